Source: an optimization exercise on an open RTL-to-GDS flow (aim: small area and a short achievable clock period). Production flows keep margins and buffers that such runs may drop. In this exercise RTL edits were held to simulation tests only and were not proved equivalent to the original. The runs stand in the order in which they began. Some may have run side by side, so a run need not build on the results above it, and the first need not be the original design. Not every run is shown, and edits may drop behaviour that the tests do not exercise.

`flow/run.sh`:
```
#!/bin/bash
# synth_recipe.tcl (not shown) runs the flow's synth.tcl, then flattens the netlist and writes it again
# the make line also repeats each setting of config.mk as NAME=value (left out here)
make -C /OpenROAD-flow-scripts/flow DESIGN_CONFIG=/design/flow/config.mk WORK_HOME=/design/flow/orfs CLKGATE_MAP_FILE= SYNTH_SCRIPT=/design/flow/synth_recipe.tcl finish
```
`flow/config.mk`:
```
export PLATFORM = sky130hd
export DESIGN_NAME = e_mdu
export DESIGN_NICKNAME = e_mdu
export VERILOG_FILES = /design/flow/design.v
export SDC_FILE = /design/flow/constraint.sdc
export NUM_CORES = 4
export LEC_CHECK = 0
export CAP_MARGIN = 20
export CORE_MARGIN = 2
export CORE_UTILIZATION = 40
export SLEW_MARGIN = 20
```
`flow/constraint.sdc`:
```
create_clock -name core_clock -period 120.0 [get_ports {clk}]
set_input_delay 24.0000 -clock core_clock [delete_from_list [all_inputs] [get_ports {clk}]]
set_output_delay 24.0000 -clock core_clock [all_outputs]
set_load 0.01 [all_outputs]
```
`flow/design.v`:
```
module e_mdu_add35 #(
  parameter logic [34:0] SEC = 35'h0_2040_8101
) (
  input  logic [34:0] a,
  input  logic [34:0] b,
  input  logic        ci,
  output logic [34:0] s
);
  logic [34:0] s0;      
  logic [35:0] c;       
  logic [34:0] p;       
  logic [35:0] si;      
  genvar j;
  generate
    for (j = 0; j < 35; j++) begin : g_bit
      logic cin;
      if (j == 0) begin : g_b0
        assign cin   = ci;
        assign p[j]  = 1'b1;
        assign si[j] = 1'b0;
      end else if (SEC[j]) begin : g_first
        assign cin   = 1'b0;
        assign p[j]  = 1'b1;
        assign si[j] = c[j] | (si[j-1] & p[j-1] & s0[j-1]);
      end else begin : g_mid
        assign cin   = c[j];
        assign p[j]  = p[j-1] & s0[j-1];
        assign si[j] = si[j-1];
      end
      assign s0[j]  = a[j] ^ b[j] ^ cin;
      assign c[j+1] = (a[j] & b[j]) | (a[j] & cin) | (b[j] & cin);
      assign s[j]   = s0[j] ^ (si[j] & p[j]);
    end
  endgenerate
endmodule
module e_mdu #(
  parameter int MULT_CYCLES = 5,
  parameter int DIV_CYCLES  = 10
) (
  input  logic        clk,
  input  logic        reset,
  input  logic [3:0]  E_MDUOp,
  input  logic        E_Start,
  input  logic [31:0] E_A,
  input  logic [31:0] E_B,
  input  logic        E_Req,
  output logic        E_Busy,
  output logic [31:0] E_RDHI,
  output logic [31:0] E_RDLO
);
  logic        r_busy, r_div, r_sgn, r_sa;
  logic [3:0]  r_cnt;
  logic [31:0] r_hi, r_lo;
  logic [31:0] r_ma;     
  logic [34:0] r_mb;     
  logic [34:0] r_acc;    
  logic w_mul, w_div, w_sgn, w_start, w_ext, w_last;
  assign w_mul   = (E_MDUOp == 4'd1) | (E_MDUOp == 4'd2);
  assign w_div   = (E_MDUOp == 4'd3) | (E_MDUOp == 4'd4);
  assign w_sgn   = (E_MDUOp == 4'd1) | (E_MDUOp == 4'd3);
  assign w_start = ~r_busy & E_Start & (w_mul | w_div) & ~E_Req;
  assign w_ext   = (E_MDUOp == 4'd3) & E_A[31];
  assign w_last  = (r_cnt == 4'd1);
  logic [34:0] w_mext;
  assign w_mext = {{3{r_sgn & r_ma[31]}}, r_ma};
  logic w_dsign;
  assign w_dsign = r_sgn & r_ma[31];
  logic [34:0] w_x [4];
  logic [34:0] w_y [4];
  logic [34:0] w_s [4];
  logic [3:0]  w_one, w_two, w_neg;
  logic [3:0]  w_abit;
  assign w_abit = {r_mb[32], r_mb[33], r_mb[34], 1'b0};
  genvar r;
  generate
    for (r = 0; r < 4; r++) begin : g_row
      logic b2, b1, b0;
      logic sx;
      assign b2 = r_mb[2*r+1];
      assign b1 = r_mb[2*r];
      if (r == 0) begin : g_bp0
        assign b0 = r_mb[32];
      end else begin : g_bpn
        assign b0 = r_mb[2*r-1];
      end
      if (r == 0) begin : g_x0
        assign w_x[r] = r_acc;
        assign sx = r_acc[34];
      end else begin : g_xn
        assign w_x[r] = r_div ? {w_s[r-1][33:0], w_abit[r]}
                              : {{2{w_s[r-1][34]}}, w_s[r-1][34:2]};
        assign sx = w_s[r-1][33];
      end
      assign w_one[r] = r_div ? ~(w_last & (r == 0))
                      : w_last ? ((r == 0) & ~r_sgn & r_mb[32])
                      : (b1 ^ b0);
      assign w_two[r] = r_div ? (w_last & (r == 0))
                      : ~w_last & ((b2 & ~b1 & ~b0) | (~b2 & b1 & b0));
      assign w_neg[r] = r_div ? ~(sx ^ w_dsign) : (~w_last & b2);
      assign w_y[r] = ((w_mext & {35{w_one[r]}}) | ({w_mext[33:0], 1'b0} & {35{w_two[r]}}))
                    ^ {35{w_neg[r]}};
      e_mdu_add35 u_add (.a(w_x[r]), .b(w_y[r]), .ci(w_neg[r]), .s(w_s[r]));
    end
  endgenerate
  logic w_rz, w_cz, w_usec, w_sub;
  assign w_rz   = (r_acc[34:1] == 34'd0);
  assign w_cz   = (w_s[0][34:1] == 34'd0);
  assign w_sub  = ~(r_acc[34] ^ w_dsign);
  assign w_usec = r_sa ? ((~r_acc[34] & ~w_rz) | w_cz) : r_acc[34];
  logic [30:0] w_qinc;
  assign w_qinc = r_mb[30:0] + {30'd0, w_usec & w_sub};
  logic w_commit;
  assign w_commit = r_busy & w_last & ~(r_div & (r_ma == 32'd0));
  always_ff @(posedge clk) begin
    if (!reset) r_busy <= 1'b0;
    else if (!r_busy) r_busy <= w_start;
    else if (w_last) r_busy <= 1'b0;
  end
  always_ff @(posedge clk) begin
    if (!r_busy) begin
      r_cnt <= w_div ? 4'(DIV_CYCLES) : 4'(MULT_CYCLES);
      r_div <= w_div;
      r_sgn <= w_sgn;
      r_sa  <= w_ext;
      r_ma  <= E_B;
      r_mb  <= {{3{w_ext}}, E_A};
      r_acc <= {35{w_ext}};
    end else begin
      r_cnt <= r_cnt - 4'd1;
      if (r_div) begin
        r_acc <= {w_s[3][33:0], r_mb[31]};
        r_mb  <= {r_mb[30:0], w_neg[0], w_neg[1], w_neg[2], w_neg[3]};
      end else begin
        r_acc <= {{2{w_s[3][34]}}, w_s[3][34:2]};
        r_mb  <= {r_mb[34:33], r_mb[7], w_s[3][1:0], w_s[2][1:0], w_s[1][1:0],
                  w_s[0][1:0], r_mb[31:8]};
      end
    end
  end
  always_ff @(posedge clk) begin
    if (!reset) begin
      r_hi <= '0;
      r_lo <= '0;
    end else if (!r_busy) begin
      if (!E_Req && E_MDUOp == 4'd5) r_hi <= E_A;
      if (!E_Req && E_MDUOp == 4'd6) r_lo <= E_A;
    end else if (w_commit) begin
      if (r_div) begin
        r_hi <= w_usec ? w_s[0][32:1] : r_acc[32:1];
        r_lo <= {w_qinc, ~w_usec};
      end else begin
        r_hi <= w_s[0][31:0];
        r_lo <= r_mb[31:0];
      end
    end
  end
  assign E_Busy = r_busy;
  assign E_RDHI = r_hi;
  assign E_RDLO = r_lo;
endmodule
```
==> summary.txt, run 1 <==
STA
  – Max transition margin: 32.2%
  – Final count of hold timing violations: 0
  – Final period util: 26.9%
  – Max frequency: 31.0 MHz
  – Tightest Pin Transition: 1.02 ns
  – Setup TNS: 0 ns
  – Final Skew: 0.0141 ns
  – Minimum clock period: 32.22 ns
  – Max Slew Vio Count: 0
  – RSZ-0062 raised after global routing: no
  – Final setup vio count: 0

Global routing
  – Met1 Use GR: 39.7%
  – Largest net degree at the start of global routing: 66
  – First-pass GRT wire length: 93000 µm
  – Met2 Use GR: 41.6%
  – Initial antenna violation count: 1
  – Vias in the first global route: 14549
  – Grt ovf: 0
  – Most Used Layer, Global Route: met2
  – Total GRT Usage: 28.0%
  – Grt met3 use: 6.02%

Floorplanning
  – Die Span Y: 211 µm
  – Starting Density: 40.6%
  – Number of cell rows: 75
  – IO Pins: 137
  – Die Footprint: 44300 µm²
  – Die W: 211 µm
  – CORE AREA: 42000 µm²

Yosys
  – Top_reg_cell synth: dfxtp_1
  – Number of synthesized flops with an enable pin: 37
  – Mapped cell area: 17100 µm²
  – Synth Register Bits: 174
  – Most frequent cell after synthesis: xnor2_1
  – Synth unique cells: 81
  – Syn Nets: 2192
  – Ys Warns: 6
  – Top cell type's share of synthesized area: 16.1%
  – Post-synth ARST share: 0%
  – Syn Inst Count: 1953
  – Seq/Total Area, Yosys: 22.6%
  – Commonest cells post-synth: xnor2_1, dfxtp_1, nand2_1, a22oi_1, nor2_1
  – Syn avg cell area: 8.74 µm²
  – Yosys top cell by area: dfxtp_1
  – Synth top area cells: dfxtp_1, fa_1, xnor2_1

Drt
  – DRC viols: 0
  – First-pass iteration count of the detailed router: 5
  – Drt total wl: 61000 µm
  – DRT iter0 DRCs: 1682
  – Avg WL per Cell: 24.2 µm
  – Vias post-DR: 15015
  – Vias per inst: 5.97
  – Routed Antenna Nets: 0

Worst setup path
  – Crit Path Class: flip-flop to flip-flop
  – CP required: 120.33 ns
  – Critical path endpoint category: flip-flop
  – CP most frequent cell: fa_1
  – CP max-delay cell: or4b_4
  – Arrival @ worst endpoint: 32.55 ns
  – Worst Setup Start Kind: flip-flop
  – Slowest Stage Delay on Critical Path: 0.57 ns
  – Bufs and invs on worst path: 8
  – CP delay by family, top: adder cells
  – Worst-path maximum fanout: 35

Clocking
  – Clock Sink Count: 174
  – Post_cts resized: 0
  – CTS Buffer Depth: 2
  – CTS tree: done
  – Clk pin slew, worst setup/hold paths: 0.08 ns
  – Worst-Skew Late Latency: 0.50 ns
  – Post-CTS setup buffer count: 0
  – Root Buffer: clkbuf_16
  – TritonCTS buffer count: 17
  – Hold buffer count at CTS: 0
  – H-tree levels: 4

Place
  – PortBufs: 136
  – HPWL after DPL: 46500 µm
  – Placer congestion estimate: 0.976

Finish
  – Share of cells above drive strength 1: 5.87%
  – Final net count: 2202
  – Ant diodes: 0
  – Fin util: 45.8%
  – Area delta synth->final: 12.8%

Run
  – Maxcap violations: 0

Hold path
  – Hold/Removal Path Class: flip-flop to flip-flop

Outcome
  – Outcome: timing/DRC/antenna clean
==> path summary, 6_finish.rpt <==
path,endpoint,depth (start not counted),from,slack (ns)
worst max-delay path,r_acc[32],134,r_cnt[0],87.78
worst max register to register,r_acc[32],134,r_cnt[0],87.78
worst min-delay path,r_lo[30],2,r_lo[30],0.46
worst min register to register,r_lo[30],2,r_lo[30],0.46
==> through the flow <==
stage	std cells	setup slack [ns]	hold slack, ns	instance area (µm²)
after CTS	2515	87.72	0.461	19200
after detailed placement	2483	87.84	0.451	18700
after global placement	2483	88.27	0.452	18700
final	2515	87.78	0.457	19200
after floorplan	1953	90.38	0.464	17100
after global routing	2515	85.41	0.487	19200
==> worst register-to-register path: cells and delay by family (launching register included) <==
| kind | cells | cell delay (ns) |
|---|---|---|
| AOI/OAI and AO/OA | 7 | 1.12 |
| and+or+nand+nor | 67 | 12.16 |
| adders and majority gates | 41 | 14.17 |
| xor gates and xnor gates | 11 | 2.32 |
| DFF | 1 | 0.39 |
| buffers and inverters | 8 | 1.95 |
==> layout make-up <==
type,count,area [µm²]
Fill cell,4143,22800
Multi-Input combinational cell,1535,12300
Timing Repair Buffer,163,1560
Clock inverter,12,116
Clock buffer,20,457
Sequential cell,174,3850
Tap cell,539,674
Inverter,72,273
==> cells by family (layout without fill, tap and decap cells) <==
kind of cell / Yosys count / after routing / synth area share [%]
compound gates: 522 / 522 / 20.5
simple gates: 501 / 501 / 15.1
flops: 174 / 174 / 22.6
mux: 95 / 95 / 5.67
fa+ha+maj: 167 / 167 / 17.3
buf+inv: 244 / 267 / 5.68
xor+xnor: 250 / 250 / 13.1
==> per-layer routing <==
metal  routed length [µm]  share of wire (%)  vias up
met4                 2210                3.6        2
met1                27300                 45     7303
met5                   13              0.021        -
met3                 5140                8.4       93
met2                26300                 43      659
li1                     -                  -     6958
==> registers in the layout (all words and copies together), names as in the netlist, 4 cells and up <==
signal and flops:
r_hi 32, r_mb 35, r_lo 32, r_ma 32, r_acc 35, r_cnt 4
==> placed cells by master (no fill, tap or decap), drive strengths merged, types with 28 or more instances in the layout <==
master | netlist | layout
xor2 | 100 | 100
xnor2 | 147 | 147
edfxtp | 37 | 37
a22oi | 124 | 124
mux2i | 82 | 82
nor3 | 39 | 39
inv | 72 | 79
o21ai | 105 | 105
nand3 | 28 | 28
a21oi | 120 | 120
fa | 116 | 116
nor2 | 121 | 121
nand2 | 132 | 132
nor2b | 41 | 41
dfxtp | 137 | 137
clkdlybuf4s50 | 0 | 136
ha | 51 | 51
Power of run 1 is left out: the tool's default activity adds up to more than one toggle a clock period on the data nets, which glitch-free logic cannot reach.
==> run 2, diff against run 1 <==
--- a/flow/design.v
+++ b/flow/design.v
@@ -1,4 +1,4 @@
 module e_mdu_add35 #(
-  parameter logic [34:0] SEC = 35'h0_2040_8101
+  parameter logic [34:0] SEC = 35'h0_0101_0421
 ) (
   input  logic [34:0] a,
@@ -49,5 +49,5 @@
   output logic [31:0] E_RDLO
 );
-  logic        r_busy, r_div, r_sgn, r_sa;
+  logic        r_busy, r_div, r_sgn, r_sa, r_last;
   logic [3:0]  r_cnt;
   logic [31:0] r_hi, r_lo;
@@ -61,5 +61,5 @@
   assign w_start = ~r_busy & E_Start & (w_mul | w_div) & ~E_Req;
   assign w_ext   = (E_MDUOp == 4'd3) & E_A[31];
-  assign w_last  = (r_cnt == 4'd1);
+  assign w_last  = r_last;
   logic [34:0] w_mext;
   assign w_mext = {{3{r_sgn & r_ma[31]}}, r_ma};
@@ -109,5 +109,13 @@
   assign w_usec = r_sa ? ((~r_acc[34] & ~w_rz) | w_cz) : r_acc[34];
   logic [30:0] w_qinc;
-  assign w_qinc = r_mb[30:0] + {30'd0, w_usec & w_sub};
+  logic [31:0] w_qc;
+  assign w_qc[0] = w_usec & w_sub;
+  genvar q;
+  generate
+    for (q = 0; q < 31; q++) begin : g_qinc
+      assign w_qinc[q] = r_mb[q] ^ w_qc[q];
+      assign w_qc[q+1] = r_mb[q] & w_qc[q];
+    end
+  endgenerate
   logic w_commit;
   assign w_commit = r_busy & w_last & ~(r_div & (r_ma == 32'd0));
@@ -116,4 +124,7 @@
     else if (!r_busy) r_busy <= w_start;
     else if (w_last) r_busy <= 1'b0;
+  end
+  always_ff @(posedge clk) begin
+    r_last <= r_busy & (r_cnt == 4'd2);
   end
   always_ff @(posedge clk) begin
--- a/flow/config.mk
+++ b/flow/config.mk
@@ -6,4 +6,5 @@
 export NUM_CORES = 4
 export LEC_CHECK = 0
+export ABC_AREA = 1
 export CAP_MARGIN = 20
 export CORE_MARGIN = 2
==> run 2 against run 1 <==
Clock skew up 0.0055 ns. Sequential cell count up 1. First-iteration DRC count down 19%. Count of clock-buffer cells in the layout unchanged. Die area down 3.0%. Critical path type unchanged. Still clean on timing, DRC and antenna. Via count up 2.8%. Global-route usage down 2.1 points.
==> summary.txt, run 2 <==
STA
  – Final count of hold timing violations: 0
  – Final setup vio count: 0
  – Tightest Pin Transition: 1.07 ns
  – Max transition margin: 28.7%
  – Max frequency: 36.8 MHz
  – Max Slew Vio Count: 0
  – Final Skew: 0.0196 ns
  – Setup TNS: 0 ns
  – RSZ-0062 raised after global routing: no
  – Fin worst setup slack: 92.82 ns
  – Final period util: 22.7%
  – Minimum clock period: 27.18 ns

Finish
  – Top Registers: r_acc (35), r_mb (35)
  – Area delta synth->final: 14.1%
  – Commonest non-fill, non-tap cell in the layout: nand2_1
  – Share of cells above drive strength 1: 6.47%
  – Ant diodes: 0
  – Filler cells: 4095
  – Final net count: 2477
  – Most frequent cells in the layout: nand2_1, inv_1, o21ai_0, dfxtp_1, clkdlybuf4s50_1

Global routing
  – Total GRT Usage: 25.9%
  – First-pass GRT wire length: 86500 µm
  – Initial antenna violation count: 0
  – Grt ovf: 0
  – Largest net degree at the start of global routing: 165
  – Vias in the first global route: 14866

Drt
  – Avg WL per Cell: 20.2 µm
  – DRT iter0 DRCs: 1355
  – First-pass iteration count of the detailed router: 5
  – Vias post-DR: 15433
  – Routed Antenna Nets: 0
  – Vias per inst: 5.60
  – Drt total wl: 55800 µm
  – DRC viols: 0

Yosys
  – Number of synthesized flops with an enable pin: 37
  – Top cell type's share of synthesized area: 16.7%
  – Syn Inst Count: 2159
  – Mapped cell area: 16500 µm²
  – Synth Register Bits: 175
  – Simple-gate share of the synthesized area: 20.7%
  – Seq/Total Area, Yosys: 23.4%
  – Most frequent cell after synthesis: nand2_1
  – Synth unique cells: 57
  – Ys Warns: 6
  – Mux contribution to synthesized area: 0.121%
  – XOR/XNOR share of the synthesized area: 9.00%
  – Top_reg_cell synth: dfxtp_1
  – Largest family of logic cells by synthesized area: simple AND/OR/NAND/NOR gates
  – Syn avg cell area: 7.66 µm²
  – Post-synthesis compound-gate area fraction: 17.8%
  – Commonest cells post-synth: nand2_1, inv_1, o21ai_0, dfxtp_1, o22ai_1
  – Syn Nets: 2423
  – Adder-cell share of the synthesized area: 19.8%
  – Post-synth ARST share: 0%
  – Yosys top cell by area: dfxtp_1
  – Synth top area cells: dfxtp_1, fa_1, nand2_1

Worst setup path
  – CP most frequent cell: nor2_1
  – Bufs and invs on worst path: 38
  – Slowest Stage Delay on Critical Path: 0.63 ns
  – WP depth: 167
  – Arrival @ worst endpoint: 27.55 ns
  – Worst Setup Start Kind: flip-flop
  – CP max-delay cell: buf_4
  – Worst-path maximum fanout: 164
  – Crit Path Class: flip-flop to flip-flop
  – CP required: 120.37 ns
  – Reg2reg path depth: 167
  – Critical path endpoint category: flip-flop
  – CP delay by family, top: simple AND/OR/NAND/NOR gates

Clocking
  – Hold buffer count at CTS: 0
  – H-tree levels: 4
  – Root Buffer: clkbuf_16
  – Clock Sink Count: 175
  – Post-CTS setup buffer count: 0
  – TritonCTS buffer count: 17
  – Worst-Skew Late Latency: 0.51 ns
  – Clk pin slew, worst setup/hold paths: 0.08 ns
  – CTS tree: done
  – CTS Buffer Depth: 2
  – Post_cts resized: 0

Place
  – Pre-CTS WS: 92.85 ns
  – PortBufs: 136
  – Placer congestion estimate: 0.924
  – HPWL after DPL: 43500 µm

Hold path
  – Hold Path Depth: 1
  – Hold/Removal Path Class: flip-flop to flip-flop

Floorplanning
  – IO Pins: 137
  – Die W: 207 µm
  – Number of cell rows: 74
  – Die Span Y: 207 µm
  – Starting Density: 40.5%
  – CORE AREA: 40800 µm²
  – Die Footprint: 43000 µm²

Outcome
  – Outcome: timing/DRC/antenna clean

Run
  – Maxcap violations: 0
## run 2: cell count changes after synthesis, moves of 39 or more
cell,previous run,this run
a21oi_1,119,70
a22oi_1,124,1
inv_1,70,250
mux2i_1,82,2
nand2_1,132,423
nand3_1,27,112
nor2b_1,39,0
o22ai_1,1,127
xnor2_1,146,95
## run 2: layout make-up
cell class / instances / area [µm²] / share of cell area (%)
Timing Repair Buffer: 157 / 1530 / 8.09
Inverter: 268 / 1010 / 5.35
Clock inverter: 12 / 155 / 0.822
Clock buffer: 20 / 479 / 2.54
Tap cell: 532 / 666 / 3.53
Multi-Input combinational cell: 1594 / 11200 / 59.1
Sequential cell: 175 / 3870 / 20.5
## run 2: final timing paths
| check | slack (ns) | to | start |
|---|---|---|---|
| worst max-delay path | 92.82 | r_acc[32] | r_div |
| worst min-delay path | 0.42 | r_last | r_cnt[3] |
| worst max register to register | 92.82 | r_acc[32] | r_div |
| worst min register to register | 0.42 | r_last | r_cnt[3] |
## run 2: cells by family (layout without fill, tap and decap cells)
| family | Yosys count | count (layout) |
|---|---|---|
| and+or+nand+nor | 756 | 756 |
| adders and majority gates | 192 | 192 |
| buffers and inverters | 390 | 457 |
| muxes | 2 | 2 |
| xor gates and xnor gates | 170 | 170 |
| AOI/OAI and AO/OA | 474 | 474 |
| DFF | 175 | 175 |
## run 2: per-stage QoR
step                      utilization, %  cells  hold slack, ns  area (µm²)
after CTS                           46.2   2758           0.425       18900
after detailed placement            44.6   2726           0.413       18200
after global routing                46.2   2758           0.449       18900
after floorplan                        -   2159           0.395       16500
final                               46.2   2758           0.422       18900
after global placement              44.6   2726           0.407       18200
## run 2: metal layers
| layer | vias up | GRT usage [%] | wire [µm] |
|---|---|---|---|
| met4 | 0 | 10.1 | 1780 |
| met3 | 89 | 4.67 | 3720 |
| met1 | 7364 | 35.9 | 25600 |
| met2 | 578 | 40.1 | 24600 |
| met5 | - | 0 | 0 |
| li1 | 7402 | - | - |
Power of run 2 is left out for the same reason.
==> run 3, diff against run 2 <==
--- a/flow/config.mk
+++ b/flow/config.mk
@@ -9,4 +9,5 @@
 export CAP_MARGIN = 20
 export CORE_MARGIN = 2
-export CORE_UTILIZATION = 40
+export CORE_UTILIZATION = 65
+export PLACE_DENSITY = 0.75
 export SLEW_MARGIN = 20
==> run 3 against run 2 <==
Worst setup slack worse by 0.40 ns. Critical endpoint is now r_acc[33]. Register-to-register slack worse by 0.40 ns. First-iteration DRC count grew 68%. Final area shrank 1.4%. Critical path type unchanged. Count of clock-buffer cells in the layout is 3 lower. Via count up 4.6%. Wire length is 4.5% lower. Critical path depth unchanged. Final cell count down 7.3%. Sequential share of layout area grew 0.29 points. Sequential cell count stayed put.
==> summary.txt, run 3 <==
Yosys
  – Adder-cell share of the synthesized area: 19.8%
  – Commonest cells post-synth: nand2_1, inv_1, o21ai_0, dfxtp_1, o22ai_1
  – Top cell type's share of synthesized area: 16.7%
  – Synth unique cells: 57
  – Yosys top cell by area: dfxtp_1
  – Syn Nets: 2423
  – Ys Warns: 6
  – Syn avg cell area: 7.66 µm²
  – Mapped cell area: 16500 µm²
  – Synth top area cells: dfxtp_1, fa_1, nand2_1
  – Number of synthesized flops with an enable pin: 37
  – Mux contribution to synthesized area: 0.121%
  – Top_reg_cell synth: dfxtp_1
  – Simple-gate share of the synthesized area: 20.7%
  – Largest family of logic cells by synthesized area: simple AND/OR/NAND/NOR gates
  – Syn Inst Count: 2159
  – Post-synthesis compound-gate area fraction: 17.8%
  – XOR/XNOR share of the synthesized area: 9.00%
  – Post-synth ARST share: 0%
  – Seq/Total Area, Yosys: 23.4%
  – Synth Register Bits: 175
  – Most frequent cell after synthesis: nand2_1

Clocking
  – CTS tree: done
  – Worst-Skew Late Latency: 0.46 ns
  – Clk pin slew, worst setup/hold paths: 0.08 ns
  – CTS Buffer Depth: 2
  – Clock Sink Count: 175
  – Root Buffer: clkbuf_16
  – Hold buffer count at CTS: 0
  – Post_cts resized: 0
  – Post-CTS setup buffer count: 0
  – TritonCTS buffer count: 17
  – H-tree levels: 4

Floorplanning
  – IO Pins: 137
  – CORE AREA: 25100 µm²
  – Die W: 164 µm
  – Starting Density: 65.9%
  – Number of cell rows: 58
  – Die Footprint: 26700 µm²
  – Die Span Y: 164 µm

STA
  – Final period util: 23.0%
  – Setup TNS: 0 ns
  – Fin worst setup slack: 92.41 ns
  – Final count of hold timing violations: 0
  – Max frequency: 36.2 MHz
  – Final Skew: 0.0236 ns
  – Max transition margin: 27.8%
  – Minimum clock period: 27.59 ns
  – Tightest Pin Transition: 1.07 ns
  – RSZ-0062 raised after global routing: no
  – Final setup vio count: 0
  – Max Slew Vio Count: 0

Worst setup path
  – CP most frequent cell: nor2_1
  – Worst Setup Start Kind: flip-flop
  – Critical path endpoint category: flip-flop
  – CP max-delay cell: buf_4
  – Crit Path Class: flip-flop to flip-flop
  – Arrival @ worst endpoint: 27.89 ns
  – CP required: 120.31 ns
  – Bufs and invs on worst path: 38
  – Slowest Stage Delay on Critical Path: 0.66 ns
  – Worst-path maximum fanout: 87
  – CP delay by family, top: simple AND/OR/NAND/NOR gates

Finish
  – Final net count: 2477
  – Ant diodes: 0
  – Final non-filler cell total: 2556
  – Filler cells: 2025
  – Area delta synth->final: 12.5%
  – Commonest non-fill, non-tap cell in the layout: nand2_1
  – Most frequent cells in the layout: nand2_1, inv_1, o21ai_0, dfxtp_1, clkdlybuf4s50_1
  – Share of cells above drive strength 1: 6.51%
  – Top Registers: r_acc (35), r_mb (35)

Run
  – Maxcap violations: 0

Hold path
  – Hold/Removal Path Class: flip-flop to flip-flop

Place
  – PortBufs: 136
  – HPWL after DPL: 40900 µm
  – Pre-CTS WS: 92.79 ns
  – Cells after DPL: 2524
  – Placer congestion estimate: 0.983

Global routing
  – Grt ovf: 0
  – Largest net degree at the start of global routing: 88
  – Vias in the first global route: 15251
  – Total GRT Usage: 40.3%
  – First-pass GRT wire length: 82900 µm
  – Initial antenna violation count: 0

Drt
  – Vias per inst: 6.31
  – Avg WL per Cell: 20.8 µm
  – Routed Antenna Nets: 0
  – Vias post-DR: 16139
  – DRC viols: 0
  – DRT iter0 DRCs: 2273
  – Drt total wl: 53200 µm
  – First-pass iteration count of the detailed router: 9

Outcome
  – Outcome: timing/DRC/antenna clean
==> run 3: cell counts after synthesis <==
Identical to the previous run, type by type.
==> run 3: path summary, 6_finish.rpt <==
check	start	to	slack, ns	depth (start not counted)
max	r_div	r_acc[33]	92.41	167
min	r_cnt[3]	r_last	0.42	1
max reg2reg	r_div	r_acc[33]	92.41	167
min reg2reg	r_cnt[3]	r_last	0.42	1
==> run 3: through the flow <==
| step | utilization (%) | area [µm²] | hold slack [ns] |
|---|---|---|---|
| 2_1_floorplan | - | 16500 | 0.395 |
| 3_3_place_gp | 71.5 | 18000 | 0.405 |
| 3_5_place_dp | 71.5 | 18000 | 0.414 |
| 4_1_cts | 74.1 | 18600 | 0.426 |
| 5_1_grt | 74.1 | 18600 | 0.443 |
| 6_report | 74.1 | 18600 | 0.420 |
==> run 3: cells by family after synthesis <==
| kind of cell | Yosys count |
|---|---|
| muxes | 2 |
| DFF | 175 |
| AOI/OAI and AO/OA | 474 |
| adders and majority gates | 192 |
| buffers and inverters | 390 |
| and+or+nand+nor | 756 |
| xor gates and xnor gates | 170 |
==> run 3: cell type report <==
class	count	area, µm²	share of cell area (%)
multi-input cells	1594	11200	60.0
flip-flops and latches	175	3870	20.8
repair buffers	157	1510	8.14
inverters	268	1010	5.42
clock buffers	17	425	2.29
well taps	330	413	2.22
clock inverters	15	208	1.12
==> run 3: per-layer routing <==
layer,up-vias,GRT usage (%),part of all wire (%)
li1,7393,-,-
met1,7545,53.9,40
met2,1022,62.5,44
met3,179,8.10,11
met4,0,19.8,5.4
met5,-,0,0
Power of run 3 is left out for the same reason.
==> run 4, diff against run 3 <==
==> flow/design.v (replaced) <==
module e_mdu_add35 #(
  parameter logic [34:0] SEC = 35'h0_2081_1111
) (
  input  logic [34:0] a,
  input  logic [34:0] b,
  input  logic        ci,
  output logic [34:0] s
);
  logic [34:0] s0;      
  logic [35:0] c;       
  logic [34:0] p;       
  logic [34:0] pa;      
  logic [35:0] si;      
  genvar j;
  generate
    for (j = 0; j < 35; j++) begin : g_bit
      logic cin;
      if (j == 0) begin : g_b0
        assign cin   = ci;
        assign p[j]  = 1'b1;
        assign si[j] = 1'b0;
      end else if (SEC[j]) begin : g_first
        assign cin   = 1'b0;
        assign p[j]  = 1'b1;
        assign si[j] = c[j] | (si[j-1] & pa[j-1]);
      end else begin : g_mid
        assign cin   = c[j];
        assign p[j]  = p[j-1] & s0[j-1];
        assign si[j] = si[j-1];
      end
      assign s0[j]  = a[j] ^ b[j] ^ cin;
      assign c[j+1] = (a[j] & b[j]) | (a[j] & cin) | (b[j] & cin);
      if (j == 0 || SEC[j]) begin : g_pa0
        assign pa[j] = s0[j];
      end else begin : g_pan
        assign pa[j] = pa[j-1] & s0[j];
      end
      assign s[j]   = s0[j] ^ (si[j] & p[j]);
    end
  endgenerate
endmodule
module e_mdu #(
  parameter int MULT_CYCLES = 5,
  parameter int DIV_CYCLES  = 10
) (
  input  logic        clk,
  input  logic        reset,
  input  logic [3:0]  E_MDUOp,
  input  logic        E_Start,
  input  logic [31:0] E_A,
  input  logic [31:0] E_B,
  input  logic        E_Req,
  output logic        E_Busy,
  output logic [31:0] E_RDHI,
  output logic [31:0] E_RDLO
);
  logic        r_busy, r_busy_o, r_last;
  logic        r_div, r_mul;      
  logic        r_sgn, r_sa, r_dsign;
  logic [3:0]  r_cnt;
  logic [31:0] r_hi, r_lo;
  logic [31:0] r_ma;     
  logic [34:0] r_mb;     
  logic [34:0] r_acc;    
  logic        r_one0, r_two0, r_neg0;   
  logic w_mul, w_div, w_sgn, w_start, w_ext;
  assign w_mul   = (E_MDUOp == 4'd1) | (E_MDUOp == 4'd2);
  assign w_div   = (E_MDUOp == 4'd3) | (E_MDUOp == 4'd4);
  assign w_sgn   = (E_MDUOp == 4'd1) | (E_MDUOp == 4'd3);
  assign w_start = ~r_busy & E_Start & (w_mul | w_div) & ~E_Req;
  assign w_ext   = (E_MDUOp == 4'd3) & E_A[31];
  logic [34:0] w_mext;
  assign w_mext = {{3{r_sgn & r_ma[31]}}, r_ma};
  logic [34:0] w_x [4];
  logic [34:0] w_y [4];
  logic [34:0] w_s [4];
  logic [3:0]  w_one, w_two, w_neg;
  logic [3:0]  w_abit;
  assign w_abit = {r_mb[32], r_mb[33], r_mb[34], 1'b0};
  function automatic logic [2:0] booth(input logic b2, input logic b1, input logic b0);
    booth = {b1 ^ b0, (b2 & ~b1 & ~b0) | (~b2 & b1 & b0), b2};
  endfunction
  genvar r;
  generate
    for (r = 0; r < 4; r++) begin : g_row
      if (r == 0) begin : g_r0
        assign w_x[r]   = r_acc;
        assign w_one[r] = r_one0;
        assign w_two[r] = r_two0;
        assign w_neg[r] = r_div ? ~(r_acc[34] ^ r_dsign) : r_neg0;
      end else begin : g_rn
        logic [2:0] d;
        assign d = booth(r_mb[2*r+1], r_mb[2*r], r_mb[2*r-1]);
        assign w_x[r]   = r_mul ? {{2{w_s[r-1][34]}}, w_s[r-1][34:2]}
                                : {w_s[r-1][33:0], w_abit[r]};
        assign w_one[r] = r_div | (~r_last & d[2]);
        assign w_two[r] = r_mul & ~r_last & d[1];
        assign w_neg[r] = r_div ? ~(w_s[r-1][33] ^ r_dsign) : (~r_last & d[0]);
      end
      assign w_y[r] = ((w_mext & {35{w_one[r]}}) | ({w_mext[33:0], 1'b0} & {35{w_two[r]}}))
                    ^ {35{w_neg[r]}};
      e_mdu_add35 u_add (.a(w_x[r]), .b(w_y[r]), .ci(w_neg[r]), .s(w_s[r]));
    end
  endgenerate
  logic [2:0] w_d0n;
  logic       w_lastn;
  assign w_lastn = r_busy & (r_cnt == 4'd2);
  assign w_d0n   = w_lastn ? {~r_sgn & r_mb[7], 2'b00}
                           : booth(r_mb[9], r_mb[8], r_mb[7]);
  logic w_rz, w_cz, w_usec, w_sub;
  assign w_rz   = (r_acc[34:1] == 34'd0);
  assign w_cz   = (w_s[0][34:1] == 34'd0);
  assign w_sub  = ~(r_acc[34] ^ r_dsign);
  assign w_usec = r_sa ? ((~r_acc[34] & ~w_rz) | w_cz) : r_acc[34];
  logic [30:0] w_qinc;
  logic [31:0] w_qc;
  assign w_qc[0] = w_usec & w_sub;
  genvar q;
  generate
    for (q = 0; q < 31; q++) begin : g_qinc
      assign w_qinc[q] = r_mb[q] ^ w_qc[q];
      assign w_qc[q+1] = r_mb[q] & w_qc[q];
    end
  endgenerate
  logic w_commit;
  assign w_commit = r_busy & r_last & ~(r_div & (r_ma == 32'd0));
  always_ff @(posedge clk) begin
    if (!reset) begin
      r_busy   <= 1'b0;
      r_busy_o <= 1'b0;
    end else if (!r_busy) begin
      r_busy   <= w_start;
      r_busy_o <= w_start;
    end else if (r_last) begin
      r_busy   <= 1'b0;
      r_busy_o <= 1'b0;
    end
  end
  always_ff @(posedge clk) begin
    r_last <= w_lastn;
  end
  always_ff @(posedge clk) begin
    if (!r_busy) begin
      r_cnt   <= w_div ? 4'(DIV_CYCLES) : 4'(MULT_CYCLES);
      r_div   <= w_div;
      r_mul   <= w_mul;
      r_sgn   <= w_sgn;
      r_sa    <= w_ext;
      r_dsign <= (E_MDUOp == 4'd3) & E_B[31];
      r_ma    <= E_B;
      r_mb    <= {{3{w_ext}}, E_A};
      r_acc   <= {35{w_ext}};
      {r_one0, r_two0, r_neg0} <= w_div ? 3'b100 : booth(E_A[1], E_A[0], 1'b0);
    end else begin
      r_cnt <= r_cnt - 4'd1;
      {r_one0, r_two0, r_neg0} <= r_div ? {~w_lastn, w_lastn, 1'b0} : w_d0n;
      if (r_div) begin
        r_acc <= {w_s[3][33:0], r_mb[31]};
        r_mb  <= {r_mb[30:0], w_neg[0], w_neg[1], w_neg[2], w_neg[3]};
      end else begin
        r_acc <= {{2{w_s[3][34]}}, w_s[3][34:2]};
        r_mb  <= {r_mb[34:33], r_mb[7], w_s[3][1:0], w_s[2][1:0], w_s[1][1:0],
                  w_s[0][1:0], r_mb[31:8]};
      end
    end
  end
  always_ff @(posedge clk) begin
    if (!reset) begin
      r_hi <= '0;
      r_lo <= '0;
    end else if (!r_busy) begin
      if (!E_Req && E_MDUOp == 4'd5) r_hi <= E_A;
      if (!E_Req && E_MDUOp == 4'd6) r_lo <= E_A;
    end else if (w_commit) begin
      if (r_div) begin
        r_hi <= w_usec ? w_s[0][32:1] : r_acc[32:1];
        r_lo <= {w_qinc, ~w_usec};
      end else begin
        r_hi <= w_s[0][31:0];
        r_lo <= r_mb[31:0];
      end
    end
  end
  assign E_Busy = r_busy_o;
  assign E_RDHI = r_hi;
  assign E_RDLO = r_lo;
endmodule
--- a/flow/config.mk
+++ b/flow/config.mk
@@ -9,5 +9,4 @@
 export CAP_MARGIN = 20
 export CORE_MARGIN = 2
-export CORE_UTILIZATION = 65
-export PLACE_DENSITY = 0.75
+export CORE_UTILIZATION = 40
 export SLEW_MARGIN = 20
==> run 4 against run 3 <==
Die area increased by 61%. Critical path depth down 159. Final area up 1.7%. Fmax rose by 7.4%. Global-route usage fell by 14 points. Worst setup slack gained 1.9 ns. Register-to-register slack better by 6.4 ns. First-iteration DRC count shrank 35%. Critical endpoint is now r_hi[13].
==> summary.txt, run 4 <==
Drt
  – Vias post-DR: 15574
  – DRC viols: 0
  – Avg WL per Cell: 20.9 µm
  – DRT iter0 DRCs: 1488
  – Vias per inst: 5.76
  – Drt total wl: 56400 µm
  – First-pass iteration count of the detailed router: 8
  – Routed Antenna Nets: 0

STA
  – Final setup vio count: 0
  – Max Slew Vio Count: 0
  – Final count of hold timing violations: 0
  – Minimum clock period: 25.69 ns
  – Tightest Pin Transition: 1.03 ns
  – Final Skew: 0.0224 ns
  – RSZ-0062 raised after global routing: no
  – Final period util: 21.4%
  – Setup TNS: 0 ns
  – Max frequency: 38.9 MHz
  – Max transition margin: 30.3%

Worst setup path
  – CP max-delay cell: nand2_2
  – Critical Path Sink: r_hi[13]
  – CP required: 120.36 ns
  – Slowest Stage Delay on Critical Path: 0.73 ns
  – R2R Path End: r_acc[31]
  – Crit-path cells: clkdlybuf4s50_1 -> inv_1 -> nor2_1 -> nand3_1 -> nand2_2 -> inv_1 -> nor2_1 -> a21oi_1
  – Arrival @ worst endpoint: 26.05 ns
  – Reg2reg path depth: 88
  – Critical path endpoint category: flip-flop
  – Worst-path maximum fanout: 61
  – FF-to-FF Start: r_dsign
  – Critical path origin: E_MDUOp[2]
  – Crit Path Class: input port to flip-flop
  – Worst reg-to-reg setup slack: 98.86 ns
  – Worst Setup Start Kind: input port

Floorplanning
  – CORE AREA: 40800 µm²
  – Die W: 207 µm
  – Die Footprint: 43000 µm²
  – Starting Density: 40.5%
  – Number of cell rows: 74
  – Die Span Y: 207 µm
  – IO Pins: 137

Clocking
  – Clock Sink Count: 181
  – TritonCTS buffer count: 17
  – Root Buffer: clkbuf_16
  – Hold buffer count at CTS: 0
  – Worst-Skew Late Latency: 0.48 ns
  – Post_cts resized: 0
  – Post-CTS setup buffer count: 0
  – CTS tree: done
  – Clk pin slew, worst setup/hold paths: 0.09 ns
  – H-tree levels: 4
  – CTS Buffer Depth: 2

Run
  – Maxcap violations: 0

Yosys
  – Top cell type's share of synthesized area: 17.2%
  – Yosys top cell by area: dfxtp_1
  – Syn Inst Count: 2103
  – Number of synthesized flops with an enable pin: 39
  – Synth Register Bits: 181
  – Commonest cells post-synth: nand2_1, inv_1, o21ai_0, dfxtp_1, o22ai_1
  – Mapped cell area: 16500 µm²
  – Most frequent cell after synthesis: nand2_1
  – Syn avg cell area: 7.87 µm²
  – Synth top area cells: dfxtp_1, fa_1, nand2_1
  – Ys Warns: 6
  – Top_reg_cell synth: dfxtp_1
  – Post-synth ARST share: 0%
  – Syn Nets: 2363
  – Synth unique cells: 59
  – Seq/Total Area, Yosys: 24.3%

Global routing
  – First-pass GRT wire length: 87800 µm
  – Initial antenna violation count: 0
  – Total GRT Usage: 26.1%
  – Largest net degree at the start of global routing: 75
  – Vias in the first global route: 14928
  – Met2 Use GR: 40.0%
  – Grt met3 use: 3.75%
  – Most Used Layer, Global Route: met2
  – Met1 Use GR: 38.2%
  – Grt ovf: 0

Hold path
  – Hold/Removal Path Class: flip-flop to flip-flop

Place
  – HPWL after DPL: 43900 µm
  – PortBufs: 136
  – Placer congestion estimate: 0.891

Finish
  – Area delta synth->final: 14.3%
  – Most frequent cells in the layout: nand2_1, inv_1, o21ai_0, dfxtp_1, clkdlybuf4s50_1
  – Top Registers: r_acc (35), r_mb (35)
  – Share of cells above drive strength 1: 7.08%
  – Final net count: 2421
  – Filler cells: 4006
  – Ant diodes: 0
  – Commonest non-fill, non-tap cell in the layout: nand2_1

Outcome
  – Outcome: timing/DRC/antenna clean
[run 4: changes by cell type after synthesis, sizes merged, moves of 10 or more]
cell,delta
nand2,+61
nor2,-55
a21oi,-51
inv,-43
a41oi,+29
o21ai,+23
nand3,-19
buf,-15
o211ai,+14
or2,-14
clkbuf,+10
[run 4: logic make-up (layout without fill, tap and decap cells)]
kind of cell | after synthesis | after routing | synth area share, %
compound gates | 475 | 475 | 18.5
xor+xnor | 171 | 171 | 9.05
fa+ha+maj | 188 | 188 | 19.1
buf+inv | 345 | 416 | 7.93
flops | 181 | 181 | 24.3
mux | 5 | 5 | 0.302
simple gates | 738 | 738 | 20.8
[run 4: metal layers]
metal | vias to the layer above | routed length (µm)
met5 | - | 0
met4 | 0 | 1330
met3 | 59 | 4600
met2 | 701 | 24600
met1 | 7457 | 25900
li1 | 7357 | -
[run 4: area by class of cell]
class	count	area, µm²	area share, %
Timing Repair Buffer	156	1510	7.98
Clock buffer	17	425	2.25
Sequential cell	181	4010	21.2
Multi-Input combinational cell	1577	11300	59.5
Inverter	228	856	4.52
Clock inverter	15	196	1.04
Tap cell	532	666	3.52
[run 4: worst min-delay path by stage]
stage                        start        to  slack [ns]  cells after the start
after detailed placement  r_busy_o  r_busy_o        0.46                      1
after global placement    r_cnt[0]  r_cnt[0]        0.45                      1
after global routing      r_busy_o  r_busy_o        0.52                      1
after floorplan           r_cnt[0]  r_cnt[0]        0.43                      1
after CTS                 r_busy_o  r_busy_o        0.48                      1
final                     r_busy_o  r_busy_o        0.48                      1
[run 4: worst max-delay path, delay by kind of cell]
kind | cells | cell delay [ns]
AND/OR/NAND/NOR | 4 | 1.18
AO/OA/AOI/OAI | 1 | 0.07
buffers and inverters | 3 | 0.77
[run 4: stage by stage]
stage / area [µm²] / worst slack [ns] / hold WS [ns] / utilization [%] / cells
after floorplan: 16500 / 94.84 / 0.435 / - / 2103
after global placement: 18300 / 93.86 / 0.450 / 44.8 / 2674
after detailed placement: 18300 / 93.81 / 0.463 / 44.8 / 2674
after CTS: 18900 / 94.30 / 0.483 / 46.3 / 2706
after global routing: 18900 / 94.01 / 0.516 / 46.3 / 2706
final: 18900 / 94.31 / 0.483 / 46.3 / 2706
Power of run 4 is left out for the same reason.
==> run 5, diff against run 4 <==
==> flow/flow/run.sh (new file) <==
#!/bin/bash
set -euo pipefail
echo 'export BUFFER_PORTS_ARGS = -buffer_cell sky130_fd_sc_hd__buf_2' >> config.mk
bash standard.sh > standard.log 2>&1
==> flow/standard.sh (new file) <==
#!/bin/bash
# synth_recipe.tcl (not shown) runs the flow's synth.tcl, then flattens the netlist and writes it again
# the make line also repeats each setting of config.mk as NAME=value (left out here)
make -C /OpenROAD-flow-scripts/flow DESIGN_CONFIG=/design/flow/config.mk WORK_HOME=/design/flow/orfs CLKGATE_MAP_FILE= SYNTH_SCRIPT=/design/flow/synth_recipe.tcl "${@:-finish}"
--- a/flow/config.mk
+++ b/flow/config.mk
@@ -11,2 +11,3 @@
 export CORE_UTILIZATION = 40
 export SLEW_MARGIN = 20
+export BUFFER_PORTS_ARGS = -buffer_cell sky130_fd_sc_hd__buf_2
removed: flow/run.sh
==> run 5 against run 4 <==
Sequential cell count did not move. Wire length rose by 0.77%. Synthesized cell count did not move. Synthesized area did not move. Global-route usage rose by 0.28 points. Worst setup slack improved by 0.37 ns. Count of clock-buffer cells in the layout rose by 1. Die area did not move. Non-clock buffer count rose by 2. Still clean. Critical path depth did not move. Clock skew fell by 0.0037 ns. Largest cell class unchanged.
==> summary.txt, run 5 <==
Worst setup path
  – Worst-path maximum fanout: 61
  – Reg2reg path depth: 90
  – FF-to-FF Start: r_dsign
  – Worst Setup Start Kind: input port
  – Critical Path Sink: r_hi[7]
  – R2R Path End: r_acc[31]
  – Critical path origin: E_MDUOp[2]
  – Critical path endpoint category: flip-flop
  – Arrival @ worst endpoint: 25.67 ns
  – Crit Path Class: input port to flip-flop
  – CP required: 120.35 ns
  – Worst reg-to-reg setup slack: 98.66 ns

Drt
  – Vias per inst: 5.78
  – DRC viols: 0
  – Avg WL per Cell: 21.0 µm
  – DRT iter0 DRCs: 1740
  – Routed Antenna Nets: 0
  – Vias post-DR: 15651
  – Drt total wl: 56900 µm
  – First-pass iteration count of the detailed router: 5

Yosys
  – Syn Nets: 2363
  – Top_reg_cell synth: dfxtp_1
  – Commonest cells post-synth: nand2_1, inv_1, o21ai_0, dfxtp_1, o22ai_1
  – Ys Warns: 6
  – Yosys top cell by area: dfxtp_1
  – Seq/Total Area, Yosys: 24.3%
  – Top cell type's share of synthesized area: 17.2%
  – Post-synth ARST share: 0%
  – Number of synthesized flops with an enable pin: 39
  – Mapped cell area: 16500 µm²
  – Syn avg cell area: 7.87 µm²
  – Synth top area cells: dfxtp_1, fa_1, nand2_1
  – Most frequent cell after synthesis: nand2_1
  – Synth Register Bits: 181
  – Synth unique cells: 59
  – Syn Inst Count: 2103

STA
  – Final setup vio count: 0
  – Final period util: 21.1%
  – Minimum clock period: 25.32 ns
  – Setup TNS: 0 ns
  – WHS: 0.470 ns
  – Final Skew: 0.0187 ns
  – Tightest Pin Transition: 1.04 ns
  – Max transition margin: 29.9%
  – Max frequency: 39.5 MHz
  – Fin worst setup slack: 94.68 ns
  – RSZ-0062 raised after global routing: no
  – Final count of hold timing violations: 0
  – Max Slew Vio Count: 0

Floorplanning
  – CORE AREA: 40800 µm²
  – IO Pins: 137
  – Die Span Y: 207 µm
  – Number of cell rows: 74
  – Die Footprint: 43000 µm²
  – Starting Density: 40.5%
  – Die W: 207 µm

Hold path
  – Hold/Removal Path Class: flip-flop to flip-flop

Global routing
  – Vias in the first global route: 15045
  – Initial antenna violation count: 0
  – Largest net degree at the start of global routing: 116
  – Grt ovf: 0
  – Total GRT Usage: 26.4%
  – First-pass GRT wire length: 88700 µm

Clocking
  – Clk pin slew, worst setup/hold paths: 0.09 ns
  – Post_cts resized: 0
  – Worst-Skew Late Latency: 0.48 ns
  – Clock Sink Count: 181
  – H-tree levels: 4
  – TritonCTS buffer count: 17
  – CTS Buffer Depth: 2
  – Root Buffer: clkbuf_16
  – CTS tree: done
  – Hold buffer count at CTS: 0
  – Post-CTS setup buffer count: 0

Finish
  – Area delta synth->final: 10.4%
  – Final instance area: 18300 µm²
  – Top Registers: r_acc (35), r_mb (35)
  – Final net count: 2423
  – Most frequent cells in the layout: nand2_1, inv_1, o21ai_0, dfxtp_1, buf_2
  – Ant diodes: 0
  – Share of cells above drive strength 1: 13.4%
  – Commonest non-fill, non-tap cell in the layout: nand2_1

Place
  – PortBufs: 136
  – Placer congestion estimate: 0.904
  – Pre-CTS WS: 94.24 ns
  – HPWL after DPL: 43800 µm
  – Placed cell areas: 17600 µm²

Run
  – Maxcap violations: 0

Outcome
  – Outcome: timing/DRC/antenna clean
-- run 5: worst max-delay path: stages --
cell and delay [ns]:
buf_2 0.10, inv_1 0.04, nor2_1 0.16, nand3_1 0.14, nand2_2 0.73, inv_1 0.22
nor2_1 0.16, a21oi_1 0.08
-- run 5: through the flow --
step / util, % / cells
global route: 44.7 / 2708
CTS: 44.7 / 2708
floorplan: - / 2103
global placement: 43.2 / 2676
detailed placement: 43.2 / 2676
finish: 44.7 / 2708
-- run 5: layout make-up --
| cell class | instances | area [µm²] |
|---|---|---|
| Multi-Input combinational cell | 1577 | 11300 |
| Inverter | 228 | 856 |
| Sequential cell | 181 | 4010 |
| Timing Repair Buffer | 158 | 858 |
| Clock inverter | 14 | 173 |
| Clock buffer | 18 | 450 |
| Fill cell | 4129 | 22600 |
| Tap cell | 532 | 666 |
-- run 5: worst min-delay path by stage --
stage                     startpoint        to  slack (ns)  cells after the start
after floorplan             r_cnt[0]  r_cnt[0]        0.43                      1
after global placement      r_busy_o  r_busy_o        0.45                      1
after detailed placement    r_busy_o  r_busy_o        0.45                      1
after CTS                   r_busy_o  r_busy_o        0.47                      1
after global routing        r_busy_o  r_busy_o        0.49                      1
final                       r_busy_o  r_busy_o        0.47                      1
-- run 5: kinds of logic (layout without fill, tap and decap cells) --
family | count (synthesis) | count (layout) | share of synthesized area [%]
AOI/OAI and AO/OA | 475 | 475 | 18.5
xor gates and xnor gates | 171 | 171 | 9.05
adders and majority gates | 188 | 188 | 19.1
buffers and inverters | 345 | 418 | 7.93
DFF | 181 | 181 | 24.3
muxes | 5 | 5 | 0.302
and+or+nand+nor | 738 | 738 | 20.8
-- run 5: per-layer routing --
layer | GRT usage (%) | part of all wire (%) | vias up
li1 | - | - | 7350
met1 | 38.0 | 46 | 7574
met2 | 40.8 | 44 | 667
met3 | 4.22 | 7.6 | 60
met4 | 7.27 | 2.2 | 0
met5 | 0 | 0 | -
Power of run 5 is left out for the same reason.
==> run 6, diff against run 5 <==
==> flow/flow/run.sh (replaced) <==
#!/bin/bash
set -euo pipefail
cat >> config.mk <<'EOC'
export BUFFER_PORTS_ARGS = -buffer_cell sky130_fd_sc_hd__buf_2
export SETUP_SLACK_MARGIN = 95.2
EOC
bash standard.sh > standard.log 2>&1
--- a/flow/config.mk
+++ b/flow/config.mk
@@ -12,2 +12,3 @@
 export SLEW_MARGIN = 20
 export BUFFER_PORTS_ARGS = -buffer_cell sky130_fd_sc_hd__buf_2
+export SETUP_SLACK_MARGIN = 95.2
==> run 6 against run 5 <==
Still clean. Synthesized area is the same. Sequential cell count unchanged. Synthesized cell count did not move. First-iteration DRC count down 22%. Count of clock-buffer cells in the layout unchanged. Final area increased by 5.2%. Utilization up 2.3 points. Wire length up 2.7%. Via count grew 1.4%. Register-to-register slack improved by 0.02 ns. Worst setup slack better by 0.35 ns. Clock skew shrank 0.00079 ns. Critical endpoint is now E_RDHI[1].
==> summary.txt, run 6 <==
Clocking
  – CTS Buffer Depth: 2
  – H-tree levels: 4
  – TritonCTS buffer count: 17
  – Clock Sink Count: 181
  – Clk pin slew, worst setup/hold paths: 0.08 ns
  – CTS tree: done
  – Worst-Skew Late Latency: 0.48 ns
  – Hold buffer count at CTS: 0
  – Root Buffer: clkbuf_16

Finish
  – Final instance area: 19200 µm²
  – Commonest non-fill, non-tap cell in the layout: nand2_1
  – Area delta synth->final: 16.1%
  – Share of cells above drive strength 1: 18.4%
  – Final net count: 2462
  – Top Registers: r_acc (35), r_mb (35)
  – Ant diodes: 0
  – Most frequent cells in the layout: nand2_1, inv_1, o21ai_0, o22ai_1, fa_1

Yosys
  – Top cell type's share of synthesized area: 17.2%
  – Seq/Total Area, Yosys: 24.3%
  – Top_reg_cell synth: dfxtp_1
  – Syn Nets: 2363
  – Yosys top cell by area: dfxtp_1
  – Number of synthesized flops with an enable pin: 39
  – Ys Warns: 6
  – Most frequent cell after synthesis: nand2_1
  – Commonest cells post-synth: nand2_1, inv_1, o21ai_0, dfxtp_1, o22ai_1
  – Post-synth ARST share: 0%
  – Synth unique cells: 59
  – Mapped cell area: 16500 µm²
  – Synth top area cells: dfxtp_1, fa_1, nand2_1
  – Syn Inst Count: 2103
  – Syn avg cell area: 7.87 µm²
  – Synth Register Bits: 181

Global routing
  – Vias in the first global route: 15543
  – Largest net degree at the start of global routing: 84
  – First-pass GRT wire length: 90400 µm
  – Initial antenna violation count: 0
  – Grt ovf: 0
  – Total GRT Usage: 27.1%

STA
  – Max transition margin: 41.9%
  – RSZ-0062 raised after global routing: yes
  – Setup TNS: 0 ns
  – Final setup vio count: 0
  – Final Skew: 0.0179 ns
  – Tightest Pin Transition: 0.872 ns
  – Minimum clock period: 24.97 ns
  – Final period util: 20.8%
  – Max frequency: 40.1 MHz
  – Final count of hold timing violations: 0
  – Max Slew Vio Count: 0

Place
  – PortBufs: 136
  – HPWL after DPL: 43800 µm
  – Placed cell areas: 17700 µm²
  – Placer congestion estimate: 0.885

Worst setup path
  – Critical Path Sink: E_RDHI[1]
  – Slowest Stage Delay on Critical Path: 0.38 ns
  – Critical path origin: r_hi[1]
  – Arrival @ worst endpoint: 0.96 ns
  – Critical path endpoint category: output pin
  – WP depth: 1
  – CP delay by family, top: flip-flops
  – Worst-path maximum fanout: 2
  – Bufs and invs on worst path: 1
  – Worst Setup Start Kind: flip-flop
  – Crit Path Class: flip-flop to output pin
  – Reg2reg path depth: 90
  – Worst reg-to-reg setup slack: 98.68 ns
  – FF-to-FF Start: r_dsign
  – CP max-delay cell: dfxtp_2
  – R2R Path End: r_acc[31]
  – Crit-path cells: buf_6
  – CP required: 96.00 ns

Outcome
  – Outcome: timing/DRC/antenna clean

Floorplanning
  – Number of cell rows: 74
  – IO Pins: 137
  – Die Span Y: 207 µm
  – Die Footprint: 43000 µm²
  – CORE AREA: 40800 µm²
  – Die W: 207 µm
  – Starting Density: 40.5%

Drt
  – Drt total wl: 58400 µm
  – Vias post-DR: 15868
  – DRC viols: 0
  – Avg WL per Cell: 21.3 µm
  – Routed Antenna Nets: 0
  – DRT iter0 DRCs: 1362
  – First-pass iteration count of the detailed router: 5
  – Vias per inst: 5.78

Run
  – Maxcap violations: 0

Hold path
  – Hold/Removal Path Class: flip-flop to flip-flop
run 6: kinds of logic (layout without fill, tap and decap cells):
logic type               count (synthesis)  after routing  share of synthesized area, %
multiplexers                             5              5                         0.302
flip-flops                             181            181                          24.3
adder cells (fa/ha/maj)                188            188                          19.1
AO/OA/AOI/OAI                          475            475                          18.5
AND/OR/NAND/NOR                        738            745                          20.8
buffers and inverters                  345            450                          7.93
XOR/XNOR                               171            171                          9.05
run 6: routing by layer:
layer | vias to the layer above | global-route usage [%] | part of all wire (%)
li1 | 7433 | - | -
met1 | 7661 | 38.3 | 44
met2 | 685 | 41.3 | 44
met3 | 89 | 4.75 | 8.5
met4 | 0 | 10.0 | 3.2
met5 | - | 0 | 0
run 6: cell type report:
| class | instances | area, µm² |
|---|---|---|
| clock inverter | 14 | 134 |
| clock buffer | 18 | 429 |
| multi-input combinational | 1584 | 11400 |
| timing repair buffer | 190 | 1550 |
| fill | 4123 | 21600 |
| inverter | 228 | 871 |
| sequential | 181 | 4120 |
| tap | 532 | 666 |
run 6: through the flow:
step	hold slack, ns	util (%)	setup WS [ns]	std cells
after floorplan	0.435	-	95.08	2103
after global placement	0.446	43.3	94.21	2676
after detailed placement	0.453	43.3	94.22	2677
after CTS	0.480	46.5	95.02	2735
after global routing	0.496	47.0	95.02	2747
final	0.478	47.0	95.04	2747
run 6: worst min path at each step:
stage / from / end / slack [ns] / cells after the start
floorplan: r_cnt[0] / r_cnt[0] / 0.43 / 1
global placement: r_busy_o / r_busy_o / 0.45 / 1
detailed placement: r_busy_o / r_busy_o / 0.45 / 1
CTS: r_busy_o / r_busy_o / 0.48 / 1
global route: r_busy_o / r_busy_o / 0.50 / 1
finish: r_busy_o / r_busy_o / 0.48 / 1
run 6: repair_timing:
item,in CTS,in global routing
gates cloned,7,1
pin swaps,0,5
gates resized for setup,142,34
endpoints found under the setup margin,156,129
setup buffers,19,10
Power of run 6 is left out for the same reason.
==> run 7, diff against run 6 <==
==> flow/flow/run.sh (replaced) <==
#!/bin/bash
set -euo pipefail
echo 'export BUFFER_PORTS_ARGS = -buffer_cell sky130_fd_sc_hd__buf_1' >> config.mk
bash standard.sh > standard.log 2>&1
--- a/flow/config.mk
+++ b/flow/config.mk
@@ -11,4 +11,3 @@
 export CORE_UTILIZATION = 40
 export SLEW_MARGIN = 20
-export BUFFER_PORTS_ARGS = -buffer_cell sky130_fd_sc_hd__buf_2
-export SETUP_SLACK_MARGIN = 95.2
+export BUFFER_PORTS_ARGS = -buffer_cell sky130_fd_sc_hd__buf_1
==> run 7 against run 6 <==
Critical endpoint is now r_hi[13]. Die area unchanged. Largest cell class unchanged. Non-clock buffer count down 31. Sequential cell count unchanged. Hold slack worse by 0.0069 ns. Final area down 5.9%.
==> summary.txt, run 7 <==
Outcome
  – Outcome: timing/DRC/antenna clean

Floorplanning
  – Starting Density: 40.5%
  – IO Pins: 137
  – Die Span Y: 207 µm
  – CORE AREA: 40800 µm²
  – Die Footprint: 43000 µm²
  – Number of cell rows: 74
  – Die W: 207 µm

Clocking
  – Worst-Skew Late Latency: 0.48 ns
  – CTS tree: done
  – Clk pin slew, worst setup/hold paths: 0.07 ns
  – Post_cts resized: 0
  – Root Buffer: clkbuf_16
  – Clock Sink Count: 181
  – H-tree levels: 4
  – TritonCTS buffer count: 17
  – Post-CTS setup buffer count: 0
  – CTS Buffer Depth: 2
  – Hold buffer count at CTS: 0

Yosys
  – Synth top area cells: dfxtp_1, fa_1, nand2_1
  – Syn avg cell area: 7.87 µm²
  – Ys Warns: 6
  – Yosys top cell by area: dfxtp_1
  – Commonest cells post-synth: nand2_1, inv_1, o21ai_0, dfxtp_1, o22ai_1
  – Most frequent cell after synthesis: nand2_1
  – Top cell type's share of synthesized area: 17.2%
  – Post-synth ARST share: 0%
  – Synth Register Bits: 181
  – Mapped cell area: 16500 µm²
  – Syn Inst Count: 2103
  – Number of synthesized flops with an enable pin: 39
  – Syn Nets: 2363
  – Seq/Total Area, Yosys: 24.3%
  – Top_reg_cell synth: dfxtp_1
  – Synth unique cells: 59

Place
  – Cells after DPL: 2677
  – Placer congestion estimate: 0.889
  – Pre-CTS WS: 94.25 ns
  – PortBufs: 136
  – HPWL after DPL: 43600 µm

STA
  – Tightest Pin Transition: 0.985 ns
  – Max frequency: 39.5 MHz
  – Final period util: 21.1%
  – Minimum clock period: 25.30 ns
  – Final setup vio count: 0
  – Setup TNS: 0 ns
  – Final Skew: 0.0174 ns
  – Max transition margin: 33.5%
  – Max Slew Vio Count: 0
  – Final count of hold timing violations: 0
  – RSZ-0062 raised after global routing: no
  – WHS: 0.471 ns
  – Fin worst setup slack: 94.70 ns

Worst setup path
  – CP max-delay cell: nand2_2
  – Crit-path cells: buf_1 -> inv_1 -> nor2_1 -> nand3_1 -> nand2_2 -> inv_1 -> nor2_1 -> a21oi_1
  – WP depth: 8
  – CP delay by family, top: simple AND/OR/NAND/NOR gates
  – Critical path endpoint category: flip-flop
  – Reg2reg path depth: 89
  – Crit Path Class: input port to flip-flop
  – CP required: 120.35 ns
  – Worst reg-to-reg setup slack: 98.83 ns
  – Arrival @ worst endpoint: 25.65 ns
  – R2R Path End: r_acc[31]
  – Slowest Stage Delay on Critical Path: 0.72 ns
  – Critical path origin: E_MDUOp[2]
  – Bufs and invs on worst path: 3
  – FF-to-FF Start: r_dsign
  – Worst-path maximum fanout: 61
  – Worst Setup Start Kind: input port

Global routing
  – Vias in the first global route: 14730
  – First-pass GRT wire length: 86700 µm
  – Largest net degree at the start of global routing: 81
  – Initial antenna violation count: 0
  – Total GRT Usage: 25.9%
  – Grt ovf: 0

Drt
  – Avg WL per Cell: 20.9 µm
  – Met2 wire length: 24000 µm
  – Routed length on met1: 26100 µm
  – Top Metal Used: met4
  – Routed wl met3: 4540 µm
  – Vias post-DR: 15473
  – DRT iter0 DRCs: 1498
  – DRC viols: 0
  – Routed Antenna Nets: 0
  – First-pass iteration count of the detailed router: 5
  – Vias per inst: 5.71
  – Drt total wl: 56500 µm

Finish
  – Area delta synth->final: 9.19%
  – Top Registers: r_acc (35), r_mb (35)
  – Commonest non-fill, non-tap cell in the layout: nand2_1
  – Final net count: 2424
  – Final non-filler cell total: 2708
  – Share of cells above drive strength 1: 7.17%
  – Ant diodes: 0
  – Most frequent cells in the layout: nand2_1, inv_1, o21ai_0, dfxtp_1, buf_1

Hold path
  – Hold Path Depth: 1
  – WHS Endpoint: r_cnt[0]
  – Hold/Removal Path Class: flip-flop to flip-flop
  – Min-delay src: r_cnt[0]

Run
  – Maxcap violations: 0
## run 7: cell types whose count changed in the layout (fill, tap and decap cells not counted), sizes merged
cell	change
buf	-31
bufinv	+1
clkbuf	+1
clkinv	-1
inv	-2
nand2	-7
## run 7: cell families after synthesis
kind of cell	share of synthesized area [%]
AOI/OAI and AO/OA	18.5
buffers and inverters	7.93
DFF	24.3
xor gates and xnor gates	9.05
adders and majority gates	19.1
muxes	0.302
and+or+nand+nor	20.8
## run 7: worst max-delay path by stage
stage,endpoint,slack [ns]
2_1_floorplan,r_mb[33],94.84
3_3_place_gp,r_acc[31],94.22
3_5_place_dp,r_hi[13],94.25
4_1_cts,r_hi[13],94.73
5_1_grt,r_hi[13],94.52
6_report,r_hi[13],94.70
## run 7: through the flow
| step | util [%] | area (µm²) |
|---|---|---|
| 2_1_floorplan | - | 16500 |
| 3_3_place_gp | 42.8 | 17500 |
| 3_5_place_dp | 42.8 | 17500 |
| 4_1_cts | 44.2 | 18100 |
| 5_1_grt | 44.2 | 18100 |
| 6_report | 44.2 | 18100 |
## run 7: layout make-up
class                           instances  area [µm²]
Fill cell                            4168       22800
Inverter                              228         856
Clock inverter                         12         131
Multi-Input combinational cell       1577       11300
Timing Repair Buffer                  159         684
Clock buffer                           19         464
Tap cell                              532         666
Sequential cell                       181        4010
## run 7: routing by layer
| metal | global-route usage, % | vias up |
|---|---|---|
| li1 | - | 7343 |
| met1 | 37.6 | 7380 |
| met2 | 38.4 | 667 |
| met3 | 4.84 | 83 |
| met4 | 9.11 | 0 |
| met5 | 0 | - |
Power of run 7 is left out for the same reason.
==> run 8, diff against run 7 <==
==> flow/flow/run.sh (replaced) <==
#!/bin/bash
set -euo pipefail
cat >> config.mk <<'EOC'
export BUFFER_PORTS_ARGS = -buffer_cell sky130_fd_sc_hd__buf_1
export SETUP_SLACK_MARGIN = 94.75
EOC
bash standard.sh > standard.log 2>&1
--- a/flow/config.mk
+++ b/flow/config.mk
@@ -12,2 +12,3 @@
 export SLEW_MARGIN = 20
 export BUFFER_PORTS_ARGS = -buffer_cell sky130_fd_sc_hd__buf_1
+export SETUP_SLACK_MARGIN = 94.75
==> run 8 against run 7 <==
Clock skew hardly changed. Utilization barely moved. Via count up 0.12%. Critical path type is now flip-flop to output pin. Critical endpoint is now E_RDHI[3].
==> summary.txt, run 8 <==
Drt
  – Avg WL per Cell: 20.9 µm
  – Drt total wl: 56500 µm
  – Routed Antenna Nets: 0
  – Vias per inst: 5.72
  – DRT iter0 DRCs: 1498
  – Vias post-DR: 15492
  – First-pass iteration count of the detailed router: 5
  – DRC viols: 0

Finish
  – Commonest non-fill, non-tap cell in the layout: nand2_1
  – Ant diodes: 0
  – Final net count: 2424
  – Area delta synth->final: 9.22%
  – Fin util: 44.3%
  – Share of cells above drive strength 1: 7.17%
  – Most frequent cells in the layout: nand2_1, inv_1, o21ai_0, dfxtp_1, buf_1
  – Top Registers: r_acc (35), r_mb (35)

Floorplanning
  – Die Span Y: 207 µm
  – Die Footprint: 43000 µm²
  – Die W: 207 µm
  – Number of cell rows: 74
  – IO Pins: 137
  – Starting Density: 40.5%
  – CORE AREA: 40800 µm²

STA
  – Max frequency: 39.9 MHz
  – Final Skew: 0.0173 ns
  – Setup TNS: 0 ns
  – Final period util: 20.9%
  – Final setup vio count: 0
  – Tightest Pin Transition: 0.964 ns
  – WHS: 0.471 ns
  – Minimum clock period: 25.06 ns
  – Fin worst setup slack: 94.94 ns
  – Final count of hold timing violations: 0
  – Max transition margin: 35.8%
  – RSZ-0062 raised after global routing: no
  – Max Slew Vio Count: 0

Clocking
  – Clk pin slew, worst setup/hold paths: 0.07 ns
  – TritonCTS buffer count: 17
  – CTS Buffer Depth: 2
  – Worst-Skew Late Latency: 0.48 ns
  – CTS tree: done
  – Post_cts resized: 2
  – Clock Sink Count: 181
  – Post-CTS setup buffer count: 0
  – Hold buffer count at CTS: 0
  – H-tree levels: 4
  – Root Buffer: clkbuf_16

Worst setup path
  – Reg2reg path depth: 89
  – CP required: 96.00 ns
  – Crit-path cells: buf_1
  – Critical path endpoint category: output pin
  – Worst-path maximum fanout: 2
  – FF-to-FF Start: r_dsign
  – Bufs and invs on worst path: 1
  – Crit Path Class: flip-flop to output pin
  – CP delay by family, top: flip-flops
  – Worst Setup Start Kind: flip-flop
  – Arrival @ worst endpoint: 1.06 ns
  – R2R Path End: r_acc[31]
  – Worst reg-to-reg setup slack: 98.84 ns
  – Slowest Stage Delay on Critical Path: 0.41 ns
  – CP max-delay cell: dfxtp_1

Place
  – PortBufs: 136
  – Placer congestion estimate: 0.889
  – HPWL after DPL: 43600 µm
  – Pre-CTS WS: 94.25 ns

Hold path
  – Hold Path Depth: 1
  – WHS Endpoint: r_cnt[0]
  – Hold/Removal Path Class: flip-flop to flip-flop
  – Min-delay src: r_cnt[0]

Yosys
  – Seq/Total Area, Yosys: 24.3%
  – Synth unique cells: 59
  – Ys Warns: 6
  – Most frequent cell after synthesis: nand2_1
  – Commonest cells post-synth: nand2_1, inv_1, o21ai_0, dfxtp_1, o22ai_1
  – Top cell type's share of synthesized area: 17.2%
  – Syn avg cell area: 7.87 µm²
  – Mapped cell area: 16500 µm²
  – Yosys top cell by area: dfxtp_1
  – Synth top area cells: dfxtp_1, fa_1, nand2_1
  – Post-synth ARST share: 0%
  – Syn Nets: 2363
  – Syn Inst Count: 2103
  – Number of synthesized flops with an enable pin: 39
  – Top_reg_cell synth: dfxtp_1
  – Synth Register Bits: 181

Global routing
  – First-pass GRT wire length: 86700 µm
  – Largest net degree at the start of global routing: 81
  – Total GRT Usage: 25.9%
  – Grt ovf: 0
  – Vias in the first global route: 14730
  – Initial antenna violation count: 0

Outcome
  – Outcome: timing/DRC/antenna clean

Run
  – Maxcap violations: 0
## run 8: cell counts after synthesis
Identical to the previous run, type by type.
## run 8: metrics by stage
stage | instance area [µm²] | instances
after CTS | 18100 | 2708
after global routing | 18100 | 2708
final | 18100 | 2708
after floorplan | 16500 | 2103
after global placement | 17500 | 2677
after detailed placement | 17500 | 2677
## run 8: how the worst max path moves through the flow
stage,startpoint,end,slack [ns],cells after the start
3_3_place_gp,E_MDUOp[0],r_acc[31],94.22,8
4_1_cts,r_lo[29],E_RDLO[29],94.94,1
5_1_grt,E_MDUOp[2],r_lo[28],94.82,7
2_1_floorplan,E_MDUOp[0],r_mb[33],94.84,8
6_report,r_hi[3],E_RDHI[3],94.94,1
3_5_place_dp,E_MDUOp[2],r_hi[13],94.25,8
## run 8: area by class of cell
| cell class | instances | area (µm²) |
|---|---|---|
| clock inverters | 12 | 131 |
| flip-flops and latches | 181 | 4010 |
| clock buffers | 19 | 464 |
| well taps | 532 | 666 |
| repair buffers | 159 | 684 |
| multi-input cells | 1577 | 11300 |
| inverters | 228 | 856 |
| fillers | 4167 | 22800 |
## run 8: logic make-up after synthesis
kind of cell | after synthesis | share of synthesized area [%]
adder cells (fa/ha/maj) | 188 | 19.1
AND/OR/NAND/NOR | 738 | 20.8
AO/OA/AOI/OAI | 475 | 18.5
buffers and inverters | 345 | 7.93
multiplexers | 5 | 0.302
XOR/XNOR | 171 | 9.05
flip-flops | 181 | 24.3
## run 8: layer usage
metal  vias up  GRT usage (%)  wire, µm
met1      7379           37.6     26100
met3        73           4.84      4640
li1       7335              -         -
met2       705           38.4     24000
met5         -              0         0
met4         0           9.11      1720
## run 8: worst reg2reg max path, delay by kind of cell, from the launching register on
family	cells	cell delay [ns]
and+or+nand+nor	42	5.47
adders and majority gates	29	11.63
xor gates and xnor gates	6	1.68
buffers and inverters	9	1.33
DFF	1	0.50
AOI/OAI and AO/OA	3	0.39
Power of run 8 is left out for the same reason.
==> run 9, diff against run 8 <==
==> flow/flow/run.sh (replaced) <==
#!/bin/bash
set -euo pipefail
echo 'export BUFFER_PORTS_ARGS = -buffer_cell sky130_fd_sc_hd__buf_1' >> config.mk
bash standard.sh > standard.log 2>&1
--- a/flow/config.mk
+++ b/flow/config.mk
@@ -10,5 +10,6 @@
 export CORE_MARGIN = 2
 export CORE_UTILIZATION = 40
+export CTS_BUF_LIST = sky130_fd_sc_hd__clkbuf_8
+export CTS_CLUSTER_DIAMETER = 40
 export SLEW_MARGIN = 20
 export BUFFER_PORTS_ARGS = -buffer_cell sky130_fd_sc_hd__buf_1
-export SETUP_SLACK_MARGIN = 94.75
==> run 9 against run 8 <==
Still clean on timing, DRC and antenna. Wire length shrank 0.31%. Hold slack gained 0.0039 ns. Final area shrank 1.1%. Critical path depth grew 7.
==> summary.txt, run 9 <==
Yosys
  – Synth top area cells: dfxtp_1, fa_1, nand2_1
  – Syn avg cell area: 7.87 µm²
  – Top_reg_cell synth: dfxtp_1
  – Mapped cell area: 16500 µm²
  – Yosys top cell by area: dfxtp_1
  – Commonest cells post-synth: nand2_1, inv_1, o21ai_0, dfxtp_1, o22ai_1
  – Post-synth ARST share: 0%
  – Syn Nets: 2363
  – Seq/Total Area, Yosys: 24.3%
  – Syn Inst Count: 2103
  – Synth unique cells: 59
  – Most frequent cell after synthesis: nand2_1
  – Number of synthesized flops with an enable pin: 39
  – Ys Warns: 6
  – Top cell type's share of synthesized area: 17.2%
  – Synth Register Bits: 181

Floorplanning
  – Die W: 207 µm
  – Die Span Y: 207 µm
  – Starting Density: 40.5%
  – Number of cell rows: 74
  – IO Pins: 137
  – Die Footprint: 43000 µm²
  – CORE AREA: 40800 µm²

Drt
  – Vias per inst: 5.70
  – DRT iter0 DRCs: 1445
  – Met2 wire length: 24000 µm
  – Drt total wl: 56400 µm
  – Top Metal Used: met4
  – First-pass iteration count of the detailed router: 7
  – Vias post-DR: 15424
  – Routed wl met3: 4510 µm
  – Routed length on met1: 26100 µm
  – Avg WL per Cell: 20.8 µm
  – Routed Antenna Nets: 0
  – DRC viols: 0

Clocking
  – CTS tree: done
  – Clk pin slew, worst setup/hold paths: 0.10 ns
  – TritonCTS buffer count: 17
  – CTS Buffer Depth: 2
  – H-tree levels: 4
  – Clock Sink Count: 181
  – Root Buffer: clkbuf_8
  – Post_cts resized: 0
  – Post-CTS setup buffer count: 0
  – Hold buffer count at CTS: 0
  – Worst-Skew Late Latency: 0.54 ns

Worst setup path
  – FF-to-FF Start: r_dsign
  – Worst Setup Start Kind: input port
  – CP required: 120.41 ns
  – Worst-path maximum fanout: 61
  – Critical path endpoint category: flip-flop
  – Arrival @ worst endpoint: 25.65 ns
  – Reg2reg path depth: 89
  – Critical path origin: E_MDUOp[2]
  – R2R Path End: r_acc[31]
  – Worst reg-to-reg setup slack: 98.80 ns
  – Crit Path Class: input port to flip-flop

Global routing
  – First-pass GRT wire length: 86300 µm
  – Vias in the first global route: 14643
  – Largest net degree at the start of global routing: 81
  – Total GRT Usage: 25.8%
  – Initial antenna violation count: 0
  – Grt ovf: 0

Hold path
  – WHS Endpoint: r_cnt[0]
  – Min-delay src: r_cnt[0]
  – Hold Path Depth: 1
  – Hold/Removal Path Class: flip-flop to flip-flop

STA
  – Final count of hold timing violations: 0
  – Setup TNS: 0 ns
  – Final setup vio count: 0
  – Final period util: 21.0%
  – Minimum clock period: 25.23 ns
  – Max frequency: 39.6 MHz
  – Final Skew: 0.0256 ns
  – Tightest Pin Transition: 0.994 ns
  – RSZ-0062 raised after global routing: no
  – Max Slew Vio Count: 0
  – Max transition margin: 33.5%

Finish
  – Area delta synth->final: 8.06%
  – Final net count: 2424
  – Final instance area: 17900 µm²
  – Top Registers: r_acc (35), r_mb (35)
  – Share of cells above drive strength 1: 7.17%
  – Ant diodes: 0
  – Most frequent cells in the layout: nand2_1, inv_1, o21ai_0, dfxtp_1, buf_1
  – Commonest non-fill, non-tap cell in the layout: nand2_1

Place
  – Placed cell areas: 17500 µm²
  – Placer congestion estimate: 0.889
  – HPWL after DPL: 43600 µm
  – PortBufs: 136

Outcome
  – Outcome: timing/DRC/antenna clean

Run
  – Maxcap violations: 0
## run 9: cell count changes in the layout (fill, tap and decap cells not counted), sizes merged
cell    change
clkbuf      -1
bufinv      +1
## run 9: layout make-up
class / instances / area [µm²]
Clock buffer: 18 / 248
Clock inverter: 13 / 161
Fill cell: 4195 / 23000
Inverter: 228 / 856
Multi-Input combinational cell: 1577 / 11300
Sequential cell: 181 / 4010
Tap cell: 532 / 666
Timing Repair Buffer: 159 / 684
## run 9: through the flow
step | setup WS (ns) | cells | hold slack, ns | utilization [%]
after CTS | 94.81 | 2708 | 0.476 | 43.8
after floorplan | 94.84 | 2103 | 0.435 | -
after detailed placement | 94.25 | 2677 | 0.459 | 42.8
after global placement | 94.22 | 2677 | 0.449 | 42.8
after global routing | 94.59 | 2708 | 0.496 | 43.8
final | 94.77 | 2708 | 0.475 | 43.8
## run 9: layer usage
layer,track usage [%],vias up
met2,38.3,644
met5,0,-
met3,4.77,74
met4,8.99,0
li1,-,7327
met1,37.5,7379
## run 9: worst max-delay path, cell delays in order
cell     delay [ns]
buf_1          0.11
inv_1          0.05
nor2_1         0.16
nand3_1        0.13
nand2_2        0.72
inv_1          0.22
nor2_1         0.15
a21oi_1        0.08
## run 9: worst max-delay path by stage
stage | to | slack [ns] | cells after the start
after global routing | r_hi[13] | 94.59 | 8
after CTS | r_hi[13] | 94.81 | 8
after detailed placement | r_hi[13] | 94.25 | 8
after floorplan | r_mb[33] | 94.84 | 8
after global placement | r_acc[31] | 94.22 | 8
final | r_hi[13] | 94.77 | 8
## run 9: cells by family after synthesis
logic type      after synthesis  synth area share, %
compound gates              475                 18.5
xor+xnor                    171                 9.05
fa+ha+maj                   188                 19.1
buf+inv                     345                 7.93
flops                       181                 24.3
mux                           5                0.302
simple gates                738                 20.8
Power of run 9 is left out for the same reason.
==> run 10, diff against run 9 <==
==> flow/flow/run.sh (replaced) <==
#!/bin/bash
set -euo pipefail
cat >> config.mk <<'EOC'
export BUFFER_PORTS_ARGS = -buffer_cell sky130_fd_sc_hd__buf_1
export SETUP_SLACK_MARGIN = 94.75
EOC
bash standard.sh > standard.log 2>&1
--- a/flow/config.mk
+++ b/flow/config.mk
@@ -14,2 +14,3 @@
 export SLEW_MARGIN = 20
 export BUFFER_PORTS_ARGS = -buffer_cell sky130_fd_sc_hd__buf_1
+export SETUP_SLACK_MARGIN = 94.75
==> run 10 against run 9 <==
Worst setup slack improved by 0.11 ns. Non-clock buffer count unchanged. Still clean. Critical path depth decreased by 7. Sequential share of layout area about the same. Final cell count unchanged. Fmax increased by 0.43%. Clock skew about the same. Highest routed layer unchanged.
==> summary.txt, run 10 <==
Yosys
  – Mapped cell area: 16500 µm²
  – Post-synth ARST share: 0%
  – Syn Nets: 2363
  – Number of synthesized flops with an enable pin: 39
  – Syn Inst Count: 2103
  – Synth top area cells: dfxtp_1, fa_1, nand2_1
  – Yosys top cell by area: dfxtp_1
  – Synth unique cells: 59
  – Top_reg_cell synth: dfxtp_1
  – Most frequent cell after synthesis: nand2_1
  – Ys Warns: 6
  – Syn avg cell area: 7.87 µm²
  – Top cell type's share of synthesized area: 17.2%
  – Commonest cells post-synth: nand2_1, inv_1, o21ai_0, dfxtp_1, o22ai_1
  – Seq/Total Area, Yosys: 24.3%
  – Synth Register Bits: 181

STA
  – Minimum clock period: 25.12 ns
  – Max transition margin: 22.9%
  – Max frequency: 39.8 MHz
  – Fin worst setup slack: 94.88 ns
  – Final Skew: 0.0256 ns
  – Max Slew Vio Count: 0
  – Final period util: 20.9%
  – RSZ-0062 raised after global routing: no
  – Setup TNS: 0 ns
  – Final setup vio count: 0
  – Final count of hold timing violations: 0
  – Tightest Pin Transition: 1.14 ns

Finish
  – Final net count: 2424
  – Ant diodes: 0
  – Most frequent cells in the layout: nand2_1, inv_1, o21ai_0, dfxtp_1, buf_1
  – Top Registers: r_acc (35), r_mb (35)
  – Filler cells: 4194
  – Commonest non-fill, non-tap cell in the layout: nand2_1
  – Area delta synth->final: 8.09%
  – Share of cells above drive strength 1: 7.17%
  – Final instance area: 17900 µm²

Worst setup path
  – CP delay by family, top: flip-flops
  – CP required: 96.00 ns
  – Crit Path Class: flip-flop to output pin
  – Arrival @ worst endpoint: 1.12 ns
  – Critical path endpoint category: output pin
  – Bufs and invs on worst path: 1
  – CP max-delay cell: dfxtp_1
  – Worst Setup Start Kind: flip-flop
  – Slowest Stage Delay on Critical Path: 0.42 ns
  – Worst-path maximum fanout: 2
  – Critical path origin: r_hi[2]
  – FF-to-FF Start: r_dsign
  – Crit-path cells: buf_1

Global routing
  – First-pass GRT wire length: 86300 µm
  – Total GRT Usage: 25.8%
  – Grt ovf: 0
  – Vias in the first global route: 14643
  – Initial antenna violation count: 0
  – Largest net degree at the start of global routing: 81

Place
  – HPWL after DPL: 43600 µm
  – Placed cell areas: 17500 µm²
  – Placer congestion estimate: 0.889
  – Pre-CTS WS: 94.25 ns
  – PortBufs: 136

Floorplanning
  – Starting Density: 40.5%
  – Die Footprint: 43000 µm²
  – CORE AREA: 40800 µm²
  – Number of cell rows: 74
  – Die Span Y: 207 µm
  – Die W: 207 µm
  – IO Pins: 137

Clocking
  – CTS Buffer Depth: 2
  – H-tree levels: 4
  – Clk pin slew, worst setup/hold paths: 0.10 ns
  – Root Buffer: clkbuf_8
  – TritonCTS buffer count: 17
  – Post-CTS setup buffer count: 0
  – CTS tree: done
  – Worst-Skew Late Latency: 0.54 ns
  – Clock Sink Count: 181

Drt
  – Drt total wl: 56400 µm
  – DRC viols: 0
  – DRT iter0 DRCs: 1445
  – Vias post-DR: 15429
  – Avg WL per Cell: 20.8 µm
  – Routed Antenna Nets: 0
  – First-pass iteration count of the detailed router: 7
  – Vias per inst: 5.70

Hold path
  – Hold/Removal Path Class: flip-flop to flip-flop
  – Min-delay src: r_cnt[0]

Run
  – Maxcap violations: 0

Outcome
  – Outcome: timing/DRC/antenna clean
-- run 10: cell counts after synthesis --
Identical to the previous run, type by type.
-- run 10: worst paths after layout --
kind | to | slack, ns | depth (start not counted)
setup / recovery | E_RDHI[2] | 94.88 | 1
setup reg to reg | r_acc[31] | 98.80 | 89
hold reg to reg | r_cnt[0] | 0.47 | 1
hold / removal | r_cnt[0] | 0.47 | 1
-- run 10: cell families after synthesis --
group / after synthesis / synth area share, %
muxes: 5 / 0.302
DFF: 181 / 24.3
xor gates and xnor gates: 171 / 9.05
AOI/OAI and AO/OA: 475 / 18.5
buffers and inverters: 345 / 7.93
and+or+nand+nor: 738 / 20.8
adders and majority gates: 188 / 19.1
-- run 10: final cells by class --
| cell class | count | area, µm² | area share, % |
|---|---|---|---|
| clock buffer | 18 | 248 | 1.39 |
| clock inverter | 13 | 161 | 0.902 |
| inverter | 228 | 856 | 4.78 |
| multi-input combinational | 1577 | 11300 | 62.9 |
| sequential | 181 | 4010 | 22.4 |
| tap | 532 | 666 | 3.72 |
| timing repair buffer | 159 | 684 | 3.83 |
-- run 10: repair_timing --
action | CTS | global route
setup endpoints to repair | 0 | 32
gates resized for setup | 0 | 1
hold buffers | 0 | 0
-- run 10: metal layers --
| layer | wire, µm | GRT usage (%) | vias to the layer above |
|---|---|---|---|
| met3 | 4480 | 4.77 | 76 |
| met1 | 26100 | 37.5 | 7376 |
| met4 | 1770 | 8.99 | 0 |
| met2 | 24100 | 38.3 | 653 |
| li1 | - | - | 7324 |
| met5 | 0 | 0 | - |
-- run 10: metrics by stage --
stage	hold slack (ns)	utilization (%)	std cells
2_1_floorplan	0.435	-	2103
3_3_place_gp	0.449	42.8	2677
3_5_place_dp	0.459	42.8	2677
4_1_cts	0.476	43.8	2708
5_1_grt	0.496	43.8	2708
6_report	0.475	43.8	2708
Power of run 10 is left out for the same reason.
==> run 11, diff against run 10 <==
==> flow/flow/run.sh (replaced) <==
#!/bin/bash
set -euo pipefail
cat >> config.mk <<'EOC'
export BUFFER_PORTS_ARGS = -buffer_cell sky130_fd_sc_hd__buf_1
export SETUP_SLACK_MARGIN = 95.0
EOC
bash standard.sh > standard.log 2>&1
--- a/flow/config.mk
+++ b/flow/config.mk
@@ -14,3 +14,3 @@
 export SLEW_MARGIN = 20
 export BUFFER_PORTS_ARGS = -buffer_cell sky130_fd_sc_hd__buf_1
-export SETUP_SLACK_MARGIN = 94.75
+export SETUP_SLACK_MARGIN = 95.0
==> run 11 against run 10 <==
Still clean on timing, DRC and antenna. Wire length up 0.13%. First-iteration DRC count up 5.1%. Non-clock buffer count up 8. Die area unchanged. Clock skew about the same. Utilization up 1.7 points. Sequential cell count unchanged. Critical path depth unchanged. Sequential share of layout area down 0.32 points. Via count up 0.56%. Critical endpoint is now E_RDLO[29]. Largest cell class unchanged.
==> summary.txt, run 11 <==
Outcome
  – Outcome: timing/DRC/antenna clean

Finish
  – Most frequent cells in the layout: nand2_1, inv_1, o21ai_0, o22ai_1, fa_1
  – Ant diodes: 0
  – Commonest non-fill, non-tap cell in the layout: nand2_1
  – Fin util: 45.5%
  – Area delta synth->final: 12.2%
  – Final non-filler cell total: 2717
  – Top Registers: r_acc (35), r_mb (35)
  – Final net count: 2432
  – Share of cells above drive strength 1: 13.5%

Clocking
  – CTS Buffer Depth: 2
  – Clock Sink Count: 181
  – TritonCTS buffer count: 17
  – H-tree levels: 4
  – Worst-Skew Late Latency: 0.54 ns
  – Clk pin slew, worst setup/hold paths: 0.12 ns
  – CTS tree: done
  – Root Buffer: clkbuf_8

Global routing
  – Grt ovf: 0
  – Total GRT Usage: 26.2%
  – Initial antenna violation count: 0
  – Vias in the first global route: 14765
  – Largest net degree at the start of global routing: 81
  – First-pass GRT wire length: 87900 µm

Yosys
  – Syn Nets: 2363
  – Simple-gate share of the synthesized area: 20.8%
  – Syn Inst Count: 2103
  – Adder-cell share of the synthesized area: 19.1%
  – Yosys top cell by area: dfxtp_1
  – Mapped cell area: 16500 µm²
  – Post-synthesis compound-gate area fraction: 18.5%
  – Top cell type's share of synthesized area: 17.2%
  – Largest family of logic cells by synthesized area: simple AND/OR/NAND/NOR gates
  – Seq/Total Area, Yosys: 24.3%
  – Post-synth ARST share: 0%
  – Ys Warns: 6
  – Commonest cells post-synth: nand2_1, inv_1, o21ai_0, dfxtp_1, o22ai_1
  – Syn avg cell area: 7.87 µm²
  – XOR/XNOR share of the synthesized area: 9.05%
  – Most frequent cell after synthesis: nand2_1
  – Number of synthesized flops with an enable pin: 39
  – Synth unique cells: 59
  – Mux contribution to synthesized area: 0.302%
  – Synth Register Bits: 181
  – Top_reg_cell synth: dfxtp_1
  – Synth top area cells: dfxtp_1, fa_1, nand2_1

Floorplanning
  – Die Footprint: 43000 µm²
  – Starting Density: 40.5%
  – CORE AREA: 40800 µm²
  – IO Pins: 137
  – Die W: 207 µm
  – Number of cell rows: 74
  – Die Span Y: 207 µm

Worst setup path
  – CP required: 96.00 ns
  – CP max-delay cell: dfxtp_4
  – Arrival @ worst endpoint: 1.04 ns
  – Slowest Stage Delay on Critical Path: 0.38 ns
  – CP delay by family, top: flip-flops
  – Crit-path cells: buf_6
  – Worst Setup Start Kind: flip-flop
  – Worst-path maximum fanout: 2
  – Bufs and invs on worst path: 1
  – Crit Path Class: flip-flop to output pin
  – Critical path endpoint category: output pin

Drt
  – Routed Antenna Nets: 0
  – First-pass iteration count of the detailed router: 5
  – Vias per inst: 5.71
  – DRT iter0 DRCs: 1519
  – Avg WL per Cell: 20.8 µm
  – DRC viols: 0
  – Drt total wl: 56500 µm
  – Vias post-DR: 15516

STA
  – Max Slew Vio Count: 0
  – Final period util: 20.9%
  – Final Skew: 0.0252 ns
  – Final setup vio count: 0
  – WHS: 0.476 ns
  – Final count of hold timing violations: 0
  – Setup TNS: 0 ns
  – Max frequency: 39.9 MHz
  – Max transition margin: 12.5%
  – Tightest Pin Transition: 1.29 ns
  – RSZ-0062 raised after global routing: yes
  – Minimum clock period: 25.04 ns

Place
  – PortBufs: 136
  – Cells after DPL: 2677
  – Placer congestion estimate: 0.910
  – HPWL after DPL: 43900 µm

Run
  – Maxcap violations: 0

Hold path
  – Hold/Removal Path Class: flip-flop to flip-flop
[run 11: kinds of logic after synthesis]
| group | after synthesis |
|---|---|
| compound gates | 475 |
| xor+xnor | 171 |
| fa+ha+maj | 188 |
| buf+inv | 345 |
| flops | 181 |
| mux | 5 |
| simple gates | 738 |
[run 11: metal layers]
| metal | wire length [µm] | global-route usage, % |
|---|---|---|
| met1 | 26400 | 37.9 |
| met4 | 1020 | 6.21 |
| met5 | 0 | 0 |
| met3 | 3880 | 3.65 |
| met2 | 25200 | 41.1 |
[run 11: final cells by class]
| cell class | instances | area [µm²] |
|---|---|---|
| well taps | 532 | 666 |
| flip-flops and latches | 181 | 4110 |
| fillers | 4143 | 22300 |
| multi-input cells | 1577 | 11300 |
| repair buffers | 167 | 1230 |
| clock buffers | 18 | 248 |
| inverters | 228 | 856 |
| clock inverters | 14 | 184 |
[run 11: path summary, 6_finish.rpt]
path,cells past startpoint,slack [ns],to,start
worst max-delay path,1,94.96,E_RDLO[29],r_lo[29]
worst min-delay path,1,0.48,r_cnt[0],r_cnt[0]
worst max register to register,89,98.72,r_acc[31],r_dsign
worst min register to register,1,0.48,r_cnt[0],r_cnt[0]
[run 11: stage by stage]
step | instance area (µm²) | setup slack, ns
floorplan | 16600 | 95.01
global placement | 17500 | 94.23
detailed placement | 17500 | 94.21
CTS | 18500 | 94.93
global route | 18600 | 94.93
finish | 18600 | 94.96
[run 11: repair_timing]
item | CTS | global route
hold buffers | 0 | 0
setup buffers | 0 | 8
endpoints found under the setup margin | 129 | 125
gates resized for setup | 200 | 7
Power of run 11 is left out for the same reason.
==> run 12, diff against run 11 <==
--- a/flow/design.v
+++ b/flow/design.v
@@ -56,6 +56,6 @@
 );
   logic        r_busy, r_busy_o, r_last;
-  logic        r_div, r_mul;      
-  logic        r_sgn, r_sa, r_dsign;
+  logic        r_div;             
+  logic        r_sgn, r_sa;
   logic [3:0]  r_cnt;
   logic [31:0] r_hi, r_lo;
@@ -63,5 +63,4 @@
   logic [34:0] r_mb;     
   logic [34:0] r_acc;    
-  logic        r_one0, r_two0, r_neg0;   
   logic w_mul, w_div, w_sgn, w_start, w_ext;
   assign w_mul   = (E_MDUOp == 4'd1) | (E_MDUOp == 4'd2);
@@ -71,5 +70,7 @@
   assign w_ext   = (E_MDUOp == 4'd3) & E_A[31];
   logic [34:0] w_mext;
-  assign w_mext = {{3{r_sgn & r_ma[31]}}, r_ma};
+  logic        w_dsign;
+  assign w_dsign = r_sgn & r_ma[31];
+  assign w_mext  = {{3{w_dsign}}, r_ma};
   logic [34:0] w_x [4];
   logic [34:0] w_y [4];
@@ -85,16 +86,18 @@
     for (r = 0; r < 4; r++) begin : g_row
       if (r == 0) begin : g_r0
+        logic [2:0] d;
+        assign d = booth(r_mb[1], r_mb[0], r_mb[32]);
         assign w_x[r]   = r_acc;
-        assign w_one[r] = r_one0;
-        assign w_two[r] = r_two0;
-        assign w_neg[r] = r_div ? ~(r_acc[34] ^ r_dsign) : r_neg0;
+        assign w_one[r] = r_div ? ~r_last : (r_last ? (~r_sgn & r_mb[32]) : d[2]);
+        assign w_two[r] = r_div ? r_last : (~r_last & d[1]);
+        assign w_neg[r] = r_div ? ~(r_acc[34] ^ w_dsign) : (~r_last & d[0]);
       end else begin : g_rn
         logic [2:0] d;
         assign d = booth(r_mb[2*r+1], r_mb[2*r], r_mb[2*r-1]);
-        assign w_x[r]   = r_mul ? {{2{w_s[r-1][34]}}, w_s[r-1][34:2]}
-                                : {w_s[r-1][33:0], w_abit[r]};
+        assign w_x[r]   = r_div ? {w_s[r-1][33:0], w_abit[r]}
+                                : {{2{w_s[r-1][34]}}, w_s[r-1][34:2]};
         assign w_one[r] = r_div | (~r_last & d[2]);
-        assign w_two[r] = r_mul & ~r_last & d[1];
-        assign w_neg[r] = r_div ? ~(w_s[r-1][33] ^ r_dsign) : (~r_last & d[0]);
+        assign w_two[r] = ~r_div & ~r_last & d[1];
+        assign w_neg[r] = r_div ? ~(w_s[r-1][33] ^ w_dsign) : (~r_last & d[0]);
       end
       assign w_y[r] = ((w_mext & {35{w_one[r]}}) | ({w_mext[33:0], 1'b0} & {35{w_two[r]}}))
@@ -103,13 +106,10 @@
     end
   endgenerate
-  logic [2:0] w_d0n;
   logic       w_lastn;
   assign w_lastn = r_busy & (r_cnt == 4'd2);
-  assign w_d0n   = w_lastn ? {~r_sgn & r_mb[7], 2'b00}
-                           : booth(r_mb[9], r_mb[8], r_mb[7]);
   logic w_rz, w_cz, w_usec, w_sub;
   assign w_rz   = (r_acc[34:1] == 34'd0);
   assign w_cz   = (w_s[0][34:1] == 34'd0);
-  assign w_sub  = ~(r_acc[34] ^ r_dsign);
+  assign w_sub  = ~(r_acc[34] ^ w_dsign);
   assign w_usec = r_sa ? ((~r_acc[34] & ~w_rz) | w_cz) : r_acc[34];
   logic [30:0] w_qinc;
@@ -144,15 +144,11 @@
       r_cnt   <= w_div ? 4'(DIV_CYCLES) : 4'(MULT_CYCLES);
       r_div   <= w_div;
-      r_mul   <= w_mul;
       r_sgn   <= w_sgn;
       r_sa    <= w_ext;
-      r_dsign <= (E_MDUOp == 4'd3) & E_B[31];
       r_ma    <= E_B;
       r_mb    <= {{3{w_ext}}, E_A};
       r_acc   <= {35{w_ext}};
-      {r_one0, r_two0, r_neg0} <= w_div ? 3'b100 : booth(E_A[1], E_A[0], 1'b0);
     end else begin
       r_cnt <= r_cnt - 4'd1;
-      {r_one0, r_two0, r_neg0} <= r_div ? {~w_lastn, w_lastn, 1'b0} : w_d0n;
       if (r_div) begin
         r_acc <= {w_s[3][33:0], r_mb[31]};
==> flow/flow/run.sh (replaced) <==
#!/bin/bash
set -euo pipefail
cat >> config.mk <<'EOC'
export BUFFER_PORTS_ARGS = -buffer_cell sky130_fd_sc_hd__buf_1
export SETUP_SLACK_MARGIN = 94.75
EOC
bash standard.sh > standard.log 2>&1
--- a/flow/config.mk
+++ b/flow/config.mk
@@ -14,3 +14,3 @@
 export SLEW_MARGIN = 20
 export BUFFER_PORTS_ARGS = -buffer_cell sky130_fd_sc_hd__buf_1
-export SETUP_SLACK_MARGIN = 95.0
+export SETUP_SLACK_MARGIN = 94.75
==> run 12 against run 11 <==
Critical endpoint is now E_RDHI[31]. Global-route usage grew 0.31 points. Largest cell class unchanged. Highest routed layer unchanged. Wire length decreased by 1.3%. Still clean on timing, DRC and antenna. First-iteration DRC count rose by 1.2%. Final area is 4.9% lower. Final cell count up 0.44%. Critical path type unchanged. Fmax fell by 0.36%.
==> summary.txt, run 12 <==
Drt
  – Routed Antenna Nets: 0
  – Vias per inst: 5.72
  – Routed length on met1: 24100 µm
  – First-pass iteration count of the detailed router: 5
  – Avg WL per Cell: 20.4 µm
  – Top Metal Used: met4
  – Drt total wl: 55700 µm
  – Routed wl met3: 4680 µm
  – Vias post-DR: 15600
  – DRT iter0 DRCs: 1537
  – DRC viols: 0
  – Met2 wire length: 24700 µm

Clocking
  – Root Buffer: clkbuf_8
  – Hold buffer count at CTS: 0
  – H-tree levels: 4
  – TritonCTS buffer count: 17
  – CTS tree: done
  – Worst-Skew Late Latency: 0.53 ns
  – Clk pin slew, worst setup/hold paths: 0.10 ns
  – Clock Sink Count: 176
  – CTS Buffer Depth: 2

Floorplanning
  – Number of cell rows: 74
  – CORE AREA: 40600 µm²
  – IO Pins: 137
  – Die Footprint: 42500 µm²
  – Die W: 206 µm
  – Die Span Y: 206 µm
  – Starting Density: 40.3%

STA
  – Final setup vio count: 0
  – Max transition margin: 27.2%
  – Final Skew: 0.0199 ns
  – Final count of hold timing violations: 0
  – Max Slew Vio Count: 0
  – Setup TNS: 0 ns
  – Minimum clock period: 25.13 ns
  – Final period util: 20.9%
  – RSZ-0062 raised after global routing: no
  – Max frequency: 39.8 MHz
  – Tightest Pin Transition: 1.07 ns

Yosys
  – Seq/Total Area, Yosys: 23.8%
  – Ys Warns: 6
  – Syn Inst Count: 2118
  – Synth unique cells: 52
  – Syn avg cell area: 7.71 µm²
  – Synth Register Bits: 176
  – Yosys top cell by area: dfxtp_1
  – Most frequent cell after synthesis: nand2_1
  – Commonest cells post-synth: nand2_1, inv_1, o21ai_0, o22ai_1, dfxtp_1
  – Post-synth ARST share: 0%
  – Top_reg_cell synth: dfxtp_1
  – Top cell type's share of synthesized area: 17.0%
  – Mapped cell area: 16300 µm²
  – Syn Nets: 2378
  – Number of synthesized flops with an enable pin: 37
  – Synth top area cells: dfxtp_1, fa_1, nand2_1

Outcome
  – Outcome: timing/DRC/antenna clean

Run
  – Maxcap violations: 0

Worst setup path
  – Arrival @ worst endpoint: 1.13 ns
  – Crit-path cells: buf_1
  – Worst-path maximum fanout: 2
  – Slowest Stage Delay on Critical Path: 0.42 ns
  – CP required: 96.00 ns
  – CP delay by family, top: flip-flops
  – Crit Path Class: flip-flop to output pin
  – Worst Setup Start Kind: flip-flop
  – Bufs and invs on worst path: 1
  – CP max-delay cell: dfxtp_1
  – Critical path endpoint category: output pin

Finish
  – Commonest non-fill, non-tap cell in the layout: nand2_1
  – Final net count: 2444
  – Ant diodes: 0
  – Top Registers: r_acc (35), r_mb (35)
  – Area delta synth->final: 8.13%
  – Share of cells above drive strength 1: 6.92%
  – Filler cells: 4159
  – Most frequent cells in the layout: nand2_1, inv_1, o21ai_0, o22ai_1, dfxtp_1

Hold path
  – Hold/Removal Path Class: flip-flop to flip-flop

Global routing
  – Largest net degree at the start of global routing: 73
  – Grt ovf: 0
  – First-pass GRT wire length: 85600 µm
  – Initial antenna violation count: 0
  – Total GRT Usage: 26.5%
  – Vias in the first global route: 15108

Place
  – HPWL after DPL: 42000 µm
  – Placer congestion estimate: 0.939
  – PortBufs: 136
==> run 12: cell count changes after synthesis, moves of 7 or more <==
cell / previous run / this run
clkbuf_1: 92 / 84
o21ai_0: 161 / 177
a31oi_1: 12 / 47
a41oi_1: 45 / 19
o22ai_1: 129 / 142
nor2_1: 56 / 64
o211ai_1: 55 / 31
nand2_4: 13 / 6
xnor2_1: 97 / 73
xor2_1: 74 / 92
==> run 12: cell families (layout without fill, tap and decap cells) <==
logic type | count (synthesis) | after routing | synth area share, %
AOI/OAI and AO/OA | 492 | 492 | 18.6
xor gates and xnor gates | 165 | 165 | 8.85
adders and majority gates | 188 | 188 | 19.4
buffers and inverters | 341 | 420 | 8.29
DFF | 176 | 176 | 23.8
muxes | 6 | 6 | 0.368
and+or+nand+nor | 750 | 750 | 20.7
==> run 12: area by class of cell <==
cell class	count	area (µm²)	share of cell area [%]
clock buffers	17	234	1.32
clock inverters	15	138	0.779
inverters	223	842	4.77
multi-input cells	1601	11100	63.1
flip-flops and latches	176	3890	22.0
well taps	532	666	3.77
repair buffers	164	738	4.18
repair inverters	1	7.51	0.0425
==> run 12: worst paths after layout <==
path                                    to  cells after the start      from  slack, ns
worst min register to register      r_last                      1  r_cnt[3]       0.43
worst max-delay path            E_RDHI[31]                      1  r_hi[31]      94.87
worst max register to register   r_acc[34]                     92  r_ma[31]      97.33
worst min-delay path                r_last                      1  r_cnt[3]       0.43
==> run 12: routing by layer <==
metal	vias to the layer above	global-route usage (%)
met5	-	0
met4	0	11.0
met3	100	4.37
met2	672	41.7
met1	7442	35.9
li1	7386	-
==> run 12: stage by stage <==
stage	std cells	instance area [µm²]	hold WS (ns)	setup slack [ns]	util [%]
after floorplan	2118	16400	0.395	94.78	-
after global placement	2692	17200	0.407	94.13	42.5
after detailed placement	2692	17200	0.413	94.07	42.5
after CTS	2724	17600	0.428	94.73	43.4
after global routing	2729	17700	0.448	94.79	43.5
final	2729	17700	0.427	94.87	43.5
==> run 12: timing repair <==
action                     CTS  global route
resized for setup            1             3
gates cloned                 0             1
setup buffers                0             4
setup endpoints to repair   27            50
Power of run 12 is left out for the same reason.
==> run 13, diff against run 12 <==
==> flow/flow/run.sh (replaced) <==
#!/bin/bash
set -euo pipefail
cat >> config.mk <<'EOC'
export BUFFER_PORTS_ARGS = -buffer_cell sky130_fd_sc_hd__buf_1
export SETUP_SLACK_MARGIN = 94.75
export CTS_ARGS = -sink_clustering_enable -repair_clock_nets -sink_clustering_max_diameter 40 -buf_list sky130_fd_sc_hd__clkbuf_8 -dont_use_dummy_load
EOC
bash standard.sh > standard.log 2>&1
--- a/flow/config.mk
+++ b/flow/config.mk
@@ -15,2 +15,3 @@
 export BUFFER_PORTS_ARGS = -buffer_cell sky130_fd_sc_hd__buf_1
 export SETUP_SLACK_MARGIN = 94.75
+export CTS_ARGS = -sink_clustering_enable -repair_clock_nets -sink_clustering_max_diameter 40 -buf_list sky130_fd_sc_hd__clkbuf_8 -dont_use_dummy_load
==> run 13 against run 12 <==
Via count shrank 0.65%. Register-to-register slack about the same. Largest cell class unchanged. Worst setup slack gained 0.034 ns. Final area decreased by 0.74%. Critical endpoint is now E_RDHI[0]. Final cell count shrank 0.51%. Clock skew up 0.0087 ns. Global-route usage fell by 0.078 points. Die area unchanged. Utilization fell by 0.32 points.
==> summary.txt, run 13 <==
STA
  – Tightest Pin Transition: 1.09 ns
  – Fin worst setup slack: 94.90 ns
  – Final period util: 20.9%
  – Final Skew: 0.0286 ns
  – Minimum clock period: 25.10 ns
  – RSZ-0062 raised after global routing: no
  – Max Slew Vio Count: 0
  – WHS: 0.428 ns
  – Max transition margin: 26.0%
  – Final count of hold timing violations: 0
  – Final setup vio count: 0
  – Setup TNS: 0 ns
  – Max frequency: 39.8 MHz

Finish
  – Most frequent cells in the layout: nand2_1, inv_1, o21ai_0, o22ai_1, dfxtp_1
  – Share of cells above drive strength 1: 6.46%
  – Area delta synth->final: 7.33%
  – Final non-filler cell total: 2715
  – Commonest non-fill, non-tap cell in the layout: nand2_1
  – Ant diodes: 0
  – Top Registers: r_acc (35), r_mb (35)
  – Final net count: 2445

Yosys
  – Seq/Total Area, Yosys: 23.8%
  – Ys Warns: 6
  – Mapped cell area: 16300 µm²
  – Syn avg cell area: 7.71 µm²
  – Yosys top cell by area: dfxtp_1
  – Synth top area cells: dfxtp_1, fa_1, nand2_1
  – Synth unique cells: 52
  – Synth Register Bits: 176
  – Top_reg_cell synth: dfxtp_1
  – Syn Inst Count: 2118
  – Top cell type's share of synthesized area: 17.0%
  – Syn Nets: 2378
  – Post-synth ARST share: 0%
  – Number of synthesized flops with an enable pin: 37
  – Commonest cells post-synth: nand2_1, inv_1, o21ai_0, o22ai_1, dfxtp_1
  – Most frequent cell after synthesis: nand2_1

Hold path
  – Hold/Removal Path Class: flip-flop to flip-flop
  – Min-delay src: r_cnt[3]

Global routing
  – Total GRT Usage: 26.4%
  – Grt ovf: 0
  – Initial antenna violation count: 0
  – First-pass GRT wire length: 85400 µm
  – Vias in the first global route: 15050
  – Largest net degree at the start of global routing: 73

Floorplanning
  – Die Span Y: 206 µm
  – Starting Density: 40.3%
  – Number of cell rows: 74
  – Die W: 206 µm
  – Die Footprint: 42500 µm²
  – CORE AREA: 40600 µm²
  – IO Pins: 137

Place
  – Placer congestion estimate: 0.939
  – HPWL after DPL: 42000 µm
  – Cells after DPL: 2692
  – Pre-CTS WS: 94.07 ns
  – PortBufs: 136

Drt
  – Drt total wl: 55400 µm
  – Routed Antenna Nets: 0
  – DRT iter0 DRCs: 1492
  – Vias per inst: 5.71
  – First-pass iteration count of the detailed router: 6
  – Vias post-DR: 15499
  – DRC viols: 0
  – Avg WL per Cell: 20.4 µm

Clocking
  – H-tree levels: 4
  – Worst-Skew Late Latency: 0.51 ns
  – CTS Buffer Depth: 2
  – CTS tree: done
  – TritonCTS buffer count: 17
  – Clk pin slew, worst setup/hold paths: 0.10 ns
  – Clock Sink Count: 176
  – Root Buffer: clkbuf_8

Worst setup path
  – Arrival @ worst endpoint: 1.10 ns
  – Critical path endpoint category: output pin
  – Crit Path Class: flip-flop to output pin
  – Critical path origin: r_hi[0]
  – CP max-delay cell: dfxtp_1
  – Worst Setup Start Kind: flip-flop
  – Crit-path cells: buf_1
  – CP delay by family, top: flip-flops
  – Bufs and invs on worst path: 1
  – Slowest Stage Delay on Critical Path: 0.42 ns
  – CP required: 96.00 ns
  – Worst-path maximum fanout: 2
  – FF-to-FF Start: r_ma[31]

Run
  – Maxcap violations: 0

Outcome
  – Outcome: timing/DRC/antenna clean
==> run 13: cells by family (layout without fill, tap and decap cells) <==
logic type                 count (synthesis)  count (layout)  synth area share (%)
adders and majority gates                188             188                  19.4
buffers and inverters                    341             406                  8.29
DFF                                      176             176                  23.8
xor gates and xnor gates                 165             165                  8.85
AOI/OAI and AO/OA                        492             492                  18.6
and+or+nand+nor                          750             750                  20.7
muxes                                      6               6                 0.368
==> run 13: cell type report <==
cell class              count  area (µm²)
well taps                 532         666
repair inverters            1        7.51
multi-input cells        1601       11100
repair buffers            165         746
inverters                 223         842
fillers                  4162       23000
flip-flops and latches    176        3890
clock buffers              17         234
==> run 13: timing repair <==
action / 4_1_cts / 5_1_grt
setup buffers: 0 / 5
setup endpoints to repair: 28 / 50
gates cloned: 0 / 1
resized for setup: 1 / 3
hold buffers: 0 / 0
==> run 13: metal layers <==
layer  part of all wire [%]  vias to the layer above  track usage, %
met4                    4.0                        0            10.9
li1                       -                     7352               -
met5                      0                        -               0
met1                     43                     7403            35.9
met3                    8.1                      108            4.37
met2                     44                      636            41.5
==> run 13: final timing paths <==
path / to / slack [ns] / cells after the start
max: E_RDHI[0] / 94.90 / 1
max reg2reg: r_acc[34] / 97.34 / 92
min reg2reg: r_last / 0.43 / 1
min: r_last / 0.43 / 1
==> run 13: per-stage QoR <==
stage | util (%) | area (µm²)
finish | 43.2 | 17500
global route | 43.2 | 17500
CTS | 43.1 | 17500
detailed placement | 42.5 | 17200
global placement | 42.5 | 17200
floorplan | - | 16400
Power of run 13 is left out for the same reason.
==> run 14, diff against run 13 <==
--- a/flow/design.v
+++ b/flow/design.v
@@ -1,4 +1,4 @@
 module e_mdu_add35 #(
-  parameter logic [34:0] SEC = 35'h0_2081_1111
+  parameter logic [34:0] SEC = 35'h41042221
 ) (
   input  logic [34:0] a,
==> run 14 against run 13 <==
Die area down 1.1%. Largest cell class unchanged. Critical path depth is the same. Hold slack got worse by 0.0042 ns. Global-route usage down 0.48 points. Critical endpoint is now E_RDHI[27]. First-iteration DRC count is 13% higher. Via count down 0.88%. Clock skew rose by 0.016 ns. Wire length is 2.6% lower. Synthesized cell count down 1.2%. Count of clock-buffer cells in the layout did not move. Final area down 1.1%. Worst setup slack worse by 0.0051 ns. Critical path type unchanged.
==> summary.txt, run 14 <==
Yosys
  – Synth top area cells: dfxtp_1, fa_1, nand2_1
  – Syn avg cell area: 7.72 µm²
  – Top cell type's share of synthesized area: 17.2%
  – Syn Nets: 2352
  – Top_reg_cell synth: dfxtp_1
  – Yosys top cell by area: dfxtp_1
  – Synth unique cells: 54
  – Ys Warns: 6
  – Adder-cell share of the synthesized area: 19.6%
  – Mux contribution to synthesized area: 0.248%
  – Synth Register Bits: 176
  – Simple-gate share of the synthesized area: 19.1%
  – XOR/XNOR share of the synthesized area: 9.21%
  – Syn Inst Count: 2092
  – Largest family of logic cells by synthesized area: compound AO/OA/AOI/OAI gates
  – Seq/Total Area, Yosys: 24.1%
  – Post-synthesis compound-gate area fraction: 19.8%
  – Most frequent cell after synthesis: nand2_1
  – Post-synth ARST share: 0%
  – Commonest cells post-synth: nand2_1, inv_1, o21ai_0, dfxtp_1, o22ai_1
  – Number of synthesized flops with an enable pin: 37
  – Mapped cell area: 16200 µm²

Worst setup path
  – Worst Setup Start Kind: flip-flop
  – Slowest Stage Delay on Critical Path: 0.41 ns
  – CP delay by family, top: flip-flops
  – Arrival @ worst endpoint: 1.10 ns
  – Worst-path maximum fanout: 2
  – Crit-path cells: buf_1
  – Critical path endpoint category: output pin
  – CP required: 96.00 ns
  – CP max-delay cell: dfxtp_1
  – Bufs and invs on worst path: 1
  – Crit Path Class: flip-flop to output pin

STA
  – Final count of hold timing violations: 0
  – Minimum clock period: 25.10 ns
  – Max frequency: 39.8 MHz
  – RSZ-0062 raised after global routing: no
  – Final setup vio count: 0
  – Tightest Pin Transition: 1.05 ns
  – Final period util: 20.9%
  – Final Skew: 0.0450 ns
  – Setup TNS: 0 ns
  – Max Slew Vio Count: 0
  – Max transition margin: 30.0%

Drt
  – DRC viols: 0
  – Vias post-DR: 15363
  – Drt total wl: 53900 µm
  – Routed Antenna Nets: 0
  – DRT iter0 DRCs: 1679
  – First-pass iteration count of the detailed router: 6
  – Avg WL per Cell: 20.2 µm
  – Vias per inst: 5.74

Finish
  – Top Registers: r_acc (35), r_mb (35)
  – Final net count: 2413
  – Most frequent cells in the layout: nand2_1, inv_1, o21ai_0, dfxtp_1, buf_1
  – Share of cells above drive strength 1: 5.76%
  – Area delta synth->final: 7.27%
  – Filler cells: 4117
  – Ant diodes: 0
  – Commonest non-fill, non-tap cell in the layout: nand2_1

Floorplanning
  – Die Footprint: 42000 µm²
  – Number of cell rows: 73
  – Starting Density: 40.6%
  – Die Span Y: 205 µm
  – IO Pins: 137
  – Die W: 205 µm
  – CORE AREA: 39800 µm²

Clocking
  – TritonCTS buffer count: 17
  – Worst-Skew Late Latency: 0.53 ns
  – Post-CTS setup buffer count: 0
  – Root Buffer: clkbuf_8
  – CTS tree: done
  – Clk pin slew, worst setup/hold paths: 0.10 ns
  – H-tree levels: 4
  – Clock Sink Count: 176
  – CTS Buffer Depth: 2

Global routing
  – Grt ovf: 0
  – Total GRT Usage: 25.9%
  – First-pass GRT wire length: 84300 µm
  – Initial antenna violation count: 0
  – Largest net degree at the start of global routing: 161
  – Vias in the first global route: 14871

Hold path
  – Hold/Removal Path Class: flip-flop to flip-flop

Outcome
  – Outcome: timing/DRC/antenna clean

Place
  – HPWL after DPL: 40800 µm
  – Placer congestion estimate: 0.939
  – PortBufs: 136

Run
  – Maxcap violations: 0
## run 14: path summary, 6_finish.rpt
kind            start  depth (start not counted)  slack, ns          to
max          r_hi[27]                          1      94.90  E_RDHI[27]
min          r_cnt[3]                          1       0.42      r_last
max reg2reg     r_div                        116      98.65   r_acc[32]
min reg2reg  r_cnt[3]                          1       0.42      r_last
## run 14: kinds of logic after synthesis
| family | Yosys count |
|---|---|
| compound gates | 525 |
| xor+xnor | 169 |
| fa+ha+maj | 188 |
| buf+inv | 338 |
| flops | 176 |
| mux | 4 |
| simple gates | 692 |
## run 14: final cells by class
| type | instances | area [µm²] | area share (%) |
|---|---|---|---|
| Tap cell | 525 | 657 | 3.79 |
| Sequential cell | 176 | 3890 | 22.5 |
| Clock buffer | 17 | 234 | 1.35 |
| Timing Repair Buffer | 161 | 712 | 4.11 |
| Multi-Input combinational cell | 1578 | 11000 | 63.5 |
| Inverter | 219 | 822 | 4.74 |
## run 14: metal layers
| metal | part of all wire, % | track usage [%] | up-vias |
|---|---|---|---|
| met1 | 45 | 36.4 | 7417 |
| met4 | 2.3 | 7.55 | 0 |
| li1 | - | - | 7274 |
| met3 | 7.3 | 3.45 | 75 |
| met2 | 45 | 41.5 | 597 |
| met5 | 0 | 0 | - |
## run 14: what timing repair did
action | 4_1_cts | 5_1_grt
resized for setup | 0 | 1
setup endpoints to repair | 0 | 32
hold buffers | 0 | 0
## run 14: stage by stage
step	hold WS (ns)	area, µm²	setup WS (ns)	util [%]	std cells
detailed placement	0.411	17100	94.22	42.9	2659
global route	0.433	17300	94.76	43.5	2676
global placement	0.411	17100	94.37	42.9	2659
floorplan	0.395	16200	94.84	-	2092
CTS	0.426	17300	94.76	43.5	2676
finish	0.424	17300	94.90	43.5	2676
Power of run 14 is left out for the same reason.
==> run 15, diff against run 14 <==
--- a/flow/config.mk
+++ b/flow/config.mk
@@ -12,4 +12,6 @@
 export CTS_BUF_LIST = sky130_fd_sc_hd__clkbuf_8
 export CTS_CLUSTER_DIAMETER = 40
+export GPL_ROUTABILITY_DRIVEN = 0
+export GPL_TIMING_DRIVEN = 0
 export SLEW_MARGIN = 20
 export BUFFER_PORTS_ARGS = -buffer_cell sky130_fd_sc_hd__buf_1
==> run 15 against run 14 <==
First-iteration DRC count increased by 20%. Non-clock buffer count increased by 94. Still clean. Critical path depth unchanged. Clock skew increased by 0.00084 ns. Register-to-register slack improved by 0.29 ns. Fmax about the same. Die area unchanged. Final area increased by 1.5%. Synthesized area unchanged. Worst setup slack got worse by 0.0020 ns.
==> summary.txt, run 15 <==
Drt
  – Vias per inst: 5.91
  – DRT iter0 DRCs: 2009
  – Routed Antenna Nets: 0
  – Vias post-DR: 16370
  – DRC viols: 0
  – First-pass iteration count of the detailed router: 6
  – Drt total wl: 63600 µm
  – Avg WL per Cell: 22.9 µm

Worst setup path
  – Arrival @ worst endpoint: 1.11 ns
  – Crit-path cells: buf_1
  – CP delay by family, top: flip-flops
  – Worst-path maximum fanout: 2
  – CP required: 96.00 ns
  – Slowest Stage Delay on Critical Path: 0.39 ns
  – Bufs and invs on worst path: 1
  – Critical path endpoint category: output pin
  – Worst Setup Start Kind: flip-flop
  – Crit Path Class: flip-flop to output pin
  – CP max-delay cell: dfxtp_1

Finish
  – Final non-filler cell total: 2770
  – Share of cells above drive strength 1: 4.81%
  – Filler cells: 4190
  – Area delta synth->final: 8.91%
  – Commonest non-fill, non-tap cell in the layout: nand2_1
  – Final net count: 2507
  – Ant diodes: 0
  – Most frequent cells in the layout: nand2_1, inv_1, o21ai_0, buf_1, dfxtp_1
  – Top Registers: r_acc (35), r_mb (35)

Clocking
  – Clk pin slew, worst setup/hold paths: 0.12 ns
  – Clock Sink Count: 176
  – Post-CTS setup buffer count: 0
  – H-tree levels: 4
  – Root Buffer: clkbuf_8
  – TritonCTS buffer count: 17
  – CTS tree: done
  – Worst-Skew Late Latency: 0.55 ns
  – CTS Buffer Depth: 2
  – Hold buffer count at CTS: 0

Yosys
  – Syn Inst Count: 2092
  – Top_reg_cell synth: dfxtp_1
  – Synth Register Bits: 176
  – Synth unique cells: 54
  – Ys Warns: 6
  – Seq/Total Area, Yosys: 24.1%
  – Mapped cell area: 16200 µm²
  – Yosys top cell by area: dfxtp_1
  – Most frequent cell after synthesis: nand2_1
  – Syn avg cell area: 7.72 µm²
  – Commonest cells post-synth: nand2_1, inv_1, o21ai_0, dfxtp_1, o22ai_1
  – Number of synthesized flops with an enable pin: 37
  – Post-synth ARST share: 0%
  – Syn Nets: 2352
  – Synth top area cells: dfxtp_1, fa_1, nand2_1
  – Top cell type's share of synthesized area: 17.2%

STA
  – RSZ-0062 raised after global routing: no
  – Setup TNS: 0 ns
  – Max transition margin: 18.0%
  – Final period util: 20.9%
  – Final setup vio count: 0
  – Fin worst setup slack: 94.89 ns
  – Max Slew Vio Count: 0
  – Max frequency: 39.8 MHz
  – WHS: 0.432 ns
  – Minimum clock period: 25.11 ns
  – Final count of hold timing violations: 0
  – Final Skew: 0.0458 ns
  – Tightest Pin Transition: 1.23 ns

Global routing
  – Total GRT Usage: 30.5%
  – Initial antenna violation count: 0
  – Vias in the first global route: 15815
  – First-pass GRT wire length: 95000 µm
  – Grt ovf: 0
  – Largest net degree at the start of global routing: 33

Hold path
  – Hold/Removal Path Class: flip-flop to flip-flop

Place
  – Cells after DPL: 2753
  – PortBufs: 135
  – Pre-CTS WS: 94.03 ns
  – HPWL after DPL: 51800 µm

Floorplanning
  – Die Span Y: 205 µm
  – Starting Density: 40.6%
  – Number of cell rows: 73
  – CORE AREA: 39800 µm²
  – IO Pins: 137
  – Die Footprint: 42000 µm²
  – Die W: 205 µm

Outcome
  – Outcome: timing/DRC/antenna clean

Run
  – Maxcap violations: 0
-- run 15: cell counts after synthesis --
No cell type changed its count.
-- run 15: area by class of cell --
class | instances | area [µm²] | share of cell area [%]
clock buffer | 17 | 234 | 1.33
buffer | 119 | 474 | 2.70
tap | 525 | 657 | 3.73
sequential | 176 | 3890 | 22.1
timing repair buffer | 136 | 527 | 2.99
inverter | 219 | 822 | 4.67
multi-input combinational | 1578 | 11000 | 62.4
-- run 15: path summary, 6_finish.rpt --
path | cells after the start | slack (ns) | to | startpoint
setup / recovery | 1 | 94.89 | E_RDHI[6] | r_hi[6]
hold / removal | 1 | 0.43 | r_last | r_cnt[3]
setup reg to reg | 117 | 98.94 | r_acc[32] | r_div
hold reg to reg | 1 | 0.43 | r_last | r_cnt[3]
-- run 15: cell families (layout without fill, tap and decap cells) --
kind of cell               count (synthesis)  in the layout  share of synthesized area, %
DFF                                      176            176                          24.1
muxes                                      4              4                         0.248
and+or+nand+nor                          692            692                          19.1
buffers and inverters                    338            491                          8.00
AOI/OAI and AO/OA                        525            525                          19.8
xor gates and xnor gates                 169            169                          9.21
adders and majority gates                188            188                          19.6
-- run 15: worst register-to-register path: cells and delay by family, from the launching register on --
family / cells / cell delay (ns)
simple gates: 73 / 7.74
fa+ha+maj: 19 / 7.80
xor+xnor: 4 / 0.83
buf+inv: 11 / 2.43
flops: 1 / 0.35
compound gates: 10 / 1.83
-- run 15: per-stage QoR --
stage	utilization [%]	instance area, µm²
after floorplan	-	16200
after global placement	43.5	17300
after detailed placement	43.6	17300
after CTS	44.2	17600
after global routing	44.2	17600
final	44.2	17600
-- run 15: routing by layer --
metal  vias up  share of wire [%]  wire length, µm  global-route usage (%)
met5         -                  0                0                       0
met1      7710                 41            26300                    40.7
met3       198                9.7             6190                    4.76
met4         0                6.0             3810                    16.7
li1       7478                  -                -                       -
met2       984                 43            27200                    47.3
-- run 15: repair_timing --
action | CTS | global route
resized for setup | 1 | 5
setup endpoints to repair | 32 | 24
endpoints found under the hold margin | 0 | 0
Power of run 15 is left out for the same reason.
==> run 16, diff against run 15 <==
--- a/flow/config.mk
+++ b/flow/config.mk
@@ -9,9 +9,7 @@
 export CAP_MARGIN = 20
 export CORE_MARGIN = 2
-export CORE_UTILIZATION = 40
+export CORE_UTILIZATION = 50
 export CTS_BUF_LIST = sky130_fd_sc_hd__clkbuf_8
 export CTS_CLUSTER_DIAMETER = 40
-export GPL_ROUTABILITY_DRIVEN = 0
-export GPL_TIMING_DRIVEN = 0
 export SLEW_MARGIN = 20
 export BUFFER_PORTS_ARGS = -buffer_cell sky130_fd_sc_hd__buf_1
==> run 16 against run 15 <==
Still clean on timing, DRC and antenna. Sequential cell count unchanged. Hold slack about the same. Synthesized cell count unchanged.
==> summary.txt, run 16 <==
Yosys
  – Ys Warns: 6
  – Seq/Total Area, Yosys: 24.1%
  – Number of synthesized flops with an enable pin: 37
  – Syn avg cell area: 7.72 µm²
  – Most frequent cell after synthesis: nand2_1
  – Commonest cells post-synth: nand2_1, inv_1, o21ai_0, dfxtp_1, o22ai_1
  – Synth top area cells: dfxtp_1, fa_1, nand2_1
  – Top_reg_cell synth: dfxtp_1
  – Synth unique cells: 54
  – Synth Register Bits: 176
  – Syn Nets: 2352
  – Top cell type's share of synthesized area: 17.2%
  – Yosys top cell by area: dfxtp_1
  – Post-synth ARST share: 0%
  – Mapped cell area: 16200 µm²
  – Syn Inst Count: 2092

Place
  – PortBufs: 136
  – Placer congestion estimate: 0.915
  – Placed cell areas: 16900 µm²
  – HPWL after DPL: 40300 µm

Worst setup path
  – Critical path endpoint category: output pin
  – R2R Path End: r_acc[34]
  – FF-to-FF Start: r_ma[31]
  – Arrival @ worst endpoint: 1.12 ns
  – Slowest Stage Delay on Critical Path: 0.43 ns
  – Reg2reg path depth: 113
  – Bufs and invs on worst path: 1
  – Crit-path cells: buf_1
  – Worst Setup Start Kind: flip-flop
  – CP delay by family, top: flip-flops
  – Critical Path Sink: E_RDHI[27]
  – Critical path origin: r_hi[27]
  – WP depth: 1
  – Crit Path Class: flip-flop to output pin
  – Worst reg-to-reg setup slack: 99.14 ns
  – CP required: 96.00 ns
  – Worst-path maximum fanout: 2
  – CP max-delay cell: dfxtp_1

Global routing
  – First-pass GRT wire length: 82000 µm
  – Initial antenna violation count: 0
  – Grt ovf: 0
  – Vias in the first global route: 14489
  – Largest net degree at the start of global routing: 155
  – Total GRT Usage: 32.0%

STA
  – Max transition margin: 30.4%
  – Minimum clock period: 25.12 ns
  – Tightest Pin Transition: 1.04 ns
  – Final count of hold timing violations: 0
  – Max Slew Vio Count: 0
  – Final setup vio count: 0
  – Final period util: 20.9%
  – Final Skew: 0.0387 ns
  – Max frequency: 39.8 MHz
  – Setup TNS: 0 ns
  – RSZ-0062 raised after global routing: no

Floorplanning
  – Die Span Y: 184 µm
  – CORE AREA: 31700 µm²
  – Die W: 184 µm
  – Starting Density: 50.9%
  – Die Footprint: 33800 µm²
  – Number of cell rows: 65
  – IO Pins: 137

Finish
  – Ant diodes: 0
  – Final net count: 2414
  – Area delta synth->final: 6.38%
  – Register area: 3890 µm²
  – Multi-input logic area: 11000 µm²
  – Final instance area: 17200 µm²
  – Most frequent cells in the layout: nand2_1, inv_1, o21ai_0, dfxtp_1, buf_1
  – Commonest non-fill, non-tap cell in the layout: nand2_1
  – Top Registers: r_acc (35), r_mb (35)
  – Share of cells above drive strength 1: 5.81%
  – Filler cells: 3124

Clocking
  – Clock Sink Count: 176
  – Post-CTS setup buffer count: 0
  – H-tree levels: 4
  – Clk pin slew, worst setup/hold paths: 0.10 ns
  – TritonCTS buffer count: 17
  – Root Buffer: clkbuf_8
  – CTS Buffer Depth: 2
  – Worst-Skew Late Latency: 0.51 ns
  – CTS tree: done

Drt
  – First-pass iteration count of the detailed router: 5
  – Drt total wl: 53200 µm
  – Routed Antenna Nets: 0
  – Avg WL per Cell: 20.8 µm
  – Vias per inst: 5.98
  – Vias post-DR: 15267
  – DRT iter0 DRCs: 1089
  – DRC viols: 0

Run
  – Maxcap violations: 0

Outcome
  – Outcome: timing/DRC/antenna clean

Hold path
  – Hold/Removal Path Class: flip-flop to flip-flop
==> run 16: worst min path at each step <==
stage,startpoint,end,cells past startpoint
after detailed placement,r_cnt[3],r_last,1
after floorplan,r_cnt[3],r_last,1
after global routing,r_cnt[0],r_cnt[0],1
after global placement,r_cnt[3],r_last,1
after CTS,r_cnt[3],r_last,1
final,r_cnt[3],r_last,1
==> run 16: kinds of logic after synthesis <==
family | after synthesis | synth area share, %
AOI/OAI and AO/OA | 525 | 19.8
xor gates and xnor gates | 169 | 9.21
adders and majority gates | 188 | 19.6
buffers and inverters | 338 | 8.00
DFF | 176 | 24.1
muxes | 4 | 0.248
and+or+nand+nor | 692 | 19.1
==> run 16: final cells by class <==
type	instances	area share, %
Sequential cell	176	22.7
Clock buffer	17	1.36
Timing Repair Buffer	162	4.21
Multi-Input combinational cell	1578	64.1
Inverter	219	4.78
Tap cell	402	2.93
==> run 16: through the flow <==
stage                     hold slack [ns]  setup WS, ns  utilization, %  cells
final                               0.433         94.88            54.2   2554
after global routing                0.452         94.81            54.2   2554
after CTS                           0.431         94.79            54.2   2554
after detailed placement            0.409         94.26            53.4   2537
after global placement              0.413         94.36            53.4   2537
after floorplan                     0.395         94.84               -   2092
==> run 16: timing repair <==
item                                    in CTS  in global routing
gates resized for setup                      0                  1
hold buffers                                 0                  0
endpoints found under the setup margin       0                  7
==> run 16: metal layers <==
| metal | global-route usage, % | part of all wire [%] | vias to the layer above |
|---|---|---|---|
| met3 | 4.71 | 7.4 | 92 |
| met1 | 43.8 | 44 | 7306 |
| li1 | - | - | 7280 |
| met5 | 0 | 0 | - |
| met2 | 51.1 | 45 | 589 |
| met4 | 12.9 | 3.6 | 0 |
Power of run 16 is left out for the same reason.

-- afterwards: timing with drivers on the ports --
No port has a modelled driver above. Below, the same layouts with a new extraction and two added sets of constraints.
Step 1 (the two cells are an assumption about what drives the block):
set clk [get_ports {clk}]
set_driving_cell -lib_cell sky130_fd_sc_hd__clkbuf_16 $clk
set_driving_cell -lib_cell sky130_fd_sc_hd__buf_2 [delete_from_list [all_inputs] $clk]
Step 2 times the ports against the registers' clock, not the clock port: input delays grow and output delays shrink by t, the midpoint of the rising clock arrivals with the driver on.
Three values: ideal ports, drivers, drivers and shift; two values: the first two.
| run | t (ns) | setup WS [ns] | hold slack, ns | slew at the worst register clock pin (ns) | pins driven straight from the clock port |
|---|---|---|---|---|---|
| run 1 | 0.555 | 87.776 / 87.776 / 87.776 | 0.457 / 0.457 / 0.457 | 0.08 / 0.08 | 1 |
| run 2 | 0.554 | 92.818 / 92.818 / 92.818 | 0.422 / 0.422 / 0.422 | 0.08 / 0.08 | 1 |
| run 3 | 0.500 | 92.413 / 92.413 / 92.413 | 0.420 / 0.420 / 0.420 | 0.09 / 0.09 | 1 |
| run 4 | 0.519 | 94.312 / 94.335 / 93.816 | 0.483 / 0.483 / 0.483 | 0.09 / 0.09 | 1 |
| run 5 | 0.522 | 94.682 / 94.714 / 94.192 | 0.470 / 0.470 / 0.470 | 0.09 / 0.09 | 1 |
| run 6 | 0.526 | 95.035 / 94.980 / 94.762 | 0.478 / 0.478 / 0.478 | 0.08 / 0.08 | 1 |
| run 7 | 0.520 | 94.701 / 94.729 / 94.209 | 0.471 / 0.471 / 0.471 | 0.08 / 0.08 | 1 |
| run 8 | 0.520 | 94.940 / 94.888 / 94.485 | 0.471 / 0.471 / 0.471 | 0.08 / 0.08 | 1 |
| run 9 | 0.577 | 94.767 / 94.792 / 94.215 | 0.475 / 0.475 / 0.475 | 0.12 / 0.12 | 1 |
| run 10 | 0.577 | 94.875 / 94.825 / 94.521 | 0.475 / 0.475 / 0.475 | 0.12 / 0.12 | 1 |
| run 11 | 0.581 | 94.957 / 94.907 / 94.569 | 0.476 / 0.476 / 0.476 | 0.12 / 0.12 | 1 |
| run 12 | 0.565 | 94.866 / 94.820 / 94.379 | 0.427 / 0.427 / 0.427 | 0.11 / 0.11 | 1 |
| run 13 | 0.544 | 94.901 / 94.854 / 94.398 | 0.428 / 0.428 / 0.428 | 0.10 / 0.10 | 1 |
| run 14 | 0.558 | 94.896 / 94.842 / 94.413 | 0.424 / 0.424 / 0.424 | 0.11 / 0.11 | 1 |
| run 15 | 0.585 | 94.894 / 94.838 / 94.382 | 0.432 / 0.432 / 0.432 | 0.12 / 0.12 | 1 |
| run 16 | 0.536 | 94.882 / 94.832 / 94.486 | 0.433 / 0.433 / 0.433 | 0.10 / 0.10 | 1 |
After both steps every run listed still meets setup and hold. The setup slack of run 9, which loses most, moves by +0.025 ns with the drivers and by -0.552 ns with both steps.
